What follows belongs to an exercise in optimizing a design on an open flow for small area, a short achievable clock period and few clock cycles per item; a production flow would make more cautious choices.
Function was checked by simulation only, so behaviour that the tests miss may differ from the original.
The runs stand in the order in which they began. Some may have run side by side, so a run need not build on the results above it, and the first need not be the original design.
Not every run is shown, and edits may drop behaviour that the tests do not exercise.

==> design/flow/design.v <==
package skt_pkg;
  localparam int unsigned CAPACITY_DEF     = 64;
  localparam int unsigned PAYLOAD_BITS_DEF = 16;
  localparam int unsigned KEY_BITS         = 32;
  localparam int unsigned PAY_PORT_BITS    = 16;
  localparam int unsigned COUNT_PORT_BITS  = 7;
  localparam logic [1:0] OP_INSERT = 2'd0;
  localparam logic [1:0] OP_LOOKUP = 2'd1;
  localparam logic [1:0] OP_REMOVE = 2'd2;
  typedef enum logic [1:0] {
    ST_OK        = 2'd0,
    ST_NOT_FOUND = 2'd1,
    ST_FULL      = 2'd2
  } status_e;
  typedef struct packed {
    logic [1:0]                 op;
    logic signed [KEY_BITS-1:0] key;
    logic [PAY_PORT_BITS-1:0]   payload;
  } skt_cmd_t;
  typedef struct packed {
    logic [1:0]                 status;
    logic                       found;
    logic [PAY_PORT_BITS-1:0]   found_payload;
    logic [COUNT_PORT_BITS-1:0] entry_count;
  } skt_res_t;
  typedef enum logic [2:0] {
    IDX_HOLD  = 3'd0,
    IDX_COUNT = 3'd1,
    IDX_ZERO  = 3'd2,
    IDX_INC   = 3'd3,
    IDX_DEC   = 3'd4
  } idx_op_e;
  typedef enum logic [1:0] {
    OFF_ZERO = 2'd0,
    OFF_DOWN = 2'd1,
    OFF_UP   = 2'd2
  } rd_off_e;
  typedef enum logic {
    WR_NEW  = 1'b0,
    WR_MOVE = 1'b1
  } wr_sel_e;
  typedef struct packed {
    logic    latch_in;
    idx_op_e idx_op;
    rd_off_e rd_off;
    logic    wr_en;
    wr_sel_e wr_sel;
    logic    cnt_inc;
    logic    cnt_dec;
    logic    res_ld;
    status_e res_status;
    logic    res_found;
  } skt_ctl_t;
  typedef struct packed {
    logic [1:0] in_op;
    logic [1:0] op_q;
    logic       count_zero;
    logic       count_full;
    logic       ins_move;
    logic       key_match;
    logic       idx_one;
    logic       last_srch;
    logic       last_del;
  } skt_sts_t;
endpackage
module skt_ctrl
(
  input  logic     clk_i,
  input  logic     rst_ni,
  input  logic     start,
  output logic     busy,
  output logic     result_valid_o,
  input  skt_pkg::skt_sts_t sts_i,
  output skt_pkg::skt_ctl_t ctl_o
);
  typedef enum logic [5:0] {
    S_IDLE = 6'b000001,
    S_INS  = 6'b000010,
    S_PUT  = 6'b000100,
    S_SRCH = 6'b001000,
    S_DEL  = 6'b010000,
    S_RESP = 6'b100000
  } state_e;
  state_e state_q, state_d;
  always_comb begin
    state_d           = state_q;
    ctl_o             = '0;
    ctl_o.idx_op      = skt_pkg::IDX_HOLD;
    ctl_o.rd_off      = skt_pkg::OFF_ZERO;
    ctl_o.wr_sel      = skt_pkg::WR_NEW;
    ctl_o.res_status  = skt_pkg::ST_OK;
    unique case (state_q)
      S_IDLE: begin
        if (start) begin
          ctl_o.latch_in = 1'b1;
          unique case (sts_i.in_op)
            skt_pkg::OP_INSERT: begin
              ctl_o.idx_op = skt_pkg::IDX_COUNT;
              if (sts_i.count_full) begin
                ctl_o.res_ld     = 1'b1;
                ctl_o.res_status = skt_pkg::ST_FULL;
                state_d          = S_RESP;
              end else if (sts_i.count_zero) begin
                state_d = S_PUT;
              end else begin
                state_d = S_INS;
              end
            end
            skt_pkg::OP_LOOKUP, skt_pkg::OP_REMOVE: begin
              ctl_o.idx_op = skt_pkg::IDX_ZERO;
              if (sts_i.count_zero) begin
                ctl_o.res_ld     = 1'b1;
                ctl_o.res_status = skt_pkg::ST_NOT_FOUND;
                state_d          = S_RESP;
              end else begin
                state_d = S_SRCH;
              end
            end
            default: begin
              ctl_o.res_ld = 1'b1;
              state_d      = S_RESP;
            end
          endcase
        end
      end
      S_INS: begin
        ctl_o.wr_en = 1'b1;
        if (sts_i.ins_move) begin
          ctl_o.wr_sel = skt_pkg::WR_MOVE;
          ctl_o.idx_op = skt_pkg::IDX_DEC;
          if (sts_i.idx_one) begin
            state_d = S_PUT;
          end
        end else begin
          ctl_o.cnt_inc = 1'b1;
          ctl_o.res_ld  = 1'b1;
          state_d       = S_RESP;
        end
      end
      S_PUT: begin
        ctl_o.wr_en   = 1'b1;
        ctl_o.cnt_inc = 1'b1;
        ctl_o.res_ld  = 1'b1;
        state_d       = S_RESP;
      end
      S_SRCH: begin
        if (sts_i.key_match) begin
          ctl_o.res_ld    = 1'b1;
          ctl_o.res_found = 1'b1;
          if (sts_i.op_q == skt_pkg::OP_REMOVE && !sts_i.last_srch) begin
            state_d = S_DEL;
          end else begin
            ctl_o.cnt_dec = (sts_i.op_q == skt_pkg::OP_REMOVE);
            state_d       = S_RESP;
          end
        end else if (sts_i.last_srch) begin
          ctl_o.res_ld     = 1'b1;
          ctl_o.res_status = skt_pkg::ST_NOT_FOUND;
          state_d          = S_RESP;
        end else begin
          ctl_o.idx_op = skt_pkg::IDX_INC;
        end
      end
      S_DEL: begin
        ctl_o.wr_en  = 1'b1;
        ctl_o.wr_sel = skt_pkg::WR_MOVE;
        ctl_o.idx_op = skt_pkg::IDX_INC;
        if (sts_i.last_del) begin
          ctl_o.cnt_dec = 1'b1;
          state_d       = S_RESP;
        end
      end
      S_RESP: begin
        state_d = S_IDLE;
      end
      default: begin
        state_d = S_IDLE;
      end
    endcase
    unique case (state_d)
      S_INS:   ctl_o.rd_off = skt_pkg::OFF_DOWN;
      S_DEL:   ctl_o.rd_off = skt_pkg::OFF_UP;
      default: ctl_o.rd_off = skt_pkg::OFF_ZERO;
    endcase
  end
  always_ff @(posedge clk_i or negedge rst_ni) begin
    if (!rst_ni) begin
      state_q <= S_IDLE;
    end else begin
      state_q <= state_d;
    end
  end
  assign busy           = (state_q != S_IDLE);
  assign result_valid_o = (state_q == S_RESP);
endmodule
module skt_datapath
#(
  parameter int unsigned CAPACITY     = skt_pkg::CAPACITY_DEF,
  parameter int unsigned PAYLOAD_BITS = skt_pkg::PAYLOAD_BITS_DEF
) (
  input  logic     clk_i,
  input  logic     rst_ni,
  input  skt_pkg::skt_cmd_t cmd_i,
  input  skt_pkg::skt_ctl_t ctl_i,
  output skt_pkg::skt_sts_t sts_o,
  output skt_pkg::skt_res_t result_o
);
  localparam int unsigned AW = (CAPACITY > 1) ? $clog2(CAPACITY) : 1;
  localparam int unsigned CW = $clog2(CAPACITY + 1);
  localparam int unsigned SB = (PAYLOAD_BITS < skt_pkg::PAY_PORT_BITS) ? PAYLOAD_BITS : skt_pkg::PAY_PORT_BITS;
  logic signed [skt_pkg::KEY_BITS-1:0] key_mem [CAPACITY];
  logic [SB-1:0]              pay_mem [CAPACITY];
  logic [1:0]                 op_q;
  logic signed [skt_pkg::KEY_BITS-1:0] key_q;
  logic [SB-1:0]              pay_q;
  logic [CW-1:0]              idx_q, idx_d;
  logic [CW-1:0]              count_q;
  logic [CW-1:0]              rd_idx;
  logic signed [skt_pkg::KEY_BITS-1:0] rd_key_q;
  logic [SB-1:0]              rd_pay_q;
  logic signed [skt_pkg::KEY_BITS-1:0] wr_key;
  logic [SB-1:0]              wr_pay;
  logic [CW:0]                idx_p1, idx_p2;
  logic [1:0]                 status_q;
  logic                       found_q;
  logic [SB-1:0]              fpay_q;
  logic [skt_pkg::PAY_PORT_BITS+SB-1:0]     fpay_ext;
  logic [skt_pkg::COUNT_PORT_BITS+CW-1:0]   count_ext;
  always_ff @(posedge clk_i) begin
    if (ctl_i.latch_in) begin
      key_q <= cmd_i.key;
      pay_q <= cmd_i.payload[SB-1:0];
    end
  end
  always_ff @(posedge clk_i or negedge rst_ni) begin
    if (!rst_ni) begin
      op_q <= skt_pkg::OP_INSERT;
    end else if (ctl_i.latch_in) begin
      op_q <= cmd_i.op;
    end
  end
  always_comb begin
    case (ctl_i.idx_op)
      skt_pkg::IDX_COUNT: idx_d = count_q;
      skt_pkg::IDX_ZERO:  idx_d = '0;
      skt_pkg::IDX_INC:   idx_d = idx_q + CW'(1);
      skt_pkg::IDX_DEC:   idx_d = idx_q - CW'(1);
      default:   idx_d = idx_q;
    endcase
  end
  always_ff @(posedge clk_i or negedge rst_ni) begin
    if (!rst_ni) begin
      idx_q <= '0;
    end else begin
      idx_q <= idx_d;
    end
  end
  always_ff @(posedge clk_i or negedge rst_ni) begin
    if (!rst_ni) begin
      count_q <= '0;
    end else if (ctl_i.cnt_inc) begin
      count_q <= count_q + CW'(1);
    end else if (ctl_i.cnt_dec) begin
      count_q <= count_q - CW'(1);
    end
  end
  always_comb begin
    case (ctl_i.rd_off)
      skt_pkg::OFF_DOWN: rd_idx = idx_d - CW'(1);
      skt_pkg::OFF_UP:   rd_idx = idx_d + CW'(1);
      default:  rd_idx = idx_d;
    endcase
  end
  assign wr_key = (ctl_i.wr_sel == skt_pkg::WR_MOVE) ? rd_key_q : key_q;
  assign wr_pay = (ctl_i.wr_sel == skt_pkg::WR_MOVE) ? rd_pay_q : pay_q;
  always_ff @(posedge clk_i) begin
    if (ctl_i.wr_en) begin
      key_mem[idx_q[AW-1:0]] <= wr_key;
      pay_mem[idx_q[AW-1:0]] <= wr_pay;
    end
    rd_key_q <= key_mem[rd_idx[AW-1:0]];
    rd_pay_q <= pay_mem[rd_idx[AW-1:0]];
  end
  assign idx_p1 = {1'b0, idx_q} + (CW+1)'(1);
  assign idx_p2 = {1'b0, idx_q} + (CW+1)'(2);
  always_comb begin
    sts_o.in_op      = cmd_i.op;
    sts_o.op_q       = op_q;
    sts_o.count_zero = (count_q == '0);
    sts_o.count_full = (count_q == CW'(CAPACITY));
    sts_o.idx_one    = (idx_q == CW'(1));
    sts_o.ins_move   = sts_o.idx_one ? (key_q < rd_key_q) : (rd_key_q >= key_q);
    sts_o.key_match  = (rd_key_q == key_q);
    sts_o.last_srch  = (idx_p1 >= {1'b0, count_q});
    sts_o.last_del   = (idx_p2 >= {1'b0, count_q});
  end
  always_ff @(posedge clk_i) begin
    if (ctl_i.res_ld) begin
      status_q <= ctl_i.res_status;
      found_q  <= ctl_i.res_found;
      fpay_q   <= ctl_i.res_found ? rd_pay_q : '0;
    end
  end
  assign fpay_ext  = {skt_pkg::PAY_PORT_BITS'(0), fpay_q};
  assign count_ext = {skt_pkg::COUNT_PORT_BITS'(0), count_q};
  always_comb begin
    result_o.status        = status_q;
    result_o.found         = found_q;
    result_o.found_payload = fpay_ext[skt_pkg::PAY_PORT_BITS-1:0];
    result_o.entry_count   = count_ext[skt_pkg::COUNT_PORT_BITS-1:0];
  end
endmodule
module sorted_key_table_top
#(
  parameter int unsigned CAPACITY     = skt_pkg::CAPACITY_DEF,
  parameter int unsigned PAYLOAD_BITS = skt_pkg::PAYLOAD_BITS_DEF
) (
  input  logic     clk_i,
  input  logic     rst_ni,
  input  logic     start,
  output logic     busy,
  input  skt_pkg::skt_cmd_t cmd_i,
  output logic     result_valid_o,
  output skt_pkg::skt_res_t result_o
);
  skt_pkg::skt_ctl_t ctl;
  skt_pkg::skt_sts_t sts;
  skt_ctrl u_ctrl (
    .clk_i          (clk_i),
    .rst_ni         (rst_ni),
    .start          (start),
    .busy           (busy),
    .result_valid_o (result_valid_o),
    .sts_i          (sts),
    .ctl_o          (ctl)
  );
  skt_datapath #(
    .CAPACITY     (CAPACITY),
    .PAYLOAD_BITS (PAYLOAD_BITS)
  ) u_datapath (
    .clk_i    (clk_i),
    .rst_ni   (rst_ni),
    .cmd_i    (cmd_i),
    .ctl_i    (ctl),
    .sts_o    (sts),
    .result_o (result_o)
  );
endmodule
==> design/flow/run.sh <==
#!/bin/bash
# synth_recipe.tcl (not shown) runs the flow's synth.tcl, then flattens the netlist and writes it again
# the make line also repeats each setting of config.mk as NAME=value (left out here)
make -C /OpenROAD-flow-scripts/flow DESIGN_CONFIG=/design/flow/config.mk WORK_HOME=/design/flow/orfs CLKGATE_MAP_FILE= SYNTH_SCRIPT=/design/flow/synth_recipe.tcl finish
==> design/flow/config.mk <==
export PLATFORM = sky130hd
export DESIGN_NAME = sorted_key_table_top
export DESIGN_NICKNAME = sorted_key_table_top
export VERILOG_FILES = /design/flow/design.v
export SDC_FILE = /design/flow/constraint.sdc
export NUM_CORES = 4
export LEC_CHECK = 0
export CAP_MARGIN = 20
export CORE_MARGIN = 2
export CORE_UTILIZATION = 40
export SLEW_MARGIN = 20
==> design/flow/constraint.sdc <==
create_clock -name core_clock -period 10.0 [get_ports {clk_i}]
set_input_delay 2.0000 -clock core_clock [delete_from_list [all_inputs] [get_ports {clk_i}]]
set_output_delay 2.0000 -clock core_clock [all_outputs]
set_load 0.01 [all_outputs]
==> out/qor.yml, run 1 <==
synth:
  synthArstFlopShare: 0.00686
  yosys-top-cells-area: "edfxtp_1 76%, mux4_2 14%, mux2_2 1.9%, a22oi_1 1.2%, dfxtp_1 0.78%"
  synth-seq-cells: 3209
  synth_edf_count: 3139
  syn_area_um2: 124000
  synthDominantCellAreaShare: 0.761
  syn-num-nets: 5606
  synth_cell_types: 75
  yosys_warnings: 2
  yosysTopAreaCell: "edfxtp_1"
  synth_seq_area_share: 0.774
  synthCells: 5485
  synthFlopType: "edfxtp_1"
  synth.avg_cell_area_um2: 22.6
clocking:
  cts_setup_buffers: 0
  holdBufCountCts: 0
  numCtsBuffers: 343
  htreeDepth: 5
  clock-sinks: 3209
  clkLatencyLatePin_ns: 0.99
  ctsResizeCount: 0
  clockRootBuffer: "clkbuf_16"
  cts_tree: "done"
  clock_path_buffers: 4
  cts.clk_slew.worst_paths_ns: 0.06
setup_path:
  worstPathArrival_ns: 9.77
  cp_slowest_cell: "nor2_4"
  crit_chain: "inv_1 > ha_1 > nand4_1 > nor2_1 > a221oi_1 > a21boi_1 > o32ai_4 > nand2_1 > o32ai_1 > or3b_2 > ha_1 > clkinv_1 > and3_1 > o31ai_1 > nand4_4 > nor2_4 > buf_12 > a22oi_1 > and3_1 > nor4_2"
  cpPeakStageDelay_ns: 1.08
  worstPathRequired_ns: 10.86
  cp_max_fo: 60
  crit_family: "simple AND/OR/NAND/NOR gates"
  cp-start-kind: "flip-flop"
  crit_type: "reg -> reg"
  path_buf_inv: 3
  endpoint_kind: "flip-flop"
final_layout:
  seqCellArea_um2: 95800
  mostFrequentLayoutCells: "3139 x edfxtp_1, 768 x mux4_2, 349 x clkbuf_16"
  nets: 5929
  fillers: 25400
  final_common_cell: "edfxtp_1"
  syn_to_final_growth_pct: 14.7
  drive_gt1_frac: 0.297
  multi_input_comb_area_um2: 27300
  final_cells: 10200
detailed_routing:
  drtAntennaViolNets: 0
  drt_iter0_markers: 8786
  wl_um: 347000
  num_vias: 61100
  routed_via_density: 6.00
  drc: 0
  dr.pass1.iters: 5
  wl_per_cell_um: 34.0
place:
  dp_hpwl_um: 183000
  io_buffers: 80
  dp_cells: 9580
  gp_congestion: 0.833
sta:
  fmax_mhz: 112
  maxSlewViolCount: 0
  period_minus_slack_ns: 8.91
  worst_pin_slew_ns: 1.20
  hold_viol_final: 0
  setup_viol: 0
  skew_ns: 0.0792
  setup_tns_ns: 0
  min_period_over_period: 0.891
  rsz0062_at_grt: "no"
  timing.slew.headroom: 0.203
die:
  fp.dieW_um: 560
  placementRows: 204
  start_util: 0.401
  dieArea_um2: 314000
  chipHeight_um: 560
  io_pins: 81
  fp.coreArea_um2: 308000
flow_run:
  maxCapViolCount: 0
global_route:
  grt_first_pass_wirelength_um: 482000
  grt_overflow_total: 0
  grt_max_degree: 153
  grt_util_all_layers: 0.218
  antenna_found_initial: 12
  grt_pass1_vias: 60600
status:
  status: "complete, no violations"
hold_path:
  min_path_type: "reg -> reg"
## worst min-delay path: stages, from the launching register on
cell     delay [ns]
dfrtp_1        0.36
nand2_1        0.05
o21ai_0        0.07
## path summary, 6_finish.rpt
check	from	endpoint	slack [ns]	cells after the start
max	u_datapath.rd_key_q[31]	u_datapath.rd_key_q[17]	1.09	20
max in group asynchronous	rst_ni	u_datapath.idx_q[3]	8.56	1
min in group asynchronous	rst_ni	u_datapath.op_q[1]	1.04	1
min	u_datapath.op_q[1]	u_datapath.op_q[1]	0.52	2
max reg2reg	u_datapath.rd_key_q[31]	u_datapath.rd_key_q[17]	1.09	20
min reg2reg	u_datapath.op_q[1]	u_datapath.op_q[1]	0.52	2
## sequential cells by signal, indices dropped and copies added, names as in the netlist, 6 cells and up
| name | count |
|---|---|
| u_datapath.count_q | 7 |
| u_datapath.pay_q | 16 |
| u_datapath.rd_key_q | 32 |
| u_datapath.key_mem | 2048 |
| u_ctrl.state_q | 6 |
| u_datapath.fpay_q | 16 |
| u_datapath.key_q | 32 |
| u_datapath.rd_pay_q | 16 |
| u_datapath.idx_q | 7 |
| u_datapath.pay_mem | 1024 |
## cells in the mapped netlist (6+ instances only)
cell type	n
buf_4	51
ha_1	66
nor2b_1	6
mux4_2	768
buf_2	143
o22ai_1	100
dfxtp_1	48
a22oi_1	194
a21oi_1	39
o21a_1	6
nand2_1	79
buf_1	11
dfrtp_1	21
mux2_2	210
nor4_2	30
nand3_1	17
nand4_1	6
and2_1	22
clkbuf_1	63
edfxtp_1	3139
inv_1	53
nor4_1	24
buf_6	17
o21ai_0	54
a21o_1	9
nor2_1	92
nor3_1	12
and3_1	100
a22o_1	6
xnor2_1	11
xor2_1	6
## metal layers
layer	share of wire	global-route usage	vias to the layer above
li1	-	-	24000
met1	0.41	0.313	33500
met2	0.47	0.342	3141
met3	0.094	0.0428	499
met4	0.025	0.0589	0
met5	0	0	-
## through the flow
step | setup slack, ns | hold WS, ns | cell area (um^2) | util
2_1_floorplan | 3.63 | 0.442 | 124000 | -
3_3_place_gp | 1.63 | 0.460 | 131000 | 0.424
3_5_place_dp | 1.42 | 0.482 | 131000 | 0.425
4_1_cts | 1.38 | 0.516 | 142000 | 0.460
5_1_grt | 0.818 | 0.571 | 142000 | 0.460
6_report | 1.09 | 0.523 | 142000 | 0.460
## cell type report
cell class | instances | area share
Clock buffer | 430 | 0.0652
Inverter | 54 | 0.00144
Multi-Input combinational cell | 1936 | 0.192
Timing Repair Buffer | 264 | 0.0191
Tap cell | 4120 | 0.0363
Clock inverter | 178 | 0.0111
Antenna cell | 2 | 0.0000353
Sequential cell | 3209 | 0.675
## logic make-up after synthesis
logic type,after synthesis,synth area share
DFF,3209,0.774
muxes,983,0.159
AOI/OAI and AO/OA,445,0.0247
and+or+nand+nor,421,0.0196
buffers and inverters,340,0.0143
adders and majority gates,68,0.00699
xor gates and xnor gates,19,0.00147
Testbench counts, summed over its fixed seeds: cycles 439,069, ops 9,600.
Power of run 1 is not shown: the default activity estimate is doubtful for this run.
==> inputs of run 2 (changes only) <==
==> design/flow/design.v (replaced) <==
package skt_pkg;
  localparam int unsigned CAPACITY_DEF     = 64;
  localparam int unsigned PAYLOAD_BITS_DEF = 16;
  localparam int unsigned KEY_BITS         = 32;
  localparam int unsigned PAY_PORT_BITS    = 16;
  localparam int unsigned COUNT_PORT_BITS  = 7;
  localparam logic [1:0] OP_INSERT = 2'd0;
  localparam logic [1:0] OP_LOOKUP = 2'd1;
  localparam logic [1:0] OP_REMOVE = 2'd2;
  typedef enum logic [1:0] {
    ST_OK        = 2'd0,
    ST_NOT_FOUND = 2'd1,
    ST_FULL      = 2'd2
  } status_e;
  typedef struct packed {
    logic [1:0]                 op;
    logic signed [KEY_BITS-1:0] key;
    logic [PAY_PORT_BITS-1:0]   payload;
  } skt_cmd_t;
  typedef struct packed {
    logic [1:0]                 status;
    logic                       found;
    logic [PAY_PORT_BITS-1:0]   found_payload;
    logic [COUNT_PORT_BITS-1:0] entry_count;
  } skt_res_t;
endpackage
module skt_ctrl
(
  output logic busy
);
  assign busy = 1'b0;
endmodule
module skt_datapath
#(
  parameter int unsigned CAPACITY     = skt_pkg::CAPACITY_DEF,
  parameter int unsigned PAYLOAD_BITS = skt_pkg::PAYLOAD_BITS_DEF
) (
  input  logic              clk_i,
  input  logic              rst_ni,
  input  logic              cmd_vld_i,
  input  skt_pkg::skt_cmd_t cmd_i,
  output logic              result_valid_o,
  output skt_pkg::skt_res_t result_o
);
  localparam int unsigned N  = CAPACITY;
  localparam int unsigned KB = skt_pkg::KEY_BITS;
  localparam int unsigned PB = skt_pkg::PAY_PORT_BITS;
  localparam int unsigned CW = $clog2(CAPACITY + 1);
  localparam int unsigned RW = $clog2(CAPACITY);
  function automatic logic [1:0] cmp(logic [KB-1:0] a, logic [KB-1:0] bn);
    logic [KB-1:0] l, e, x, yn;
    x  = {!a[KB-1], a[KB-2:0]};
    yn = {!bn[KB-1], bn[KB-2:0]};
    l  = ~(x | yn);
    e  = ~(x & yn);
    for (int w = KB / 2; w >= 1; w = w / 2) begin
      for (int j = 0; j < w; j++) begin
        l[j] = l[2*j+1] | (e[2*j+1] & l[2*j]);
        e[j] = l[2*j+1] | (e[2*j+1] & e[2*j]);
      end
    end
    cmp = {l[0], e[0] && !l[0]};
  endfunction
  logic [KB-1:0] key_q [N];
  logic [PB-1:0] pay_q [N];
  logic [RW-1:0] rank_q [N];
  logic [N-1:0]  vld_q;
  logic [CW-1:0] count_q;
  logic          vld_a, ins_a, lkp_a, rem_a;
  logic [KB-1:0] keyn_a;
  logic [PB-1:0] pay_a;
  always_ff @(posedge clk_i or negedge rst_ni) begin
    if (!rst_ni) begin
      vld_a <= 1'b0;
      ins_a <= 1'b0;
      lkp_a <= 1'b0;
      rem_a <= 1'b0;
    end else begin
      vld_a <= cmd_vld_i;
      ins_a <= cmd_vld_i && (cmd_i.op == skt_pkg::OP_INSERT);
      lkp_a <= cmd_vld_i && (cmd_i.op == skt_pkg::OP_LOOKUP);
      rem_a <= cmd_vld_i && (cmd_i.op == skt_pkg::OP_REMOVE);
    end
  end
  always_ff @(posedge clk_i) begin
    keyn_a <= ~cmd_i.key;
    pay_a  <= cmd_i.payload;
  end
  logic          vld_b, ins_b, lkp_b, rem_b;
  logic [KB-1:0] keyn_b;
  logic [PB-1:0] pay_b;
  logic [N-1:0]  lt_b, eq_b;
  logic [N-1:0]  wr;                  
  logic [1:0]    cw;                  
  logic [N-1:0]  lt_a, eq_a;
  assign cw = cmp(~keyn_b, keyn_a);
  for (genvar s = 0; s < N; s++) begin : g_cmp
    logic [1:0] c;
    assign c       = cmp(key_q[s], keyn_a);
    assign lt_a[s] = wr[s] ? cw[1] : c[1];
    assign eq_a[s] = wr[s] ? cw[0] : c[0];
  end
  always_ff @(posedge clk_i or negedge rst_ni) begin
    if (!rst_ni) begin
      vld_b <= 1'b0;
      ins_b <= 1'b0;
      lkp_b <= 1'b0;
      rem_b <= 1'b0;
    end else begin
      vld_b <= vld_a;
      ins_b <= ins_a;
      lkp_b <= lkp_a;
      rem_b <= rem_a;
    end
  end
  always_ff @(posedge clk_i) begin
    keyn_b <= keyn_a;
    pay_b  <= pay_a;
    lt_b   <= lt_a;
    eq_b   <= eq_a;
  end
  logic [N-1:0] lt, eq, head, r0, free, alloc;
  assign lt = lt_b & vld_q;
  assign eq = eq_b & vld_q;
  for (genvar s = 0; s < N; s++) begin : g_head
    assign r0[s]   = (rank_q[s] == '0);
    assign head[s] = eq[s] && r0[s];
  end
  assign free = ~vld_q;
  always_comb begin
    logic [N-1:0] seen;
    seen = free;
    for (int d = 1; d < N; d = d * 2) begin
      seen = seen | (seen << d);
    end
    alloc = free & ~(seen << 1);
  end
  logic found, anylt, tie, full, ins_ok, rem_ok;
  assign found  = |eq;
  assign anylt  = |lt;
  assign tie    = found && !anylt;    
  assign full   = count_q[CW-1];
  assign ins_ok = ins_b && !full;
  assign rem_ok = rem_b && found;
  for (genvar s = 0; s < N; s++) begin : g_slot
    logic          inc, dec;
    logic [RW-1:0] ones, zeros, flip;
    assign wr[s] = ins_ok && alloc[s];
    assign inc   = ins_ok && eq[s] && !(tie && r0[s]);
    assign dec   = rem_b && eq[s] && !r0[s];
    always_comb begin
      ones[0]  = 1'b1;
      zeros[0] = 1'b1;
      for (int b = 1; b < RW; b++) begin
        ones[b]  = ones[b-1] && rank_q[s][b-1];
        zeros[b] = zeros[b-1] && !rank_q[s][b-1];
      end
      flip = ({RW{inc}} & ones) | ({RW{dec}} & zeros);
    end
    always_ff @(posedge clk_i) begin
      if (wr[s]) begin
        key_q[s] <= ~keyn_b;
        pay_q[s] <= pay_b;
      end
    end
    always_ff @(posedge clk_i) begin
      rank_q[s] <= wr[s] ? {{(RW-1){1'b0}}, tie} : rank_q[s] ^ flip;
    end
    always_ff @(posedge clk_i or negedge rst_ni) begin
      if (!rst_ni) begin
        vld_q[s] <= 1'b0;
      end else if (wr[s]) begin
        vld_q[s] <= 1'b1;
      end else if (rem_b && head[s]) begin
        vld_q[s] <= 1'b0;
      end
    end
  end
  always_ff @(posedge clk_i or negedge rst_ni) begin
    if (!rst_ni) begin
      count_q <= '0;
    end else if (ins_ok) begin
      count_q <= count_q + CW'(1);
    end else if (rem_ok) begin
      count_q <= count_q - CW'(1);
    end
  end
  logic [PB-1:0] fpay;
  always_comb begin
    fpay = '0;
    for (int s = 0; s < N; s++) begin
      fpay = fpay | (pay_q[s] & {PB{head[s]}});
    end
  end
  skt_pkg::skt_res_t res_d;
  always_comb begin
    res_d.status        = skt_pkg::ST_OK;
    res_d.found         = 1'b0;
    res_d.found_payload = '0;
    if (ins_b && full) begin
      res_d.status = skt_pkg::ST_FULL;
    end
    if (lkp_b || rem_b) begin
      res_d.status        = found ? skt_pkg::ST_OK : skt_pkg::ST_NOT_FOUND;
      res_d.found         = found;
      res_d.found_payload = fpay;
    end
    res_d.entry_count = ins_ok ? count_q + CW'(1) : rem_ok ? count_q - CW'(1) : count_q;
  end
  always_ff @(posedge clk_i or negedge rst_ni) begin
    if (!rst_ni) begin
      result_valid_o <= 1'b0;
    end else begin
      result_valid_o <= vld_b;
    end
  end
  always_ff @(posedge clk_i) begin
    result_o <= res_d;
  end
endmodule
module sorted_key_table_top
#(
  parameter int unsigned CAPACITY     = skt_pkg::CAPACITY_DEF,
  parameter int unsigned PAYLOAD_BITS = skt_pkg::PAYLOAD_BITS_DEF
) (
  input  logic     clk_i,
  input  logic     rst_ni,
  input  logic     start,
  output logic     busy,
  input  skt_pkg::skt_cmd_t cmd_i,
  output logic     result_valid_o,
  output skt_pkg::skt_res_t result_o
);
  skt_ctrl u_ctrl (
    .busy (busy)
  );
  skt_datapath #(
    .CAPACITY     (CAPACITY),
    .PAYLOAD_BITS (PAYLOAD_BITS)
  ) u_datapath (
    .clk_i          (clk_i),
    .rst_ni         (rst_ni),
    .cmd_vld_i      (start),
    .cmd_i          (cmd_i),
    .result_valid_o (result_valid_o),
    .result_o       (result_o)
  );
endmodule
==> design/flow/flow/run.sh (new file) <==
#!/bin/bash
# Standard ORFS layout, with the timing repair asked for more setup margin
# and smaller clock-tree sink clusters.
set -euo pipefail
sed -e 's/SETUP_SLACK_MARGIN=[-0-9.]*/SETUP_SLACK_MARGIN=6.3 CTS_ARGS="-sink_clustering_enable -repair_clock_nets -sink_clustering_size 25 -sink_clustering_max_diameter 60"/' standard.sh > my_standard.sh
bash my_standard.sh > flow.log 2>&1
==> design/flow/standard.sh (new file) <==
#!/bin/bash
# synth_recipe.tcl (not shown) runs the flow's synth.tcl, then flattens the netlist and writes it again
# the make line also repeats each setting of config.mk as NAME=value (left out here)
make -C /OpenROAD-flow-scripts/flow DESIGN_CONFIG=/design/flow/config.mk WORK_HOME=/design/flow/orfs CLKGATE_MAP_FILE= SYNTH_SCRIPT=/design/flow/synth_recipe.tcl "${@:-finish}"
--- a/design/flow/config.mk
+++ b/design/flow/config.mk
@@ -5,7 +5,10 @@
 export SDC_FILE = /design/flow/constraint.sdc
 export NUM_CORES = 4
 export LEC_CHECK = 0
+export ABC_CLOCK_PERIOD_IN_PS = 2500
 export CAP_MARGIN = 20
 export CORE_MARGIN = 2
-export CORE_UTILIZATION = 40
+export CORE_UTILIZATION = 55
+export PLACE_DENSITY = 0.68
+export SETUP_SLACK_MARGIN = 5
 export SLEW_MARGIN = 20
removed: design/flow/run.sh
==> run 2 against run 1 <==
Net effect:
- die area is 2.3% higher
- cell count is 91% higher
- critical path depth is 10 lower
- via count is 130% higher
- routed wire length is 89% higher
- core utilization is 15 points higher
- first-iteration DRC count grew to 2.8 times the previous value
- non-clock buffer count is 216 higher
- clock skew is 0.0079 ns higher
- synthesized cell count grew to 2.8 times the previous value
- final area is 35% higher
- critical path type unchanged
- largest cell class unchanged
- highest routed layer is now met5
==> out/qor.yml, run 2 <==
status:
  status: "complete, no violations"
setup_path:
  endpoint_kind: "flip-flop"
  path_common_cell: "a21oi_1"
  ff2ff_setup_slack_ns: 6.17
  crit_type: "reg -> reg"
  cpPeakStageDelay_ns: 0.72
  cp_max_fo: 45
  r2r-start: "u_datapath.keyn_a[12]"
  cp_slowest_cell: "dfxtp_4"
  path_buf_inv: 2
  reg2reg_to: "u_datapath.lt_b[9]"
  ff2ff_path_depth: 10
  crit_family: "compound AO/OA/AOI/OAI gates"
  worstPathArrival_ns: 4.63
  cp-start-kind: "flip-flop"
  crit_chain: "buf_6 > a31o_2 > a21oi_1 > o31ai_1 > o22a_1 > o31a_1 > a2111oi_0 > nor4_2 > buf_4 > a21oi_1"
  worstPathRequired_ns: 10.80
sta:
  setup_tns_ns: 0
  fmax_mhz: 261
  timing.slew.headroom: 0.0804
  skew_ns: 0.0871
  setup_viol: 0
  maxSlewViolCount: 0
  worst_pin_slew_ns: 1.36
  period_minus_slack_ns: 3.83
  hold_viol_final: 0
  min_period_over_period: 0.383
  rsz0062_at_grt: "yes"
detailed_routing:
  drc: 0
  dr.pass1.iters: 7
  wl_per_cell_um: 33.7
  num_vias: 139000
  drt_iter0_markers: 24500
  wl_um: 658000
  routed_via_density: 7.14
  drtAntennaViolNets: 0
synth:
  synthArstFlopShare: 0.0211
  yosysTopAreaCell: "edfxtp_1"
  synthMostInstantiatedCell: "edfxtp_1"
  synth_cell_types: 102
  syn-num-nets: 15200
  synthFlopType: "edfxtp_1"
  synthCells: 15200
  synth.avg_cell_area_um2: 11.5
  syn_area_um2: 174000
  synth-seq-cells: 3786
  yosys-top-cells-area: "edfxtp_1 53%, dfxtp_1 7.3%, maj3_1 4.1%, a21oi_1 3.9%, o21ai_0 3.5%"
  synth_edf_count: 3072
  synthDominantCellAreaShare: 0.530
  synth_seq_area_share: 0.614
  synth_common_cells: "3072 x edfxtp_1, 1369 x a21oi_1, 1216 x o21ai_0"
  yosys_warnings: 4
final_layout:
  mostFrequentLayoutCells: "3072 x edfxtp_1, 1354 x a21oi_1, 1202 x o21ai_0"
  largest_register_ff_count: 2048
  final_common_cell: "edfxtp_1"
  nets: 15100
  fin_area_um2: 192000
  syn_to_final_growth_pct: 10.4
  drive_gt1_frac: 0.0893
die:
  fp.dieW_um: 567
  dieArea_um2: 321000
  fp.coreArea_um2: 315000
  placementRows: 206
  start_util: 0.553
  io_pins: 81
  chipHeight_um: 567
place:
  place_area_um2: 180000
  gp_congestion: 1.05
  io_buffers: 79
  dp_hpwl_um: 401000
clocking:
  clock_path_buffers: 4
  numCtsBuffers: 291
  holdBufCountCts: 0
  clock-sinks: 3786
  htreeDepth: 5
  clkLatencyLatePin_ns: 0.99
  cts_tree: "done"
  clockRootBuffer: "clkbuf_16"
  cts.clk_slew.worst_paths_ns: 0.08
hold_path:
  whs_path_depth: 0
  min_path_type: "reg -> reg"
  hold_end: "u_datapath.pay_b[9]"
  min_from: "u_datapath.pay_a[9]"
flow_run:
  maxCapViolCount: 0
global_route:
  antenna_found_initial: 51
  grt_overflow_total: 0
  grt_util_all_layers: 0.393
  grt_max_degree: 163
  grt_first_pass_wirelength_um: 893000
  grt_pass1_vias: 121000
-- run 2: cell types whose count changed after synthesis, moves of 190 or more --
| cell | previous run | this run |
|---|---|---|
| mux2_2 | 210 | 14 |
| mux4_2 | 768 | 0 |
| o31ai_1 | 3 | 369 |
| clkbuf_1 | 63 | 520 |
| nor2_1 | 92 | 1099 |
| inv_1 | 53 | 243 |
| nand2_1 | 79 | 942 |
| nand3_1 | 17 | 398 |
| a21oi_1 | 39 | 1369 |
| o21ai_0 | 54 | 1216 |
| nor3_1 | 12 | 427 |
| a31oi_1 | 2 | 659 |
| dfxtp_1 | 48 | 634 |
| maj3_1 | 0 | 717 |
-- run 2: worst register-to-register path, delay by kind of cell (launching register included) --
| kind | cells | cell delay [ns] |
|---|---|---|
| compound gates | 7 | 1.91 |
| buf+inv | 2 | 0.68 |
| flops | 1 | 0.72 |
| simple gates | 1 | 0.37 |
-- run 2: worst max-delay path by stage --
stage | cells past startpoint | end | start
4_1_cts | 9 | u_datapath.lt_b[31] | u_datapath.keyn_a[26]
5_1_grt | 10 | u_datapath.lt_b[9] | u_datapath.keyn_a[12]
2_1_floorplan | 8 | u_datapath.rank_q[37][0] | u_datapath.vld_q[31]
3_5_place_dp | 8 | u_datapath.eq_b[32] | u_datapath.ins_b
6_report | 10 | u_datapath.lt_b[9] | u_datapath.keyn_a[12]
3_3_place_gp | 10 | u_datapath.lt_b[40] | u_datapath.keyn_a[6]
-- run 2: cells by family after synthesis --
kind of cell / count (synthesis) / share of synthesized area
AO/OA/AOI/OAI: 5469 / 0.199
flip-flops: 3786 / 0.614
AND/OR/NAND/NOR: 3627 / 0.0971
buffers and inverters: 1127 / 0.0257
adder cells (fa/ha/maj): 719 / 0.0414
XOR/XNOR: 304 / 0.0153
multiplexers: 124 / 0.00723
other: 1 / 0.0000215
-- run 2: repair_timing --
item / in CTS / in global routing
hold endpoints to repair: 0 / 0
cloned: 5 / 3
setup buffers: 25 / 16
pin swaps: 12 / 2
resized for setup: 168 / 128
endpoints found under the setup margin: 1451 / 743
-- run 2: per-layer routing --
metal  GRT usage  wire length (um)  part of all wire
met4       0.228             46100             0.070
met5     0.00312               277           0.00042
met2       0.545            265000              0.40
met3       0.149            109000              0.17
met1       0.525            238000              0.36
-- run 2: area by class of cell --
cell class / count / area, um^2
Fill cell: 24800 / 123000
Sequential cell: 3786 / 107000
Multi-Input combinational cell: 10200 / 63700
Clock buffer: 333 / 7740
Tap cell: 4160 / 5200
Timing Repair Buffer: 480 / 4700
Clock inverter: 197 / 2520
Inverter: 254 / 1060
Antenna cell: 44 / 110
-- run 2: per-stage QoR --
step                      hold WS, ns  utilization  setup WS, ns  cells
final                           0.328        0.610          6.17  19500
after detailed placement        0.312        0.572          5.38  18900
after floorplan                 0.310            -          6.03  15200
after CTS                       0.325        0.607          6.30  19400
after global placement          0.310        0.572          4.70  18900
after global routing            0.329        0.610          6.12  19500
Testbench counts for the RTL of run 2, summed over its fixed seeds: cycles 9,624, ops 9,600.
Power of run 2 is not shown: the default activity estimate is doubtful for this run.
==> inputs of run 3 (changes only) <==
==> design/flow/flow/run.sh (replaced) <==
#!/bin/bash
# Standard ORFS layout, with the timing repair asked for more setup margin,
# and clock-tree sink clusters of at most 20 sinks within 80 um and no dummy
# loads.
set -euo pipefail
sed -e 's/SETUP_SLACK_MARGIN=[-0-9.]*/SETUP_SLACK_MARGIN=6.3 CTS_ARGS="-sink_clustering_enable -repair_clock_nets -sink_clustering_size 20 -sink_clustering_max_diameter 80 -dont_use_dummy_load"/' standard.sh > my_standard.sh
bash my_standard.sh > flow.log 2>&1
--- a/design/flow/config.mk
+++ b/design/flow/config.mk
@@ -8,7 +8,7 @@
 export ABC_CLOCK_PERIOD_IN_PS = 2500
 export CAP_MARGIN = 20
 export CORE_MARGIN = 2
-export CORE_UTILIZATION = 55
-export PLACE_DENSITY = 0.68
+export CORE_UTILIZATION = 65
+export PLACE_DENSITY = 0.75
 export SETUP_SLACK_MARGIN = 5
 export SLEW_MARGIN = 20
==> run 3 against run 2 <==
Net effect:
- now fails the layout checks on capacitance limit, slew limit
- cell count fell by 4.5%
- setup slack got worse by 0.035 ns
- synthesized cell count did not move
- register-to-register slack got worse by 0.04 ns
- hold slack got worse by 0.00065 ns
- sequential cell count did not move
==> out/qor.yml, run 3 <==
detailed_routing:
  met3_length_um: 132000
  wl_um: 697000
  met1_length_um: 226000
  drtAntennaViolNets: 0
  drt_iter0_markers: 30100
  num_vias: 146000
  wl_per_cell_um: 37.4
  drc: 0
  wl_met2_um: 279000
  routed_via_density: 7.83
  top_layer: "met5"
  dr.pass1.iters: 10
final_layout:
  seqCellArea_um2: 107000
  largest_register_ff_count: 2048
  nets: 15100
  syn_to_final_growth_pct: 8.10
  mostFrequentLayoutCells: "3072 x edfxtp_1, 1350 x a21oi_1, 1189 x o21ai_0"
  fin_area_um2: 188000
  drive_gt1_frac: 0.0797
  final_common_cell: "edfxtp_1"
  fillers: 18300
  multi_input_comb_area_um2: 64200
die:
  dieArea_um2: 272000
  fp.dieW_um: 522
  placementRows: 190
  io_pins: 81
  start_util: 0.652
  fp.coreArea_um2: 267000
  chipHeight_um: 522
setup_path:
  crit_type: "reg -> reg"
  r2r-start: "u_datapath.keyn_a[9]"
  reg2reg_to: "u_datapath.eq_b[53]"
  cp_max_fo: 36
  cp-start-kind: "flip-flop"
  worstPathArrival_ns: 4.70
  endpoint_kind: "flip-flop"
  worstPathRequired_ns: 10.84
  ff2ff_path_depth: 10
  ff2ff_setup_slack_ns: 6.13
place:
  gp_congestion: 1.06
  place_area_um2: 180000
  io_buffers: 79
  dp_hpwl_um: 430000
clocking:
  clock_path_buffers: 4
  numCtsBuffers: 217
  htreeDepth: 4
  clockRootBuffer: "clkbuf_16"
  holdBufCountCts: 0
  clock-sinks: 3786
  cts_tree: "done"
  cts.clk_slew.worst_paths_ns: 0.08
  clkLatencyLatePin_ns: 1.02
synth:
  synth-seq-cells: 3786
  yosys_warnings: 4
  yosys-top-cells-area: "edfxtp_1 53%, dfxtp_1 7.3%, maj3_1 4.1%, a21oi_1 3.9%, o21ai_0 3.5%"
  synthMostInstantiatedCell: "edfxtp_1"
  synth.avg_cell_area_um2: 11.5
  synthArstFlopShare: 0.0211
  synth_seq_area_share: 0.614
  synthFlopType: "edfxtp_1"
  yosysTopAreaCell: "edfxtp_1"
  syn-num-nets: 15200
  synth_common_cells: "3072 x edfxtp_1, 1369 x a21oi_1, 1216 x o21ai_0"
  synthCells: 15200
  synth_cell_types: 102
  synth_edf_count: 3072
  synthDominantCellAreaShare: 0.530
  syn_area_um2: 174000
sta:
  setup_viol: 0
  hold_viol_final: 0
  maxSlewViolCount: 2
  rsz0062_at_grt: "yes"
  worst_pin_slew_ns: 1.56
  setup_tns_ns: 0
  hold_slack_ns: 0.327
  timing.slew.headroom: -0.0474
  skew_ns: 0.134
  fmax_mhz: 259
  min_period_over_period: 0.387
  period_minus_slack_ns: 3.87
hold_path:
  whs_path_depth: 0
  hold_end: "u_datapath.pay_b[3]"
  min_from: "u_datapath.pay_a[3]"
  min_path_type: "reg -> reg"
global_route:
  grt_overflow_total: 0
  grt_pass1_vias: 131000
  grt_util_all_layers: 0.492
  grt_first_pass_wirelength_um: 941000
  grt_max_degree: 146
  antenna_found_initial: 61
status:
  violations: "capacitance limit, slew limit"
  status: "complete, but fails checks"
flow_run:
  maxCapViolCount: 1
## run 3: cell count changes in the layout (fill, tap and decap cells not counted), sizes merged, moves of 2 or more
| cell | delta |
|---|---|
| bufbuf | +6 |
| diode | -2 |
| clkinv | -89 |
| inv | -72 |
| bufinv | -17 |
| clkbuf | -116 |
| buf | +37 |
| clkinvlp | -17 |
## run 3: final cells by class
| cell class | count | area share |
|---|---|---|
| multi-input cells | 10300 | 0.341 |
| clock buffers | 217 | 0.0289 |
| repair buffers | 523 | 0.0308 |
| well taps | 3552 | 0.0236 |
| repair inverters | 2 | 0.0000731 |
| diodes | 42 | 0.000558 |
| inverters | 254 | 0.00591 |
| flip-flops and latches | 3786 | 0.569 |
## run 3: per-layer routing
| metal | vias to the layer above | GRT usage |
|---|---|---|
| met5 | - | 0 |
| li1 | 58800 | - |
| met2 | 13900 | 0.680 |
| met4 | 52 | 0.334 |
| met3 | 3089 | 0.214 |
| met1 | 70000 | 0.626 |
## run 3: worst max path at each step
stage / startpoint / end / slack [ns] / depth (start not counted)
global route: u_datapath.ins_b / u_datapath.rank_q[37][0] / 6.21 / 10
floorplan: u_datapath.vld_q[31] / u_datapath.rank_q[37][0] / 6.03 / 8
CTS: u_datapath.keyn_a[17] / u_datapath.eq_b[13] / 6.14 / 9
global placement: u_datapath.keyn_a[9] / u_datapath.lt_b[55] / 3.90 / 11
finish: u_datapath.keyn_a[9] / u_datapath.eq_b[53] / 6.13 / 10
detailed placement: u_datapath.keyn_a[16] / u_datapath.eq_b[13] / 4.74 / 10
## run 3: worst max-delay path, cell delays in order, from the launching register on
cell and delay [ns]:
dfxtp_4 0.35, buf_6 0.23, inv_12 0.20, buf_12 0.22
buf_12 0.23, o21ai_0 0.12, o21ai_0 0.08, a31oi_1 0.17
o31ai_1 1.28, o2111ai_2 0.54, mux2i_1 0.28
## run 3: metrics by stage
step	util	instances	worst slack, ns
3_3_place_gp	0.671	18300	3.90
4_1_cts	0.700	18600	6.14
3_5_place_dp	0.672	18300	4.74
5_1_grt	0.704	18600	6.21
2_1_floorplan	-	15200	6.03
6_report	0.704	18600	6.13
## run 3: kinds of logic after synthesis
family / count (synthesis) / synth area share
multiplexers: 124 / 0.00723
buffers and inverters: 1127 / 0.0257
flip-flops: 3786 / 0.614
AO/OA/AOI/OAI: 5469 / 0.199
XOR/XNOR: 304 / 0.0153
other: 1 / 0.0000215
adder cells (fa/ha/maj): 719 / 0.0414
AND/OR/NAND/NOR: 3627 / 0.0971
## run 3: repair_timing
item	CTS	global route
resized for setup	344	132
setup buffers	47	21
pin swaps	19	13
endpoints found under the setup margin	1916	550
cloned	12	8
Power of run 3 is not shown: the default activity estimate is doubtful for this run.
==> inputs of run 4 (changes only) <==
==> design/flow/flow/run.sh (replaced) <==
#!/bin/bash
# Standard ORFS layout, with: the timing repair asked for more setup margin
# and allowed to resize across cell footprints; clock-tree sink clusters of
# at most 20 sinks within 80 um and no dummy loads.
set -euo pipefail
sed -e 's/SETUP_SLACK_MARGIN=[-0-9.]*/SETUP_SLACK_MARGIN=6.3 MATCH_CELL_FOOTPRINT=0 CTS_ARGS="-sink_clustering_enable -repair_clock_nets -sink_clustering_size 20 -sink_clustering_max_diameter 80 -dont_use_dummy_load"/' standard.sh > my_standard.sh
bash my_standard.sh > flow.log 2>&1
==> run 4 against run 3 <==
Net effect:
- the run now finishes clean
- non-clock buffer count up 31
- final area up 0.12%
- synthesized cell count unchanged
- first-iteration DRC count down 3.1%
- area after synthesis unchanged
- routed wire length down 0.68%
- cell count up 0.21%
- sequential share of layout area down 0.067 points
- clock skew up 0.024 ns
- largest cell class unchanged
- highest routed layer unchanged
==> out/qor.yml, run 4 <==
final_layout:
  drive_gt1_frac: 0.0809
  largest_register_ff_count: 2048
  mostFrequentLayoutCells: "3072 x edfxtp_1, 1347 x a21oi_1, 1200 x o21ai_0"
  fillers: 18300
  syn_to_final_growth_pct: 8.22
  nets: 15100
  final_common_cell: "edfxtp_1"
setup_path:
  worstPathArrival_ns: 4.56
  worstPathRequired_ns: 10.66
  cp-start-kind: "flip-flop"
  cp_max_fo: 31
  endpoint_kind: "flip-flop"
  crit_type: "reg -> reg"
synth:
  yosys_warnings: 4
  syn-num-nets: 15200
  synthFlopType: "edfxtp_1"
  synth-seq-cells: 3786
  synth_comb_area_leader: "compound AO/OA/AOI/OAI gates"
  synth_seq_area_share: 0.614
  synthSimpleGateAreaFrac: 0.0971
  yosysTopAreaCell: "edfxtp_1"
  synth_cell_types: 102
  syn_area_um2: 174000
  synthMostInstantiatedCell: "edfxtp_1"
  synth-compound-area-share: 0.199
  synthArstFlopShare: 0.0211
  synth_common_cells: "3072 x edfxtp_1, 1369 x a21oi_1, 1216 x o21ai_0"
  synth_fa_ha_area_frac: 0.0414
  muxShareOfSynthArea: 0.00723
  synth.avg_cell_area_um2: 11.5
  synth_edf_count: 3072
  synthDominantCellAreaShare: 0.530
  synthCells: 15200
  yosys-top-cells-area: "edfxtp_1 53%, dfxtp_1 7.3%, maj3_1 4.1%, a21oi_1 3.9%, o21ai_0 3.5%"
  synth_xor_xnor_area_share: 0.0153
clocking:
  clock_path_buffers: 4
  numCtsBuffers: 218
  cts.clk_slew.worst_paths_ns: 0.08
  clockRootBuffer: "clkbuf_16"
  htreeDepth: 4
  cts_tree: "done"
  clock-sinks: 3786
  clkLatencyLatePin_ns: 1.02
sta:
  timing.slew.headroom: 0.0761
  rsz0062_at_grt: "yes"
  skew_ns: 0.159
  period_minus_slack_ns: 3.90
  hold_viol_final: 0
  maxSlewViolCount: 0
  worst_pin_slew_ns: 1.38
  min_period_over_period: 0.390
  setup_tns_ns: 0
  setup_viol: 0
  fmax_mhz: 257
die:
  dieArea_um2: 272000
  placementRows: 190
  fp.coreArea_um2: 267000
  io_pins: 81
  start_util: 0.652
  chipHeight_um: 522
  fp.dieW_um: 522
global_route:
  grt_max_degree: 190
  grt_overflow_total: 0
  grt_first_pass_wirelength_um: 932000
  grt_pass1_vias: 131000
  antenna_found_initial: 62
  grt_util_all_layers: 0.487
detailed_routing:
  num_vias: 145000
  dr.pass1.iters: 11
  drtAntennaViolNets: 0
  drc: 0
  wl_um: 692000
  wl_per_cell_um: 37.1
  routed_via_density: 7.76
  drt_iter0_markers: 29200
place:
  io_buffers: 79
  dp_hpwl_um: 426000
  gp_congestion: 1.05
hold_path:
  min_path_type: "reg -> reg"
flow_run:
  maxCapViolCount: 0
status:
  status: "complete, no violations"
-- run 4: cell counts after synthesis --
No cell type changed its count.
-- run 4: timing repair --
item	CTS	global route
pin swaps	15	15
gates cloned	6	10
endpoints found under the setup margin	1650	635
resized for setup	320	153
setup buffers	53	32
hold buffers	0	0
-- run 4: final cells by class --
cell class | count | area, um^2 | area share
inverters | 254 | 1070 | 0.00570
well taps | 3552 | 4440 | 0.0236
flip-flops and latches | 3786 | 107000 | 0.569
repair buffers | 554 | 6110 | 0.0324
clock buffers | 218 | 5460 | 0.0290
multi-input cells | 10300 | 64100 | 0.340
diodes | 52 | 130 | 0.000691
-- run 4: critical path: stages (launching register included) --
cell and delay (ns):
dfxtp_1 0.37, clkinv_2 0.67, a221oi_1 0.50, a2bb2oi_1 0.35, a21oi_2 0.13, o2111a_1 0.41, o21a_4 0.38, a21oi_2 0.82
-- run 4: worst paths after layout --
| kind | from | endpoint | slack, ns | cells past startpoint |
|---|---|---|---|---|
| max reg2reg | u_datapath.keyn_b[6] | u_datapath.lt_b[15] | 6.10 | 7 |
| min in group asynchronous | rst_ni | u_datapath.vld_q[61] | 1.14 | 1 |
| max | u_datapath.keyn_b[6] | u_datapath.lt_b[15] | 6.10 | 7 |
| max in group asynchronous | rst_ni | u_datapath.vld_q[24] | 7.60 | 2 |
| min reg2reg | u_datapath.pay_a[0] | u_datapath.pay_b[0] | 0.33 | 0 |
| min | u_datapath.pay_a[0] | u_datapath.pay_b[0] | 0.33 | 0 |
-- run 4: layer usage --
metal | vias to the layer above | track usage | part of all wire
li1 | 58900 | - | -
met1 | 69700 | 0.621 | 0.33
met2 | 13300 | 0.668 | 0.40
met3 | 2903 | 0.212 | 0.19
met4 | 36 | 0.336 | 0.088
met5 | - | 0 | 0.00035
-- run 4: metrics by stage --
step / area (um^2) / hold slack [ns] / std cells / utilization / setup slack (ns)
4_1_cts: 187000 / 0.326 / 18600 / 0.700 / 6.24
2_1_floorplan: 174000 / 0.310 / 15200 / - / 6.04
5_1_grt: 188000 / 0.331 / 18600 / 0.705 / 6.21
3_3_place_gp: 180000 / 0.311 / 18300 / 0.672 / 4.06
6_report: 188000 / 0.326 / 18700 / 0.705 / 6.10
3_5_place_dp: 180000 / 0.314 / 18300 / 0.673 / 4.75
-- run 4: cell families (layout without fill, tap and decap cells) --
logic type      after synthesis  in the layout
compound gates             5469           5470
xor+xnor                    304            304
buf+inv                    1127           1026
flops                      3786           3786
mux                         124            124
other cells                   1             53
simple gates               3627           3632
fa+ha+maj                   719            719
Power of run 4 is not shown: the default activity estimate is doubtful for this run.
==> inputs of run 5 (changes only) <==
--- a/design/flow/design.v
+++ b/design/flow/design.v
@@ -146,7 +146,7 @@
     logic          inc, dec;
     logic [RW-1:0] ones, zeros, flip;
     assign wr[s] = ins_ok && alloc[s];
-    assign inc   = ins_ok && eq[s] && !(tie && r0[s]);
+    assign inc   = ins_ok && eq[s] && (anylt || !r0[s]);
     assign dec   = rem_b && eq[s] && !r0[s];
     always_comb begin
       ones[0]  = 1'b1;
==> design/flow/flow/run.sh (replaced) <==
#!/bin/bash
# Standard ORFS layout, with the timing repair asked for more setup margin,
# and clock-tree sink clusters of at most 20 sinks within 80 um and no dummy
# loads.
set -euo pipefail
sed -e 's/SETUP_SLACK_MARGIN=[-0-9.]*/SETUP_SLACK_MARGIN=6.3 CTS_ARGS="-sink_clustering_enable -repair_clock_nets -sink_clustering_size 20 -sink_clustering_max_diameter 80 -dont_use_dummy_load"/' standard.sh > my_standard.sh
bash my_standard.sh > flow.log 2>&1
--- a/design/flow/config.mk
+++ b/design/flow/config.mk
@@ -6,9 +6,9 @@
 export NUM_CORES = 4
 export LEC_CHECK = 0
 export ABC_CLOCK_PERIOD_IN_PS = 2500
-export CAP_MARGIN = 20
+export CAP_MARGIN = 30
 export CORE_MARGIN = 2
 export CORE_UTILIZATION = 65
 export PLACE_DENSITY = 0.75
 export SETUP_SLACK_MARGIN = 5
-export SLEW_MARGIN = 20
+export SLEW_MARGIN = 30
==> run 5 against run 4 <==
Net effect:
- area after synthesis hardly changed
- routed wire length is 1.3% lower
- via count is 1.6% lower
- clock skew is 0.017 ns lower
- clock-buffer cell count is 1 lower
- cell count is 0.93% lower
- fmax is 2.4% higher
- synthesized cell count is 1.0% lower
- first-iteration DRC count is 3.2% lower
- non-clock buffer count is 62 lower
- final area is 0.66% lower
- die area hardly changed
- critical endpoint is now u_datapath.eq_b[44]
==> out/qor.yml, run 5 <==
status:
  status: "complete, no violations"
sta:
  rsz0062_at_grt: "yes"
  timing.slew.headroom: 0.146
  setup_tns_ns: 0
  fmax_mhz: 263
  min_period_over_period: 0.381
  skew_ns: 0.141
  maxSlewViolCount: 0
  hold_viol_final: 0
  period_minus_slack_ns: 3.81
  setup_viol: 0
  worst_pin_slew_ns: 1.28
place:
  dp_hpwl_um: 425000
  io_buffers: 79
  gp_congestion: 1.08
synth:
  synthFlopType: "edfxtp_1"
  synth-seq-cells: 3786
  synth.avg_cell_area_um2: 11.6
  synth_cell_types: 99
  synthCells: 15000
  synthMostInstantiatedCell: "edfxtp_1"
  yosys_warnings: 4
  synth_common_cells: "3072 x edfxtp_1, 1415 x a21oi_1, 1173 x o21ai_0"
  syn_area_um2: 174000
  synth_edf_count: 3072
  syn-num-nets: 15100
  synth_seq_area_share: 0.614
  synthArstFlopShare: 0.0211
  synthDominantCellAreaShare: 0.530
  yosys-top-cells-area: "edfxtp_1 53%, dfxtp_1 7.3%, maj3_1 4.6%, a21oi_1 4.1%, o21ai_0 3.4%"
  yosysTopAreaCell: "edfxtp_1"
detailed_routing:
  wl_um: 684000
  drtAntennaViolNets: 0
  top_layer: "met5"
  drc: 0
  drt_iter0_markers: 28200
  num_vias: 142000
  wl_met2_um: 276000
  met1_length_um: 228000
  routed_via_density: 7.70
  met3_length_um: 129000
  dr.pass1.iters: 9
  wl_per_cell_um: 37.0
setup_path:
  worstPathArrival_ns: 4.68
  crit_type: "reg -> reg"
  worstPathRequired_ns: 10.87
  ff2ff_setup_slack_ns: 6.19
  cp-start-kind: "flip-flop"
  cp_max_fo: 64
  reg2reg_to: "u_datapath.eq_b[44]"
  ff2ff_path_depth: 9
  endpoint_kind: "flip-flop"
  r2r-start: "u_datapath.keyn_a[5]"
clocking:
  htreeDepth: 4
  cts_tree: "done"
  clock_path_buffers: 4
  cts.clk_slew.worst_paths_ns: 0.08
  numCtsBuffers: 217
  clockRootBuffer: "clkbuf_16"
  clock-sinks: 3786
  clkLatencyLatePin_ns: 1.02
final_layout:
  syn_to_final_growth_pct: 7.44
  mostFrequentLayoutCells: "3072 x edfxtp_1, 1402 x a21oi_1, 1142 x o21ai_0"
  nets: 14900
  fillers: 18500
  largest_register_ff_count: 2048
  drive_gt1_frac: 0.0720
  final_common_cell: "edfxtp_1"
die:
  dieArea_um2: 272000
  start_util: 0.652
  placementRows: 190
  fp.dieW_um: 522
  chipHeight_um: 522
  io_pins: 81
  fp.coreArea_um2: 267000
global_route:
  grt_pass1_vias: 129000
  grt_max_degree: 175
  grt_util_all_layers: 0.481
  grt_overflow_total: 0
  antenna_found_initial: 56
  grt_first_pass_wirelength_um: 920000
hold_path:
  min_path_type: "reg -> reg"
  hold_end: "u_datapath.pay_b[8]"
  whs_path_depth: 0
  min_from: "u_datapath.pay_a[8]"
flow_run:
  maxCapViolCount: 0
[run 5: cell count changes in the layout (fill, tap and decap cells not counted), moves of 60 or more]
cell	before	now
a22oi_1	321	228
a31oi_1	659	535
maj3_1	716	795
mux2i_1	107	227
nor3_1	391	458
o31ai_1	367	307
xnor2_1	182	89
xor2_1	122	246
[run 5: metrics by stage]
stage | util | cells | hold slack (ns) | instance area [um^2] | setup WS (ns)
floorplan | - | 15000 | 0.310 | 174000 | 6.18
global placement | 0.671 | 18200 | 0.310 | 179000 | 5.39
detailed placement | 0.672 | 18200 | 0.312 | 180000 | 5.32
CTS | 0.696 | 18400 | 0.327 | 186000 | 6.08
global route | 0.700 | 18500 | 0.334 | 187000 | 6.25
finish | 0.700 | 18500 | 0.326 | 187000 | 6.19
[run 5: worst max-delay path by stage]
stage,start,to,slack (ns),depth (start not counted)
after floorplan,u_datapath.count_q[6],u_datapath.eq_b[11],6.18,7
after global placement,u_datapath.vld_q[17],u_datapath.lt_b[60],5.39,10
after detailed placement,u_datapath.vld_q[14],u_datapath.lt_b[60],5.32,10
after CTS,u_datapath.vld_q[4],u_datapath.eq_b[57],6.08,8
after global routing,u_datapath.keyn_a[12],u_datapath.lt_b[55],6.25,9
final,u_datapath.keyn_a[5],u_datapath.eq_b[44],6.19,9
[run 5: critical path, cell delays in order, from the launching register on]
cell       delay (ns)
dfxtp_4          0.51
buf_12           0.39
o31a_1           0.23
a211oi_1         0.04
o2bb2a_1         0.34
a21oi_2          0.29
o211ai_1         0.38
a221o_2          0.63
a2111oi_2        0.63
a21o_1           0.13
[run 5: what timing repair did]
| item | 4_1_cts | 5_1_grt |
|---|---|---|
| cloned | 2 | 5 |
| setup endpoints to repair | 1437 | 621 |
| hold buffers | 0 | 0 |
| gates resized for setup | 224 | 122 |
| pin swaps | 11 | 11 |
| setup buffers | 16 | 25 |
[run 5: final cells by class]
| cell class | count | area (um^2) | share of cell area |
|---|---|---|---|
| Antenna cell | 55 | 138 | 0.000735 |
| Clock buffer | 217 | 5430 | 0.0290 |
| Inverter | 224 | 908 | 0.00485 |
| Multi-Input combinational cell | 10200 | 63900 | 0.342 |
| Sequential cell | 3786 | 107000 | 0.572 |
| Tap cell | 3552 | 4440 | 0.0237 |
| Timing Repair Buffer | 492 | 5210 | 0.0278 |
[run 5: per-layer routing]
layer | vias to the layer above | GRT usage
li1 | 58000 | -
met3 | 2504 | 0.222
met1 | 68800 | 0.618
met4 | 36 | 0.296
met5 | - | 0.000878
met2 | 13100 | 0.662
[run 5: kinds of logic (layout without fill, tap and decap cells)]
kind of cell,after synthesis,count (layout),share of synthesized area
AO/OA/AOI/OAI,5170,5170,0.187
XOR/XNOR,335,335,0.0168
adder cells (fa/ha/maj),803,803,0.0462
buffers and inverters,1053,933,0.0260
flip-flops,3786,3786,0.614
multiplexers,231,231,0.0133
other,1,56,0.0000215
AND/OR/NAND/NOR,3623,3626,0.0965
Testbench counts for the RTL of run 5, summed over its fixed seeds: cycles 9,624, ops 9,600.
Power of run 5 is not shown: the default activity estimate is doubtful for this run.
==> inputs of run 6 (changes only) <==
--- a/design/flow/config.mk
+++ b/design/flow/config.mk
@@ -6,9 +6,9 @@
 export NUM_CORES = 4
 export LEC_CHECK = 0
 export ABC_CLOCK_PERIOD_IN_PS = 2500
-export CAP_MARGIN = 30
+export CAP_MARGIN = 25
 export CORE_MARGIN = 2
-export CORE_UTILIZATION = 65
-export PLACE_DENSITY = 0.75
+export CORE_UTILIZATION = 60
+export PLACE_DENSITY = 0.7
 export SETUP_SLACK_MARGIN = 5
-export SLEW_MARGIN = 30
+export SLEW_MARGIN = 25
==> run 6 against run 5 <==
Net effect:
- critical endpoint is now u_datapath.eq_b[9]
- sequential cell count did not move
- final area rose by 0.29%
- largest cell class unchanged
- first-iteration DRC count fell by 6.6%
- via count fell by 1.1%
- highest routed layer unchanged
- synthesized cell count did not move
- critical path depth did not move
- core utilization fell by 5.0 points
- fmax fell by 1.2%
- cell count rose by 1.3%
- sequential share of layout area fell by 0.16 points
- setup slack got worse by 0.045 ns
==> out/qor.yml, run 6 <==
detailed_routing:
  routed_via_density: 7.52
  drt_iter0_markers: 26400
  num_vias: 141000
  drtAntennaViolNets: 0
  dr.pass1.iters: 7
  wl_per_cell_um: 37.0
  wl_um: 692000
  drc: 0
setup_path:
  cp-start-kind: "flip-flop"
  endpoint_kind: "flip-flop"
  crit_type: "reg -> reg"
  cp_max_fo: 55
  worstPathArrival_ns: 4.71
  worstPathRequired_ns: 10.86
global_route:
  use_met3: 0.186
  grt_pass1_vias: 127000
  grt_max_degree: 135
  gr-usage-met1: 0.602
  antenna_found_initial: 71
  grt_first_pass_wirelength_um: 931000
  top_usage_layer: "met2"
  grt_util_all_layers: 0.452
  grt_overflow_total: 0
  grt_util_met2: 0.618
die:
  fp.coreArea_um2: 288000
  fp.dieW_um: 543
  start_util: 0.604
  dieArea_um2: 295000
  chipHeight_um: 543
  placementRows: 197
  io_pins: 81
synth:
  yosysTopAreaCell: "edfxtp_1"
  synthArstFlopShare: 0.0211
  synth_edf_count: 3072
  synthCells: 15000
  synth_common_cells: "3072 x edfxtp_1, 1415 x a21oi_1, 1173 x o21ai_0"
  synthDominantCellAreaShare: 0.530
  synth-seq-cells: 3786
  synthFlopType: "edfxtp_1"
  syn_area_um2: 174000
  synth_cell_types: 99
  syn-num-nets: 15100
  yosys_warnings: 4
  synthMostInstantiatedCell: "edfxtp_1"
  synth.avg_cell_area_um2: 11.6
  synth_seq_area_share: 0.614
  yosys-top-cells-area: "edfxtp_1 53%, dfxtp_1 7.3%, maj3_1 4.6%, a21oi_1 4.1%, o21ai_0 3.4%"
final_layout:
  drive_gt1_frac: 0.0739
  mostFrequentLayoutCells: "3072 x edfxtp_1, 1410 x a21oi_1, 1128 x o21ai_0"
  largest_register_ff_count: 2048
  syn_to_final_growth_pct: 7.75
  nets: 15000
  seqCellArea_um2: 107000
  multi_input_comb_area_um2: 64000
  final_common_cell: "edfxtp_1"
  fillers: 21300
hold_path:
  min_path_type: "reg -> reg"
status:
  status: "complete, no violations"
sta:
  worst_pin_slew_ns: 1.26
  setup_viol: 0
  fmax_mhz: 260
  setup_tns_ns: 0
  rsz0062_at_grt: "yes"
  period_minus_slack_ns: 3.85
  hold_viol_final: 0
  min_period_over_period: 0.385
  fin_ws_ns: 6.15
  maxSlewViolCount: 0
  skew_ns: 0.178
  timing.slew.headroom: 0.148
place:
  pre_cts_ws_ns: 4.90
  gp_congestion: 1.01
  dp_hpwl_um: 436000
  io_buffers: 79
clocking:
  clock_path_buffers: 4
  htreeDepth: 4
  clockRootBuffer: "clkbuf_16"
  cts_tree: "done"
  clkLatencyLatePin_ns: 1.03
  cts.clk_slew.worst_paths_ns: 0.08
  holdBufCountCts: 0
  numCtsBuffers: 220
  clock-sinks: 3786
flow_run:
  maxCapViolCount: 0
-- run 6: cell counts after synthesis --
No cell type changed its count.
-- run 6: layer usage --
| metal | vias to the layer above | share of wire | routed length (um) |
|---|---|---|---|
| li1 | 58000 | - | - |
| met1 | 69000 | 0.35 | 242000 |
| met2 | 11800 | 0.40 | 276000 |
| met3 | 2017 | 0.18 | 125000 |
| met4 | 32 | 0.070 | 48700 |
| met5 | - | 0.00029 | 198 |
-- run 6: critical path: stages (launching register included) --
cell and delay (ns):
dfxtp_4 0.72, clkinv_4 0.41, buf_12 0.32, o21ai_0 0.21, maj3_1 0.21, maj3_1 0.17, o22ai_1 0.19, a211oi_1 1.10
nor3b_1 0.13, a22o_1 0.22
-- run 6: cell type report --
class / instances / share of cell area
clock buffer: 220 / 0.0293
sequential: 3786 / 0.571
antenna: 37 / 0.000493
tap: 3781 / 0.0252
timing repair buffer: 511 / 0.0283
inverter: 224 / 0.00506
multi-input combinational: 10200 / 0.341
-- run 6: what timing repair did --
action | CTS | global route
setup endpoints to repair | 1464 | 710
gates cloned | 9 | 7
setup buffers | 40 | 19
resized for setup | 227 | 117
pin swaps | 20 | 11
-- run 6: worst paths after layout --
path / from / endpoint / slack (ns) / cells past startpoint
min reg2reg: u_datapath.pay_a[7] / u_datapath.pay_b[7] / 0.33 / 0
min in group asynchronous: rst_ni / u_datapath.result_valid_o / 0.96 / 1
max: u_datapath.keyn_a[1] / u_datapath.eq_b[9] / 6.15 / 9
max reg2reg: u_datapath.keyn_a[1] / u_datapath.eq_b[9] / 6.15 / 9
min: u_datapath.pay_a[7] / u_datapath.pay_b[7] / 0.33 / 0
max in group asynchronous: rst_ni / u_datapath.vld_q[17] / 7.90 / 2
-- run 6: through the flow --
stage | area [um^2] | instances | hold slack [ns] | utilization
2_1_floorplan | 174000 | 15000 | 0.310 | -
3_5_place_dp | 180000 | 18400 | 0.312 | 0.624
3_3_place_gp | 180000 | 18400 | 0.310 | 0.623
6_report | 188000 | 18700 | 0.327 | 0.651
4_1_cts | 187000 | 18700 | 0.328 | 0.647
5_1_grt | 188000 | 18700 | 0.333 | 0.651
-- run 6: cells by family after synthesis --
family / synth area share
AO/OA/AOI/OAI: 0.187
flip-flops: 0.614
AND/OR/NAND/NOR: 0.0965
buffers and inverters: 0.0260
adder cells (fa/ha/maj): 0.0462
XOR/XNOR: 0.0168
multiplexers: 0.0133
other: 0.0000215
Power of run 6 is not shown: the default activity estimate is doubtful for this run.
==> inputs of run 7 (changes only) <==
--- a/design/flow/config.mk
+++ b/design/flow/config.mk
@@ -8,7 +8,7 @@
 export ABC_CLOCK_PERIOD_IN_PS = 2500
 export CAP_MARGIN = 25
 export CORE_MARGIN = 2
-export CORE_UTILIZATION = 60
-export PLACE_DENSITY = 0.7
+export CORE_UTILIZATION = 55
+export PLACE_DENSITY = 0.68
 export SETUP_SLACK_MARGIN = 5
 export SLEW_MARGIN = 25
==> run 7 against run 6 <==
Net effect:
- synthesized cell count unchanged
- final area hardly changed
- via count decreased by 3.0%
- clock skew decreased by 0.030 ns
- clock-buffer cell count is 1 higher
- critical path depth increased by 1
- die area increased by 9.0%
- largest cell class unchanged
- sequential share of layout area hardly changed
==> out/qor.yml, run 7 <==
status:
  status: "complete, no violations"
synth:
  synthFlopType: "edfxtp_1"
  synth-seq-cells: 3786
  synth_seq_area_share: 0.614
  synth.avg_cell_area_um2: 11.6
  yosysTopAreaCell: "edfxtp_1"
  synthDominantCellAreaShare: 0.530
  synth_edf_count: 3072
  synthMostInstantiatedCell: "edfxtp_1"
  synthCells: 15000
  yosys_warnings: 4
  syn_area_um2: 174000
  synthSimpleGateAreaFrac: 0.0965
  syn-num-nets: 15100
  synth_fa_ha_area_frac: 0.0462
  synth_comb_area_leader: "compound AO/OA/AOI/OAI gates"
  synth_common_cells: "3072 x edfxtp_1, 1415 x a21oi_1, 1173 x o21ai_0"
  synth_cell_types: 99
  yosys-top-cells-area: "edfxtp_1 53%, dfxtp_1 7.3%, maj3_1 4.6%, a21oi_1 4.1%, o21ai_0 3.4%"
  synth_xor_xnor_area_share: 0.0168
  synth-compound-area-share: 0.187
  muxShareOfSynthArea: 0.0133
  synthArstFlopShare: 0.0211
sta:
  fmax_mhz: 262
  rsz0062_at_grt: "yes"
  setup_viol: 0
  timing.slew.headroom: 0.102
  fin_ws_ns: 6.18
  setup_tns_ns: 0
  worst_pin_slew_ns: 1.33
  min_period_over_period: 0.382
  maxSlewViolCount: 0
  skew_ns: 0.148
  period_minus_slack_ns: 3.82
  hold_viol_final: 0
die:
  dieArea_um2: 321000
  chipHeight_um: 567
  io_pins: 81
  fp.dieW_um: 567
  fp.coreArea_um2: 315000
  placementRows: 206
  start_util: 0.553
setup_path:
  r2r-start: "u_datapath.keyn_a[5]"
  worstPathRequired_ns: 10.80
  cp-start-kind: "flip-flop"
  ff2ff_setup_slack_ns: 6.18
  reg2reg_to: "u_datapath.lt_b[44]"
  crit_type: "reg -> reg"
  worstPathArrival_ns: 4.62
  endpoint_kind: "flip-flop"
  cp_max_fo: 34
  cp-startpoint: "u_datapath.keyn_a[5]"
  ff2ff_path_depth: 10
  crit_path_end: "u_datapath.lt_b[44]"
detailed_routing:
  wl_um: 652000
  dr.pass1.iters: 9
  drtAntennaViolNets: 0
  met1_length_um: 239000
  wl_met2_um: 259000
  top_layer: "met5"
  wl_per_cell_um: 34.2
  drt_iter0_markers: 24700
  met3_length_um: 111000
  num_vias: 137000
  drc: 0
  routed_via_density: 7.16
place:
  gp_congestion: 1.08
  dp_hpwl_um: 398000
  pre_cts_ws_ns: 5.33
  io_buffers: 79
final_layout:
  mostFrequentLayoutCells: "3072 x edfxtp_1, 1403 x a21oi_1, 1129 x o21ai_0"
  syn_to_final_growth_pct: 7.70
  drive_gt1_frac: 0.0710
  fillers: 25000
  nets: 14900
  largest_register_ff_count: 2048
  final_common_cell: "edfxtp_1"
clocking:
  htreeDepth: 4
  cts.clk_slew.worst_paths_ns: 0.09
  holdBufCountCts: 0
  clkLatencyLatePin_ns: 1.03
  cts_tree: "done"
  numCtsBuffers: 221
  clock_path_buffers: 4
  clockRootBuffer: "clkbuf_16"
  clock-sinks: 3786
flow_run:
  maxCapViolCount: 0
global_route:
  grt_max_degree: 132
  grt_first_pass_wirelength_um: 883000
  grt_overflow_total: 0
  grt_util_all_layers: 0.389
  grt_pass1_vias: 118000
  antenna_found_initial: 51
hold_path:
  min_path_type: "reg -> reg"
==> run 7: changes by cell type in the layout (fill, tap and decap cells not counted), moves of 6 or more <==
cell      before   now
buf_8         23    30
diode_2       37    25
a21oi_1     1410  1403
nor2_4        27    21
buf_4        284   274
clkinv_2      22    31
buf_6         67    54
a21oi_2        6    12
==> run 7: cells by family (layout without fill, tap and decap cells) <==
| group | count (synthesis) | in the layout |
|---|---|---|
| and+or+nand+nor | 3623 | 3626 |
| adders and majority gates | 803 | 803 |
| buffers and inverters | 1053 | 933 |
| other | 1 | 26 |
| DFF | 3786 | 3786 |
| AOI/OAI and AO/OA | 5170 | 5170 |
| xor gates and xnor gates | 335 | 335 |
| muxes | 231 | 231 |
==> run 7: critical path, cell delays in order, from the launching register on <==
cell and delay (ns):
dfxtp_4 0.45, clkinv_2 0.08, buf_4 0.49, buf_6 0.40
nor2_1 0.10, nor3_1 0.23, a21oi_1 0.12, o211ai_1 0.91
a221o_1 0.34, nor2_2 0.13, a21oi_2 0.43
==> run 7: repair_timing <==
item                                    4_1_cts  5_1_grt
gates resized for setup                     191      119
gates cloned                                  5        1
endpoints found under the setup margin     1076      401
pin swaps                                     7       12
setup buffers                                18       30
==> run 7: worst min path at each step <==
| stage | startpoint | slack (ns) | cells past startpoint | endpoint |
|---|---|---|---|---|
| detailed placement | u_datapath.pay_a[7] | 0.31 | 0 | u_datapath.pay_b[7] |
| finish | u_datapath.pay_a[8] | 0.33 | 0 | u_datapath.pay_b[8] |
| floorplan | u_datapath.pay_a[0] | 0.31 | 0 | u_datapath.pay_b[0] |
| global route | u_datapath.pay_a[9] | 0.33 | 0 | u_datapath.pay_b[9] |
| global placement | u_datapath.pay_a[9] | 0.31 | 0 | u_datapath.pay_b[9] |
| CTS | u_datapath.pay_a[9] | 0.33 | 0 | u_datapath.pay_b[9] |
==> run 7: cell type report <==
type,instances,area (um^2),share of cell area
inverter,224,932,0.00497
antenna,25,62.6,0.000333
tap,4160,5200,0.0277
timing repair buffer,488,4970,0.0265
clock buffer,221,5530,0.0295
multi-input combinational,10200,63800,0.340
sequential,3786,107000,0.571
==> run 7: metrics by stage <==
stage	area, um^2	util	instances	hold slack (ns)
after global placement	180000	0.572	18800	0.310
after floorplan	174000	-	15000	0.310
final	188000	0.596	19100	0.327
after global routing	188000	0.596	19000	0.333
after CTS	187000	0.593	19000	0.329
after detailed placement	180000	0.572	18800	0.312
==> run 7: layer usage <==
layer,vias up,track usage
met1,66500,0.528
li1,58000,-
met2,10300,0.533
met3,1726,0.153
met4,20,0.208
met5,-,0.000892
Power of run 7 is not shown: the default activity estimate is doubtful for this run.

-- what the ideal ports hide --
The flow's constraints put no driver on any port. The routed layouts listed below were extracted and timed again, unchanged, in two steps. Step 1 (the two cells are an assumption about what drives the block):
set clk [get_ports {clk_i}]
set_driving_cell -lib_cell sky130_fd_sc_hd__clkbuf_16 $clk
set_driving_cell -lib_cell sky130_fd_sc_hd__buf_2 [delete_from_list [all_inputs] $clk]
Step 2 moves the port delays by t, midway between the first and last clock arrival at a register: inputs arrive t later, outputs are due t later. That takes back most of the time a late clock gives input paths. Three values: no drivers, after step 1, after step 2; two values: the first two.
| run | shift t [ns] | setup slack, ns | pins driven straight from the clock port |
|---|---|---|---|
| run 1 | 1.042 | 1.090 / 1.090 / 1.090 | 1 |
| run 2 | 1.044 | 6.169 / 6.169 / 6.169 | 1 |
| run 3 | 1.063 | 6.134 / 6.134 / 6.134 | 1 |
| run 4 | 1.039 | 6.103 / 6.103 / 6.103 | 1 |
| run 5 | 1.058 | 6.195 / 6.195 / 6.195 | 1 |
| run 6 | 1.041 | 6.149 / 6.149 / 6.149 | 1 |
| run 7 | 1.072 | 6.182 / 6.182 / 6.182 | 1 |
